Context: an optimization exercise on an open-source flow, tuned for small area and a short achievable clock period. The choices shown serve that exercise and are no tape-out recipe.
RTL that was checked went through simulation tests only; none was proved equivalent to the original.
Order is by start time. A run may have started before the one above it ended, and the first run may already hold edits.
Not every run is shown, and edits may drop behaviour that the tests do not exercise.
Only the layout flow was run in runs 4 to 6, 8 and 10; the RTL was not checked for function there.

File: flow/config.mk
export PLATFORM = sky130hd
export DESIGN_NAME = inst_mem_responder
export DESIGN_NICKNAME = inst_mem_responder
export VERILOG_FILES = /design/flow/design.v
export SDC_FILE = /design/flow/constraint.sdc
export NUM_CORES = 4
export LEC_CHECK = 0
export CAP_MARGIN = 20
export CORE_MARGIN = 2
export CORE_UTILIZATION = 30
export SLEW_MARGIN = 20
File: flow/constraint.sdc
create_clock -name core_clock -period 5.5 [get_ports {clk}]
set_input_delay 1.1000 -clock core_clock [delete_from_list [all_inputs] [get_ports {clk}]]
set_output_delay 1.1000 -clock core_clock [all_outputs]
set_load 0.01 [all_outputs]
File: flow/design.v
module inst_mem_responder #(
    parameter int WORD_SIZE = 16,
    parameter int ADDR_BITS = 8,
    parameter int LATENCY   = 2     
) (
    input  logic                   clk,
    input  logic                   reset_n,
    input  logic                   readM,
    input  logic [WORD_SIZE-1:0]   address,
    output logic [WORD_SIZE-1:0]   data,
    output logic                   inputReady,
    output logic                   busy,
    input  logic                   load_en,
    input  logic [ADDR_BITS-1:0]   load_addr,
    input  logic [WORD_SIZE-1:0]   load_data,
    output logic [WORD_SIZE-1:0]   req_count
);
    localparam int         DEPTH  = 1 << ADDR_BITS;
    localparam logic [3:0] LAT_M1 = 4'(LATENCY - 1);
    typedef enum logic [1:0] {IDLE, WAIT, RESP} state_t;
    state_t               state_q;
    logic [3:0]           cnt_q;
    logic [ADDR_BITS-1:0] idx_q;
    logic [WORD_SIZE-1:0] data_q;
    logic                 ready_q;
    logic                 busy_q;
    logic [WORD_SIZE-1:0] count_q;
    logic [WORD_SIZE-1:0] mem_q [DEPTH];
    logic [ADDR_BITS-1:0] req_idx;
    logic                 accept;
    logic                 do_load;
    logic                 unused_addr_hi;
    assign req_idx        = address[ADDR_BITS-1:0];
    assign unused_addr_hi = ^address[WORD_SIZE-1:ADDR_BITS];
    assign do_load = (state_q == IDLE) && load_en;
    assign accept  = (state_q == IDLE) && readM && !load_en;
    always_ff @(posedge clk) begin
        if (do_load) mem_q[load_addr] <= load_data;
    end
    always_ff @(posedge clk or negedge reset_n) begin
        if (!reset_n) begin
            state_q <= IDLE;
            cnt_q   <= '0;
            idx_q   <= '0;
            data_q  <= '0;
            ready_q <= 1'b0;
            busy_q  <= 1'b0;
            count_q <= '0;
        end else begin
            case (state_q)
                IDLE: begin
                    ready_q <= 1'b0;
                    if (accept) begin
                        idx_q  <= req_idx;
                        cnt_q  <= LAT_M1;
                        busy_q <= 1'b1;
                        if (LATENCY == 1) begin
                            state_q <= RESP;
                            ready_q <= 1'b1;
                            data_q  <= mem_q[req_idx];
                        end else begin
                            state_q <= WAIT;
                        end
                    end
                end
                WAIT: begin
                    cnt_q <= cnt_q - 4'd1;
                    if (cnt_q == 4'd1) begin
                        state_q <= RESP;
                        ready_q <= 1'b1;
                        data_q  <= mem_q[idx_q];
                    end
                end
                RESP: begin
                    state_q <= IDLE;
                    ready_q <= 1'b0;
                    busy_q  <= 1'b0;
                    count_q <= count_q + 1'b1;
                end
                default: begin
                    state_q <= IDLE;
                    ready_q <= 1'b0;
                    busy_q  <= 1'b0;
                end
            endcase
        end
    end
    assign data       = data_q;
    assign inputReady = ready_q;
    assign busy       = busy_q;
    assign req_count  = count_q;
endmodule
File: flow/run.sh
#!/bin/bash
# synth_recipe.tcl (not shown) runs the flow's synth.tcl, then flattens the netlist and writes it again
# the make line also repeats each setting of config.mk as NAME=value (left out here)
make -C /OpenROAD-flow-scripts/flow DESIGN_CONFIG=/design/flow/config.mk WORK_HOME=/design/flow/orfs CLKGATE_MAP_FILE= SYNTH_SCRIPT=/design/flow/synth_recipe.tcl finish
==> flow_summary.toml, run 1 <==
[logic_synthesis]
synth_area_leaders = "edfxtp_1, mux4_2, mux2i_1"
synth_area_sq_mm = 0.1606
synth_seq_cells = 4144
synth_top_area_share = 0.7660
syn-num-nets = 7550
syn_avg_cell_area_sq_um = 21.40
synth_area_leader_cell = "edfxtp_1"
synth_cell_type_count = 83
yosysMostFrequentCell = "edfxtp_1"
ys_async_sr_fraction = 0.01158
ys_seq_area_frac = 0.7734
ys.flop_type = "edfxtp_1"
synth_common_cells = "edfxtp_1, mux4_2, mux2i_1"
syn_inst = 7503
synth_warnings = 1
synth_edf_count = 4096

[clock_tree]
postCtsHoldBufs = 0
cts_made_buffers = 420
cts_tree = "built"
post_cts_resized = 0
clkTransAtPathRegs_ns = 0.06
cts_sinks = 4144
clk_latency_ns = 0.99
cts_setup_buffers = 0
root_buffer = "clkbuf_16"
ctsHtreeMaxLevel = 5
clockBufferDepth = 4

[global_route]
grt_max_degree = 154
antenna_found_initial = 46
grt_pass1_vias = 81117
overflow = 0
grt_pass1_wl_um = 641600
grtUsageTotal = 0.1660

[sta]
hold_viol = 0
period_share = 0.9037
tightest_slew_ns = 1.220
slew_headroom = 0.1657
skew_ns = 0.06166
drv_slew = 0
rsz0062_at_grt = "no"
max_freq_mhz = 201.2
tns_ns = 0
period_minus_slack_ns = 4.970
setup_viol = 0

[routing]
ant_nets = 0
vias_per_cell = 5.295
via_count = 82268
wirelength_um = 463700
drt_iter0_drc = 11782
drc = 0
wl_per_cell_um = 29.85
drt_pass1_iterations = 6

[setup_path]
cp.buffers_inverters = 2
cp.arrival_ns = 5.84
r2r_slack_ns = 0.53
crit_path_end_kind = "flip-flop"
cp-start-kind = "flip-flop"
critPathMaxStageDelay_ns = 0.92
crit_required_ns = 6.37
worstPathMaxFanout = 18
path_class = "flip-flop to flip-flop"
path_cells = "buf_12 > nand3_2 > o22ai_1 > a211o_1 > o22ai_1 > a2111oi_1 > buf_4 > nand4_1 > o311ai_1"
crit_top_cell = "o22ai_1"
crit_slowest_cell = "a2111oi_1"
critical_path.top_delay_family = "compound AO/OA/AOI/OAI gates"

[floorplan]
chipWidth_um = 735.6
initial_core_util = 0.3014
placeableCoreArea_sq_mm = 0.5328
io-pin-count = 78
die_h_um = 735.6
rows = 268
die_area_sq_mm = 0.5411

[placement]
gp_congestion = 0.8499
hpwlAfterDp_um = 287300
io_buffers = 69

[hold_path]
min_path_type = "primary input to asynchronous set/reset pin"

[cells_and_area]
area_growth_pct = 15.67
nets = 8206
final_layout_size_suffix_gt1_frac = 0.2542

[job]
maxCapViolCount = 0

[run_status]
outcome = "timing/DRC/antenna clean"
==> layout make-up <==
cell class | instances | area (sq um)
Tap cell | 7020 | 8783
Multi-Input combinational cell | 2911 | 33490
Fill cell | 48679 | 347100
Antenna cell | 14 | 35.03
Timing Repair Buffer | 673 | 6067
Clock buffer | 531 | 11080
Sequential cell | 4144 | 124200
Clock inverter | 234 | 2027
Inverter | 9 | 46.29
==> path summary, 6_finish.rpt <==
path	start	end	cells after the start
worst max-delay path	idx_q[0]$_DFFE_PN0P_	data_q[15]$_DFFE_PN0P_	9
worst min-delay path	reset_n	count_q[12]$_DFFE_PN0N_	2
worst max register to register	idx_q[0]$_DFFE_PN0P_	data_q[15]$_DFFE_PN0P_	9
worst min register to register	count_q[15]$_DFFE_PN0N_	count_q[15]$_DFFE_PN0N_	1
max in group asynchronous	reset_n	idx_q[4]$_DFFE_PN0P_	2
min in group core_clock	count_q[15]$_DFFE_PN0N_	count_q[15]$_DFFE_PN0N_	1
==> per-stage QoR <==
| stage | hold slack (ns) | utilization | cell area, sq um | setup WS [ns] | std cells |
|---|---|---|---|---|---|
| after floorplan | 0.4576 | - | 160600 | 2.044 | 7503 |
| after global placement | 0.4608 | 0.3238 | 172600 | 0.6450 | 14756 |
| after global routing | 0.3255 | 0.3485 | 185700 | 0.4832 | 15523 |
| after CTS | 0.2609 | 0.3485 | 185700 | 0.5500 | 15521 |
| after detailed placement | 0.4893 | 0.3239 | 172600 | 0.5808 | 14756 |
| final | 0.2798 | 0.3486 | 185700 | 0.5295 | 15536 |
==> metal layers <==
metal,part of all wire,up-vias,wire [um],GRT usage
met3,0.11,743,51390,0.04042
met4,0.038,18,17850,0.05839
li1,-,32909,-,-
met2,0.46,4636,213800,0.2596
met5,0.00022,-,104,0
met1,0.39,43962,180500,0.2262
==> registers in the layout, summed over array words and instances, names as in the netlist <==
signal	flops
data_q	16
cnt_q	4
busy_q	1
state_q	2
idx_q	8
mem_q	4096
ready_q	1
count_q	16
==> cell usage in the layout, fill, tap and decap left out, types with 26 or more instances in the layout <==
cell	count
edfxtp_1	4096
mux4_2	818
buf_4	543
mux2i_1	460
clkbuf_16	425
nor2_1	275
nand2_1	247
o22ai_1	155
clkbuf_1	101
nor2_2	94
clkinv_1	93
o221ai_1	82
a21oi_1	82
a22oi_1	77
clkinv_2	77
nand3_1	68
o21ai_0	63
buf_12	60
clkdlybuf4s50_1	52
a211oi_1	51
nor3_1	50
dfrtp_1	43
mux4_1	42
nand4_1	30
bufinv_16	29
a2111oi_0	28
o211ai_1	26
==> logic make-up after synthesis <==
family / after synthesis / synth area share
DFF: 4144 / 0.7734
muxes: 1329 / 0.1509
and+or+nand+nor: 880 / 0.02413
AOI/OAI and AO/OA: 683 / 0.03023
buffers and inverters: 448 / 0.02019
xor gates and xnor gates: 16 / 0.0008726
adders and majority gates: 3 / 0.0002338
Power of run 1 is not shown: the default activity estimate is doubtful for this run.
==> run 2, diff against run 1 <==
==> flow/design.v (replaced) <==
module inst_mem_responder #(
    parameter int WORD_SIZE = 16,
    parameter int ADDR_BITS = 8,
    parameter int LATENCY   = 2
) (
    input  logic                   clk,
    input  logic                   reset_n,
    input  logic                   readM,
    input  logic [WORD_SIZE-1:0]   address,
    output logic [WORD_SIZE-1:0]   data,
    output logic                   inputReady,
    output logic                   busy,
    input  logic                   load_en,
    input  logic [ADDR_BITS-1:0]   load_addr,
    input  logic [WORD_SIZE-1:0]   load_data,
    output logic [WORD_SIZE-1:0]   req_count
);
    localparam int DEPTH = 1 << ADDR_BITS;
    localparam int LO    = ADDR_BITS / 2;
    localparam int HI    = ADDR_BITS - LO;
    logic                 busy_q;
    logic                 ready_q;
    logic [WORD_SIZE-1:0] count_q;
    logic [WORD_SIZE-1:0] data_q;
    logic [(1<<HI)-1:0]   hr_q;
    logic [(1<<HI)-1:0]   hw_q;
    logic [(1<<LO)-1:0]   lr_q;
    logic [(1<<LO)-1:0]   lw_q;
    logic [(1<<LO)-1:0]   lo_dec;
    logic [WORD_SIZE-1:0] wdata_q;
    logic                 idle;
    logic                 wr_next;
    logic                 rd_next;
    logic [ADDR_BITS-1:0] a_next;
    logic [(1<<HI)-1:0]   hi_dec;
    logic [DEPTH-1:0]     sel_n;
    logic [DEPTH-1:0]     we;
    logic [DEPTH-1:0]     wen;
    logic [WORD_SIZE-1:0] rd;
    logic [WORD_SIZE-1:0] word_q [DEPTH];
    assign idle    = !busy_q;
    assign wr_next = idle && load_en;
    assign rd_next = idle && readM && !load_en;
    assign a_next  = load_en ? load_addr : address[ADDR_BITS-1:0];
    assign hi_dec  = (1 << HI)'(1) << a_next[ADDR_BITS-1:LO];
    assign lo_dec  = (1 << LO)'(1) << a_next[LO-1:0];
    always_ff @(posedge clk) begin
        hr_q    <= hi_dec;
        hw_q    <= wr_next ? hi_dec : '0;
        lr_q    <= rd_next ? lo_dec : '0;
        lw_q    <= lo_dec;
        wdata_q <= load_data;
        data_q  <= rd;
    end
    for (genvar w = 0; w < DEPTH; w++) begin : g_word
        logic [WORD_SIZE-1:0] nxt;
        imr_nand2 u_sel (.a(hr_q[w >> LO]), .b(lr_q[w % (1 << LO)]), .y(sel_n[w]));
        imr_nand2 u_wen (.a(hw_q[w >> LO]), .b(lw_q[w % (1 << LO)]), .y(wen[w]));
        imr_inv   u_we  (.a(wen[w]), .y(we[w]));
        for (genvar b = 0; b < WORD_SIZE; b++) begin : g_bit
            imr_hold u_hold (
                .we(we[w]), .wen(wen[w]), .d(wdata_q[b]), .q(word_q[w][b]),
                .y(nxt[b])
            );
        end
        always_ff @(posedge clk) word_q[w] <= nxt;
    end
    for (genvar b = 0; b < WORD_SIZE; b++) begin : g_rd
        logic [127:0] l1;    
        logic [63:0]  l2;    
        logic [15:0]  l3;    
        logic [7:0]   l4;    
        logic [1:0]   l5;    
        for (genvar i = 0; i < 128; i++) begin : g_l1
            imr_o22n u (
                .a0(sel_n[2*i]), .b0(word_q[2*i][b]),
                .a1(sel_n[2*i+1]), .b1(word_q[2*i+1][b]),
                .y(l1[i])
            );
        end
        for (genvar i = 0; i < 64; i++) begin : g_l2
            imr_nor2 u (.a(l1[2*i]), .b(l1[2*i+1]), .y(l2[i]));
        end
        for (genvar i = 0; i < 16; i++) begin : g_l3
            imr_nand4 u (.a(l2[4*i +: 4]), .y(l3[i]));
        end
        for (genvar i = 0; i < 8; i++) begin : g_l4
            imr_nor2 u (.a(l3[2*i]), .b(l3[2*i+1]), .y(l4[i]));
        end
        for (genvar i = 0; i < 2; i++) begin : g_l5
            imr_nand4 u (.a(l4[4*i +: 4]), .y(l5[i]));
        end
        imr_nor2 u_l6 (.a(l5[0]), .b(l5[1]), .y(rd[b]));
    end
    always_ff @(posedge clk or negedge reset_n) begin
        if (!reset_n) begin
            busy_q  <= 1'b0;
            ready_q <= 1'b0;
            count_q <= '0;
        end else begin
            busy_q  <= idle ? rd_next : !ready_q;
            ready_q <= busy_q && !ready_q;
            if (ready_q) count_q <= count_q + 1'b1;
        end
    end
    assign data       = data_q;
    assign inputReady = ready_q;
    assign busy       = busy_q;
    assign req_count  = count_q;
endmodule
module imr_nand2 (
    input  logic a,
    input  logic b,
    output logic y
);
    assign y = !(a && b);
endmodule
module imr_inv (
    input  logic a,
    output logic y
);
    assign y = !a;
endmodule
module imr_hold (
    input  logic we,
    input  logic wen,
    input  logic d,
    input  logic q,
    output logic y
);
    assign y = (we && d) || (wen && q);
endmodule
module imr_o22n (
    input  logic a0,
    input  logic b0,
    input  logic a1,
    input  logic b1,
    output logic y
);
    assign y = !((a0 || b0) && (a1 || b1));
endmodule
module imr_nand4 (
    input  logic [3:0] a,
    output logic       y
);
    assign y = !(&a);
endmodule
module imr_nor2 (
    input  logic a,
    input  logic b,
    output logic y
);
    assign y = !(a || b);
endmodule
--- a/flow/config.mk
+++ b/flow/config.mk
@@ -9,3 +9,8 @@
 export CORE_MARGIN = 2
-export CORE_UTILIZATION = 30
+export CORE_UTILIZATION = 62
+export CTS_CLUSTER_DIAMETER = 50
+export CTS_CLUSTER_SIZE = 24
+export SETUP_SLACK_MARGIN = 3.3
 export SLEW_MARGIN = 20
+export SYNTH_HIERARCHICAL = 1
+export SYNTH_MINIMUM_KEEP_SIZE = 0
==> run 2 against run 1 <==
Wire length up 16%. Synthesized cell count rose by 70%. Die area is 57% lower. Area after synthesis is 11% lower. Via count rose by 53%. Clock skew shrank 0.0099 ns.
==> flow_summary.toml, run 2 <==
[run_status]
outcome = "timing/DRC/antenna clean"

[setup_path]
r2r-end = "data_q[2]$_DFF_P_"
cp-start-kind = "flip-flop"
crit_path_end_kind = "flip-flop"
path_cells = "buf_4 > buf_4 > buf_16 > nand2_8 > buf_4 > o22ai_1 > nor2_1 > nand4_1 > nor2_2 > nand4_1 > nor2_1"
crit_top_cell = "buf_4"
worstSetupStartpoint = "lr_q[10]$_SDFF_PN0_"
r2r_slack_ns = 2.75
crit_required_ns = 6.36
critPathMaxStageDelay_ns = 0.44
worstPathMaxFanout = 8
cp.arrival_ns = 3.62
timing.critical_path.to = "data_q[2]$_DFF_P_"
crit_slowest_cell = "dfxtp_4"
rr_startpoint = "lr_q[10]$_SDFF_PN0_"
rr_worst_depth = 11
path_class = "flip-flop to flip-flop"

[cells_and_area]
register_area_sq_mm = 0.08466
num-fill-cells = 15768
final_layout_size_suffix_gt1_frac = 0.1379
final_cell_mix = "a22o_1, dfxtp_1, o22ai_1"
multi_input_area_sq_mm = 0.06138
regMostFlops = "word_q"
largest_reg_flops = 4096
area_growth_pct = 17.37
stdcell_area_sq_mm = 0.1680
nets = 13553

[hold_path]
min_path_type = "flip-flop to flip-flop"

[clock_tree]
root_buffer = "clkbuf_16"
clk_latency_ns = 0.98
cts_made_buffers = 335
clockBufferDepth = 4
clkTransAtPathRegs_ns = 0.08
cts_sinks = 4210
cts_tree = "built"
ctsHtreeMaxLevel = 5
postCtsHoldBufs = 0

[sta]
tns_ns = 0
rsz0062_at_grt = "yes"
setup_ws_ns = 2.745
skew_ns = 0.05172
drv_slew = 0
max_freq_mhz = 363.0
hold_viol = 0
setup_viol = 0
tightest_slew_ns = 1.263
period_minus_slack_ns = 2.755
slew_headroom = 0.1580
period_share = 0.5008

[placement]
io_buffers = 69
placed_cell_area_sq_mm = 0.1486
place_ws_ns = 1.762
gp_congestion = 0.9669
hpwlAfterDp_um = 314200

[routing]
via_count = 125561
vias_per_cell = 7.469
wirelength_um = 535700
ant_nets = 0
wl_per_cell_um = 31.87
drt_pass1_iterations = 14
drc = 0
drt_iter0_drc = 17282

[logic_synthesis]
syn_avg_cell_area_sq_um = 11.23
synth_area_sq_mm = 0.1431
ys_async_sr_fraction = 0.004276
synth_edf_count = 0
yosysMostFrequentCell = "dfxtp_1"
ys_seq_area_frac = 0.5896
syn_inst = 12743
synth_seq_cells = 4210
synth_warnings = 9
synth_common_cells = "dfxtp_1, a22o_1, o22ai_1"
syn-num-nets = 12788
synth_area_leaders = "dfxtp_1, a22o_1, o22ai_1"
synth_area_leader_cell = "dfxtp_1"
synth_top_area_share = 0.5864
ys.flop_type = "dfxtp_1"
synth_cell_type_count = 38

[global_route]
grt_pass1_vias = 116420
grt_max_degree = 171
antenna_found_initial = 23
overflow = 0
grt_pass1_wl_um = 770200
grtUsageTotal = 0.4296

[floorplan]
rows = 176
chipWidth_um = 484.4
die_h_um = 484.4
die_area_sq_mm = 0.2347
placeableCoreArea_sq_mm = 0.2297
initial_core_util = 0.6231
io-pin-count = 78

[job]
maxCapViolCount = 0
[run 2: cell types whose count changed after synthesis, sizes merged, moves of 82 or more]
cell	previous run	this run
o221ai	84	0
o22ai	156	2048
dfxtp	0	4192
a21oi	82	0
a22o	5	4096
mux2i	460	3
edfxtp	4096	0
nand2	249	521
inv	8	261
clkbuf	137	1
nor2	370	1239
nand4	30	295
mux4	860	0
buf	302	4
[run 2: worst max-delay path: cells and delay by family (launching register included)]
kind                   cells  cell delay, ns
AND/OR/NAND/NOR            6            1.31
AO/OA/AOI/OAI              1            0.10
buffers and inverters      4            0.73
flip-flops                 1            0.44
[run 2: repair_timing]
item                       in CTS  in global routing
cloned                         12                  2
setup endpoints to repair    4181               1441
setup buffers                 164                 98
pin swaps                     176                144
resized for setup            1218                237
[run 2: logic make-up (layout without fill, tap and decap cells)]
family          count (synthesis)  in the layout  synth area share
xor+xnor                       15             15         0.0009180
compound gates               6160           6160            0.3411
mux                             7              7         0.0005508
other cells                     0             15                 0
simple gates                 2084           2096           0.06067
flops                        4210           4210            0.5896
buf+inv                       266           1280          0.007073
fa+ha+maj                       1              1        0.00008742
[run 2: how the worst min path moves through the flow]
stage | endpoint | slack [ns] | from | cells past startpoint
6_report | word_q[254][7]$_DFF_P_ | 0.47 | word_q[254][7]$_DFF_P_ | 1
5_1_grt | word_q[175][11]$_DFF_P_ | 0.48 | word_q[175][11]$_DFF_P_ | 1
4_1_cts | word_q[6][10]$_DFF_P_ | 0.47 | word_q[6][10]$_DFF_P_ | 1
3_5_place_dp | word_q[140][3]$_DFF_P_ | 0.45 | word_q[140][3]$_DFF_P_ | 1
3_3_place_gp | word_q[132][8]$_DFF_P_ | 0.45 | word_q[132][8]$_DFF_P_ | 1
2_1_floorplan | word_q[0][0]$_DFF_P_ | 0.44 | word_q[0][0]$_DFF_P_ | 1
[run 2: metal layers]
| metal | routed length, um | track usage | share of wire |
|---|---|---|---|
| met3 | 63320 | 0.1006 | 0.12 |
| met2 | 225400 | 0.6137 | 0.42 |
| met5 | 57 | 0 | 0.00011 |
| met1 | 202400 | 0.5705 | 0.38 |
| met4 | 44470 | 0.3108 | 0.083 |
[run 2: area by class of cell]
class | instances | share of cell area
antenna | 15 | 0.0002235
clock buffer | 383 | 0.05331
clock inverter | 215 | 0.01701
inverter | 261 | 0.009252
multi-input combinational | 8279 | 0.3654
sequential | 4210 | 0.5041
tap | 3026 | 0.02254
timing repair buffer | 421 | 0.02816
[run 2: per-stage QoR]
stage          std cells  hold WS, ns    util
2_1_floorplan      12743       0.4398       -
3_3_place_gp       15921       0.4518  0.6471
3_5_place_dp       15921       0.4530  0.6471
4_1_cts            16695       0.4742  0.7231
5_1_grt            16803       0.4827  0.7312
6_report           16810       0.4718  0.7313
[run 2: Yosys stat by module (local to each module, per instance)]
| module | copies in the design | cells |
|---|---|---|
| imr_hold | 4096 | 1 |
| imr_inv | 256 | 1 |
| imr_nand2 | 512 | 1 |
| imr_nand4 | 288 | 1 |
| imr_nor2 | 1168 | 1 |
| imr_o22n | 2048 | 1 |
| inst_mem_responder | 1 | 4375 |
Power of run 2 is not shown: the default activity estimate is doubtful for this run.
==> run 3, diff against run 2 <==
--- a/flow/config.mk
+++ b/flow/config.mk
@@ -9,6 +9,6 @@
 export CORE_MARGIN = 2
-export CORE_UTILIZATION = 62
-export CTS_CLUSTER_DIAMETER = 50
-export CTS_CLUSTER_SIZE = 24
-export SETUP_SLACK_MARGIN = 3.3
+export CORE_UTILIZATION = 55
+export CTS_CLUSTER_DIAMETER = 60
+export CTS_CLUSTER_SIZE = 30
+export SETUP_SLACK_MARGIN = 3.1
 export SLEW_MARGIN = 20
==> run 3 against run 2 <==
Still clean. First-iteration DRC count up 1.1%. Cell count up 2.0%. Clock skew up 0.0062 ns. Die area up 13%. Global-route usage down 4.5 points. Sequential share of layout area up 0.13 points. Wire length up 0.67%. Worst setup slack worse by 0.019 ns. Worst hold slack better by 0.0026 ns. Design area down 0.23%.
==> flow_summary.toml, run 3 <==
[setup_path]
crit_slowest_cell = "nand4_1"
path_cells = "buf_12 > nand2_8 > o22ai_1 > nor2_2 > nand4_1 > nor2_4 > nand4_1 > nor2_1"
cp.buffers_inverters = 1
crit_required_ns = 6.38
crit_top_cell = "nand4_1"
path_class = "flip-flop to flip-flop"
cp-start-kind = "flip-flop"
worstSetupStartpoint = "hr_q[4]$_DFF_P_"
rr_startpoint = "hr_q[4]$_DFF_P_"
critPathMaxStageDelay_ns = 0.58
crit_path_end_kind = "flip-flop"
cp.arrival_ns = 3.65
critical_path.top_delay_family = "simple AND/OR/NAND/NOR gates"
worstPathMaxFanout = 16

[global_route]
grt_pass1_wl_um = 774600
grt_max_degree = 133
grt_pass1_vias = 114418
grtUsageTotal = 0.3847
overflow = 0
antenna_found_initial = 16

[sta]
period_share = 0.5042
tightest_slew_ns = 1.228
setup_viol = 0
period_minus_slack_ns = 2.773
hold_viol = 0
rsz0062_at_grt = "yes"
skew_ns = 0.05790
max_freq_mhz = 360.6
drv_slew = 0
slew_headroom = 0.1814
tns_ns = 0

[logic_synthesis]
synth_area_leader_cell = "dfxtp_1"
ys_async_sr_fraction = 0.004276
synth_warnings = 9
ys_seq_area_frac = 0.5896
syn_inst = 12743
synth_area_leaders = "dfxtp_1, a22o_1, o22ai_1"
synth_common_cells = "dfxtp_1, a22o_1, o22ai_1"
synth_edf_count = 0
syn_avg_cell_area_sq_um = 11.23
synth_seq_cells = 4210
syn-num-nets = 12788
ys.flop_type = "dfxtp_1"
synth_cell_type_count = 38
synth_area_sq_mm = 0.1431
synth_top_area_share = 0.5864
yosysMostFrequentCell = "dfxtp_1"

[cells_and_area]
final_common_cell = "dfxtp_1"
final_layout_size_suffix_gt1_frac = 0.1360
num-fill-cells = 20016
regMostFlops = "word_q"
area_growth_pct = 17.09
nets = 13576
largest_reg_flops = 4096
final_cell_mix = "dfxtp_1, a22o_1, o22ai_1"

[routing]
vias_per_cell = 7.173
ant_nets = 0
wirelength_um = 539300
drt_pass1_iterations = 7
via_count = 123004
drt_iter0_drc = 17467
drc = 0
wl_per_cell_um = 31.45

[floorplan]
chipWidth_um = 514.1
placeableCoreArea_sq_mm = 0.2592
die_h_um = 514.1
io-pin-count = 78
rows = 187
initial_core_util = 0.5520
die_area_sq_mm = 0.2643

[clock_tree]
clockBufferDepth = 4
clk_latency_ns = 0.99
cts_tree = "built"
ctsHtreeMaxLevel = 4
root_buffer = "clkbuf_16"
postCtsHoldBufs = 0
cts_sinks = 4210
clkTransAtPathRegs_ns = 0.10
cts_made_buffers = 242

[hold_path]
hold_start = "word_q[37][12]$_DFF_P_"
min_path_type = "flip-flop to flip-flop"

[job]
maxCapViolCount = 0

[run_status]
outcome = "timing/DRC/antenna clean"

[placement]
gp_congestion = 0.9432
io_buffers = 69
hpwlAfterDp_um = 325100
## run 3: cell counts after synthesis
No cell type changed its count.
## run 3: cell families after synthesis
| logic type | Yosys count | synth area share |
|---|---|---|
| muxes | 7 | 0.0005508 |
| xor gates and xnor gates | 15 | 0.0009180 |
| AOI/OAI and AO/OA | 6160 | 0.3411 |
| DFF | 4210 | 0.5896 |
| and+or+nand+nor | 2084 | 0.06067 |
| buffers and inverters | 266 | 0.007073 |
| adders and majority gates | 1 | 0.00008742 |
## run 3: what timing repair did
| action | in CTS | in global routing |
|---|---|---|
| cloned | 17 | 8 |
| setup endpoints to repair | 3546 | 1353 |
| pin swaps | 160 | 246 |
| resized for setup | 1246 | 388 |
| setup buffers | 147 | 197 |
## run 3: area by class of cell
cell class                 count  area [sq um]  area share
tap                         3402          4257     0.02540
clock buffer                 257          6266     0.03739
clock inverter               190          2753     0.01643
inverter                     261          1471    0.008781
multi-input combinational   8291         62440      0.3726
sequential                  4210         84680      0.5054
antenna                       13         32.53   0.0001941
timing repair buffer         525          5668     0.03382
## run 3: modules after synthesis, one instance, submodules excluded
module,flops+latches,area [sq um],cells
imr_hold,0,8.758,1
imr_nand2,0,3.754,1
imr_o22n,0,6.256,1
imr_inv,0,3.754,1
inst_mem_responder,4210,85350,4375
imr_nor2,0,3.754,1
imr_nand4,0,6.256,1
## run 3: path summary, 6_finish.rpt
path,end,depth (start not counted),slack [ns]
setup / recovery,data_q[6]$_DFF_P_,8,2.73
hold / removal,word_q[37][12]$_DFF_P_,1,0.47
setup reg to reg,data_q[6]$_DFF_P_,8,2.73
hold reg to reg,word_q[37][12]$_DFF_P_,1,0.47
max in group asynchronous,busy_q$_DFF_PN0_,1,4.30
min in group asynchronous,count_q[5]$_DFFE_PN0P_,1,0.60
## run 3: metrics by stage
stage	std cells	instance area, sq um	hold slack (ns)	setup slack (ns)	util
floorplan	12743	143200	0.4398	3.517	-
CTS	16931	164000	0.4790	2.700	0.6326
detailed placement	16320	149300	0.4530	1.861	0.5760
global placement	16320	149300	0.4518	1.898	0.5760
global route	17140	167500	0.4882	2.714	0.6463
finish	17149	167600	0.4743	2.727	0.6464
## run 3: worst register-to-register path, delay by kind of cell (launching register included)
kind	cells	cell delay [ns]
buf+inv	1	0.18
flops	1	0.38
compound gates	1	0.12
simple gates	6	2.01
## run 3: per-layer routing
metal,vias up,share of wire,track usage
met5,-,0.00014,0
met4,10,0.069,0.2334
met3,1288,0.10,0.07366
met2,7005,0.43,0.5604
met1,61330,0.40,0.5283
li1,53371,-,-
Power of run 3 is not shown: the default activity estimate is doubtful for this run.
==> run 4, diff against run 3 <==
--- a/flow/design.v
+++ b/flow/design.v
@@ -21,2 +21,3 @@
     logic                 busy_q;
+    logic                 idle_q;
     logic                 ready_q;
@@ -26,3 +27,3 @@
     logic [(1<<HI)-1:0]   hw_q;
-    logic [(1<<LO)-1:0]   lr_q;
+    logic [(1<<LO)-1:0]   lr_q [2];
     logic [(1<<LO)-1:0]   lw_q;
@@ -40,3 +41,3 @@
     logic [WORD_SIZE-1:0] word_q [DEPTH];
-    assign idle    = !busy_q;
+    assign idle    = idle_q;
     assign wr_next = idle && load_en;
@@ -49,3 +50,4 @@
         hw_q    <= wr_next ? hi_dec : '0;
-        lr_q    <= rd_next ? lo_dec : '0;
+        lr_q[0] <= (rd_next && !a_next[ADDR_BITS-1]) ? lo_dec : '0;
+        lr_q[1] <= (rd_next &&  a_next[ADDR_BITS-1]) ? lo_dec : '0;
         lw_q    <= lo_dec;
@@ -56,3 +58,4 @@
         logic [WORD_SIZE-1:0] nxt;
-        imr_nand2 u_sel (.a(hr_q[w >> LO]), .b(lr_q[w % (1 << LO)]), .y(sel_n[w]));
+        imr_nand2 u_sel (.a(hr_q[w >> LO]), .b(lr_q[w >> (ADDR_BITS-1)][w % (1 << LO)]),
+                           .y(sel_n[w]));
         imr_nand2 u_wen (.a(hw_q[w >> LO]), .b(lw_q[w % (1 << LO)]), .y(wen[w]));
@@ -97,2 +100,3 @@
             busy_q  <= 1'b0;
+            idle_q  <= 1'b1;
             ready_q <= 1'b0;
@@ -101,2 +105,3 @@
             busy_q  <= idle ? rd_next : !ready_q;
+            idle_q  <= idle ? !rd_next : ready_q;
             ready_q <= busy_q && !ready_q;
--- a/flow/config.mk
+++ b/flow/config.mk
@@ -9,6 +9,6 @@
 export CORE_MARGIN = 2
-export CORE_UTILIZATION = 55
+export CORE_UTILIZATION = 60
 export CTS_CLUSTER_DIAMETER = 60
 export CTS_CLUSTER_SIZE = 30
-export SETUP_SLACK_MARGIN = 3.1
+export SETUP_SLACK_MARGIN = 2.95
 export SLEW_MARGIN = 20
==> run 4 against run 3 <==
Still clean. Area after synthesis grew 0.37%. Cell count shrank 3.2%. Critical path depth shrank 4. Synthesized cell count grew 0.39%. Design area shrank 4.3%.
==> flow_summary.toml, run 4 <==
[cells_and_area]
area_growth_pct = 11.63
final_cell_mix = "dfxtp_1, a22o_1, o22ai_1"
stdcell_area_sq_mm = 0.1603
final_layout_size_suffix_gt1_frac = 0.07714
biggestRegsByFlops = "word_q x4096, lr_q x32"
nets = 13291
final_cells = 16597
final_common_cell = "dfxtp_1"
largest_reg_flops = 4096
regMostFlops = "word_q"

[floorplan]
rows = 179
chipWidth_um = 493.3
io-pin-count = 78
initial_core_util = 0.6033
die_area_sq_mm = 0.2433
placeableCoreArea_sq_mm = 0.2381
die_h_um = 493.3

[logic_synthesis]
synth_area_leaders = "dfxtp_1, a22o_1, o22ai_1"
synth_edf_count = 0
syn_inst = 12793
yosysMostFrequentCell = "dfxtp_1"
synth_cell_type_count = 42
syn-num-nets = 12838
ys_async_sr_fraction = 0.004495
synth_seq_cells = 4227
synth_area_sq_mm = 0.1436
ys.flop_type = "dfxtp_1"
synth_top_area_share = 0.5865
synth_common_cells = "dfxtp_1, a22o_1, o22ai_1"
synth_area_leader_cell = "dfxtp_1"
syn_avg_cell_area_sq_um = 11.23
synth_warnings = 11
ys_seq_area_frac = 0.5898

[routing]
ant_nets = 0
drc = 0
vias_per_cell = 7.351
drt_iter0_drc = 16689
via_count = 122011
drt_pass1_iterations = 8
wl_per_cell_um = 31.32
wirelength_um = 519800

[setup_path]
crit_required_ns = 6.35
rr_startpoint = "lw_q[11]$_DFF_P_"
r2r-end = "word_q[75][0]$_DFF_P_"
worstPathMaxFanout = 17
rr_worst_depth = 4
path_class = "flip-flop to flip-flop"
r2r_slack_ns = 2.70
crit_path_end_kind = "flip-flop"
cp.arrival_ns = 3.65
cp-start-kind = "flip-flop"

[clock_tree]
postCtsHoldBufs = 0
cts_tree = "built"
clockBufferDepth = 3
cts_made_buffers = 209
cts_sinks = 4227
clk_latency_ns = 0.91
clkTransAtPathRegs_ns = 0.11
root_buffer = "clkbuf_16"
ctsHtreeMaxLevel = 4

[hold_path]
min_path_cells = 1
hold_start = "word_q[238][11]$_DFF_P_"
min_to = "word_q[238][11]$_DFF_P_"
min_path_type = "flip-flop to flip-flop"

[placement]
io_buffers = 69
dp_cells = 16095
placed_cell_area_sq_mm = 0.1493
gp_congestion = 1.009
hpwlAfterDp_um = 315200

[sta]
setup_viol = 0
slew_headroom = 0.1991
drv_slew = 0
skew_ns = 0.03255
period_minus_slack_ns = 2.800
tns_ns = 0
max_freq_mhz = 357.1
tightest_slew_ns = 1.198
rsz0062_at_grt = "yes"
hold_viol = 0
period_share = 0.5091

[global_route]
overflow = 0
grt_pass1_vias = 112546
antenna_found_initial = 21
grt_max_degree = 129
grt_pass1_wl_um = 751300
grtUsageTotal = 0.4034

[run_status]
outcome = "timing/DRC/antenna clean"

[job]
maxCapViolCount = 0
==> run 4: worst max-delay path by stage <==
stage,cells past startpoint,to,slack [ns],from
after CTS,8,data_q[1]$_DFF_P_,2.83,lr_q[0][7]$_SDFF_PN0_
after detailed placement,8,data_q[10]$_DFF_P_,2.14,lr_q[1][0]$_SDFF_PN0_
final,4,word_q[75][0]$_DFF_P_,2.70,lw_q[11]$_DFF_P_
after global routing,4,word_q[203][11]$_DFF_P_,2.84,lw_q[11]$_DFF_P_
after floorplan,5,lr_q[1][0]$_SDFF_PN0_,3.41,load_en
after global placement,8,data_q[3]$_DFF_P_,2.21,lr_q[1][0]$_SDFF_PN0_
==> run 4: Yosys stat by module (local to each module, per instance) <==
module / flops+latches / cells
imr_inv: 0 / 1
imr_o22n: 0 / 1
imr_nand2: 0 / 1
inst_mem_responder: 4227 / 4425
imr_nor2: 0 / 1
imr_hold: 0 / 1
imr_nand4: 0 / 1
==> run 4: critical path, stage by stage, from the launching register on <==
cell and delay (ns):
dfxtp_2 0.78, buf_4 0.63, nand2_1 0.60, clkinvlp_4 0.50
a22o_1 0.21
==> run 4: area by class of cell <==
| class | instances | area [sq um] |
|---|---|---|
| Sequential cell | 4227 | 85000 |
| Antenna cell | 12 | 30.03 |
| Clock inverter | 160 | 2183 |
| Clock buffer | 223 | 5355 |
| Tap cell | 3167 | 3963 |
| Timing Repair Buffer | 248 | 2947 |
| Inverter | 267 | 1130 |
| Fill cell | 17974 | 77740 |
| Multi-Input combinational cell | 8293 | 59730 |
==> run 4: routing by layer <==
metal | track usage | wire length, um | up-vias
met1 | 0.5540 | 205300 | 60332
li1 | - | - | 52716
met3 | 0.09102 | 59450 | 1332
met4 | 0.2398 | 34970 | 22
met5 | 0 | 137 | -
met2 | 0.5811 | 219900 | 7609
==> run 4: kinds of logic (layout without fill, tap and decap cells) <==
kind of cell,count (synthesis),in the layout,synth area share
AOI/OAI and AO/OA,6166,6166,0.3405
DFF,4227,4227,0.5898
and+or+nand+nor,2109,2110,0.06128
buffers and inverters,274,898,0.007395
xor gates and xnor gates,15,15,0.0009147
adders and majority gates,1,1,0.00008709
muxes,1,1,0.00007839
other,0,12,0
==> run 4: timing repair <==
item / 4_1_cts / 5_1_grt
cloned: 0 / 1
endpoints found under the setup margin: 570 / 1439
pin swaps: 26 / 33
resized for setup: 554 / 236
setup buffers: 50 / 55
==> run 4: metrics by stage <==
stage | worst slack, ns | hold WS, ns | utilization
4_1_cts | 2.834 | 0.4806 | 0.6662
2_1_floorplan | 3.409 | 0.4398 | -
3_3_place_gp | 2.214 | 0.4517 | 0.6270
5_1_grt | 2.844 | 0.4862 | 0.6734
6_report | 2.700 | 0.4763 | 0.6735
3_5_place_dp | 2.141 | 0.4530 | 0.6270
Power of run 4 is not shown: the default activity estimate is doubtful for this run.
==> run 5, diff against run 4 <==
--- a/flow/config.mk
+++ b/flow/config.mk
@@ -7,9 +7,9 @@
 export LEC_CHECK = 0
-export CAP_MARGIN = 20
+export CAP_MARGIN = 10
 export CORE_MARGIN = 2
 export CORE_UTILIZATION = 60
-export CTS_CLUSTER_DIAMETER = 60
-export CTS_CLUSTER_SIZE = 30
-export SETUP_SLACK_MARGIN = 2.95
-export SLEW_MARGIN = 20
+export CTS_CLUSTER_DIAMETER = 100
+export CTS_CLUSTER_SIZE = 26
+export SETUP_SLACK_MARGIN = 2.9
+export SLEW_MARGIN = 10
 export SYNTH_HIERARCHICAL = 1
==> run 5 against run 4 <==
Non-clock buffer count fell by 46. Critical path depth rose by 4. Register-to-register slack improved by 0.02 ns. Fmax rose by 0.78%. Flip-flop and latch count did not move. First-iteration DRC count fell by 1.1%. Wire length fell by 0.53%. Worst setup slack improved by 0.022 ns. Synthesized cell count did not move. Die area did not move. Area after synthesis did not move. Design area fell by 2.3%.
==> flow_summary.toml, run 5 <==
[sta]
slew_headroom = 0.06949
rsz0062_at_grt = "yes"
tightest_slew_ns = 1.396
hold_viol = 0
setup_viol = 0
period_share = 0.5052
drv_slew = 0
period_minus_slack_ns = 2.779
max_freq_mhz = 359.9
skew_ns = 0.03227
tns_ns = 0
whs_ns = 0.4768

[cells_and_area]
largest_reg_flops = 4096
stdcell_area_sq_mm = 0.1566
num-fill-cells = 18263
final_common_cell = "dfxtp_1"
regMostFlops = "word_q"
nets = 13215
area_growth_pct = 9.009
final_cells = 16383
final_layout_size_suffix_gt1_frac = 0.06191
biggestRegsByFlops = "word_q x4096, lr_q x32"
final_cell_mix = "dfxtp_1, a22o_1, o22ai_1"

[clock_tree]
ctsHtreeMaxLevel = 4
cts_tree = "built"
clk_latency_ns = 0.89
cts_sinks = 4227
root_buffer = "clkbuf_16"
clkTransAtPathRegs_ns = 0.10
cts_made_buffers = 180
clockBufferDepth = 3

[routing]
wirelength_um = 517000
drt_pass1_iterations = 9
drc = 0
ant_nets = 0
via_count = 121164
drt_iter0_drc = 16513
wl_per_cell_um = 31.56
vias_per_cell = 7.396

[placement]
gp_congestion = 1.009
placed_cell_area_sq_mm = 0.1493
dp_cells = 16095
hpwlAfterDp_um = 315000
io_buffers = 69

[floorplan]
io-pin-count = 78
chipWidth_um = 493.3
placeableCoreArea_sq_mm = 0.2381
die_area_sq_mm = 0.2433
rows = 179
initial_core_util = 0.6033
die_h_um = 493.3

[setup_path]
rr_startpoint = "lr_q[1][13]$_SDFF_PN0_"
r2r_slack_ns = 2.72
critical_path.top_delay_family = "simple AND/OR/NAND/NOR gates"
crit_slowest_cell = "nor2_4"
worstPathMaxFanout = 16
path_class = "flip-flop to flip-flop"
cp.buffers_inverters = 1
cp-start-kind = "flip-flop"
cp.arrival_ns = 3.57
path_cells = "buf_4 > nand2_4 > o22ai_1 > nor2_1 > nand4_1 > nor2_4 > nand4_1 > nor2_1"
crit_required_ns = 6.29
critPathMaxStageDelay_ns = 0.41
crit_path_end_kind = "flip-flop"
r2r-end = "data_q[11]$_DFF_P_"
rr_worst_depth = 8

[logic_synthesis]
ys_seq_area_frac = 0.5898
syn_inst = 12793
synth_cell_type_count = 42
synth_warnings = 11
synth_area_sq_mm = 0.1436
ys_async_sr_fraction = 0.004495
syn_avg_cell_area_sq_um = 11.23
synth_seq_cells = 4227
synth_area_leader_cell = "dfxtp_1"
ys.flop_type = "dfxtp_1"
synth_common_cells = "dfxtp_1, a22o_1, o22ai_1"
synth_edf_count = 0
synth_area_leaders = "dfxtp_1, a22o_1, o22ai_1"
yosysMostFrequentCell = "dfxtp_1"
synth_top_area_share = 0.5865
syn-num-nets = 12838

[global_route]
grt_pass1_wl_um = 747300
grtUsageTotal = 0.4020
overflow = 0
grt_pass1_vias = 111530
grt_max_degree = 129
antenna_found_initial = 20

[hold_path]
hold_start = "word_q[185][15]$_DFF_P_"
min_path_type = "flip-flop to flip-flop"
min_path_cells = 1
min_to = "word_q[185][15]$_DFF_P_"

[job]
maxCapViolCount = 0

[run_status]
outcome = "timing/DRC/antenna clean"
-- run 5: cell counts after synthesis --
Identical to the previous run, type by type.
-- run 5: per-module statistics from Yosys (local to each module, per instance) --
module / flip-flops and latches / copies in the design
imr_inv: 0 / 256
imr_nor2: 0 / 1168
imr_hold: 0 / 4096
imr_nand4: 0 / 288
imr_o22n: 0 / 2048
inst_mem_responder: 4227 / 1
imr_nand2: 0 / 512
-- run 5: layout make-up --
cell class	instances	area, sq um	area share
antenna	19	47.55	0.0003037
sequential	4227	84980	0.5428
clock inverter	10	125.1	0.0007991
clock buffer	199	4703	0.03004
multi-input combinational	8292	59380	0.3792
inverter	267	1179	0.007527
timing repair buffer	202	2203	0.01407
tap	3167	3963	0.02531
-- run 5: routing by layer --
layer  GRT usage  vias to the layer above  wire length, um
met3     0.08542                     1322            58720
met4      0.2465                       22            35670
met5           0                        -              142
li1            -                    52345                -
met2      0.5762                     7560           218500
met1      0.5551                    59915           204000
-- run 5: worst max-delay path by stage --
stage                                 from                    end  slack, ns  cells after the start
floorplan                          load_en  lr_q[1][0]$_SDFF_PN0_       3.41                      5
global placement     lr_q[1][0]$_SDFF_PN0_      data_q[3]$_DFF_P_       2.21                      8
detailed placement   lr_q[1][0]$_SDFF_PN0_     data_q[10]$_DFF_P_       2.13                      8
CTS                       hr_q[15]$_DFF_P_     data_q[10]$_DFF_P_       2.72                      7
global route        lr_q[1][13]$_SDFF_PN0_      data_q[0]$_DFF_P_       2.82                      8
finish              lr_q[1][13]$_SDFF_PN0_     data_q[11]$_DFF_P_       2.72                      8
-- run 5: stage by stage --
step / setup WS (ns) / utilization
after floorplan: 3.409 / -
after global placement: 2.214 / 0.6270
after detailed placement: 2.126 / 0.6270
after CTS: 2.724 / 0.6520
after global routing: 2.822 / 0.6575
final: 2.721 / 0.6577
-- run 5: worst reg2reg max path: stages, from the launching register on --
cell     delay, ns
dfxtp_1       0.31
buf_4         0.31
nand2_4       0.29
o22ai_1       0.13
nor2_1        0.25
nand4_1       0.39
nor2_4        0.42
nand4_1       0.40
nor2_1        0.21
-- run 5: what timing repair did --
action                                  in CTS  in global routing
pin swaps                                   24                 27
setup buffers                               27                 33
gates resized for setup                    489                207
endpoints found under the setup margin     632               1141
hold buffers                                 0                  0
-- run 5: cell families after synthesis --
logic type / share of synthesized area
fa+ha+maj: 0.00008709
buf+inv: 0.007395
xor+xnor: 0.0009147
simple gates: 0.06128
flops: 0.5898
compound gates: 0.3405
mux: 0.00007839
Power of run 5 is not shown: the default activity estimate is doubtful for this run.
==> run 6, diff against run 5 <==
--- a/flow/design.v
+++ b/flow/design.v
@@ -24,3 +24,3 @@
     logic [WORD_SIZE-1:0] count_q;
-    logic [WORD_SIZE-1:0] data_q;
+    logic [1:0]           half_q [WORD_SIZE];
     logic [(1<<HI)-1:0]   hr_q;
@@ -28,3 +28,3 @@
     logic [(1<<LO)-1:0]   lr_q [2];
-    logic [(1<<LO)-1:0]   lw_q;
+    logic [(1<<LO)-1:0]   lw_q [2];
     logic [(1<<LO)-1:0]   lo_dec;
@@ -39,3 +39,2 @@
     logic [DEPTH-1:0]     wen;
-    logic [WORD_SIZE-1:0] rd;
     logic [WORD_SIZE-1:0] word_q [DEPTH];
@@ -52,5 +51,5 @@
         lr_q[1] <= (rd_next &&  a_next[ADDR_BITS-1]) ? lo_dec : '0;
-        lw_q    <= lo_dec;
+        lw_q[0] <= !a_next[ADDR_BITS-1] ? lo_dec : '0;
+        lw_q[1] <=  a_next[ADDR_BITS-1] ? lo_dec : '0;
         wdata_q <= load_data;
-        data_q  <= rd;
     end
@@ -60,3 +59,4 @@
                            .y(sel_n[w]));
-        imr_nand2 u_wen (.a(hw_q[w >> LO]), .b(lw_q[w % (1 << LO)]), .y(wen[w]));
+        imr_nand2 u_wen (.a(hw_q[w >> LO]), .b(lw_q[w >> (ADDR_BITS-1)][w % (1 << LO)]),
+                           .y(wen[w]));
         imr_inv   u_we  (.a(wen[w]), .y(we[w]));
@@ -95,3 +95,4 @@
         end
-        imr_nor2 u_l6 (.a(l5[0]), .b(l5[1]), .y(rd[b]));
+        always_ff @(posedge clk) half_q[b] <= l5;
+        imr_nor2 u_l6 (.a(half_q[b][0]), .b(half_q[b][1]), .y(data[b]));
     end
@@ -110,3 +111,2 @@
     end
-    assign data       = data_q;
     assign inputReady = ready_q;
--- a/flow/config.mk
+++ b/flow/config.mk
@@ -12,3 +12,3 @@
 export CTS_CLUSTER_SIZE = 26
-export SETUP_SLACK_MARGIN = 2.9
+export SETUP_SLACK_MARGIN = 3.0
 export SLEW_MARGIN = 10
==> run 6 against run 5 <==
Non-clock buffer count shrank 1. Cell count up 0.32%. First-iteration DRC count up 3.9%. Register-to-register slack gained 0.099 ns. Worst setup slack gained 0.0061 ns. Fmax rose by 0.22%. Area after synthesis grew 0.52%. Flip-flop and latch count grew 32. Core utilization down 0.64 points. Critical endpoint is now data[2].
==> flow_summary.toml, run 6 <==
[run_status]
outcome = "timing/DRC/antenna clean"

[clock_tree]
clk_latency_ns = 0.89
cts_tree = "built"
postCtsHoldBufs = 0
cts_made_buffers = 181
clockBufferDepth = 3
root_buffer = "clkbuf_16"
clkTransAtPathRegs_ns = 0.11
ctsHtreeMaxLevel = 4
cts_sinks = 4259

[logic_synthesis]
ys.flop_type = "dfxtp_1"
synth_common_cells = "dfxtp_1, a22o_1, o22ai_1"
synth_seq_cells = 4259
synth_warnings = 15
synth_area_sq_mm = 0.1444
ys_seq_area_frac = 0.5912
synth_top_area_share = 0.5879
ys_async_sr_fraction = 0.004461
synth_area_leaders = "dfxtp_1, a22o_1, o22ai_1"
synth_area_leader_cell = "dfxtp_1"
synth_edf_count = 0
syn_avg_cell_area_sq_um = 11.25
syn-num-nets = 12883
synth_cell_type_count = 40
yosysMostFrequentCell = "dfxtp_1"
syn_inst = 12838

[setup_path]
cp-start-kind = "flip-flop"
path_class = "flip-flop to output port"
crit_path_end_kind = "output port"
worstPathMaxFanout = 1
cp.arrival_ns = 1.67
crit_required_ns = 4.40

[sta]
setup_viol = 0
period_minus_slack_ns = 2.773
tightest_slew_ns = 1.289
period_share = 0.5041
rsz0062_at_grt = "yes"
drv_slew = 0
slew_headroom = 0.1408
hold_viol = 0
tns_ns = 0
max_freq_mhz = 360.7
skew_ns = 0.03206

[global_route]
grt_pass1_vias = 112587
overflow = 0
grt_pass1_wl_um = 752700
antenna_found_initial = 27
grtUsageTotal = 0.4046
grt_max_degree = 140

[cells_and_area]
largest_reg_flops = 4096
regMostFlops = "word_q"
nets = 13250
num-fill-cells = 18650
area_growth_pct = 8.194
register_area_sq_mm = 0.08556
multi_input_area_sq_mm = 0.05878
final_layout_size_suffix_gt1_frac = 0.05725
final_common_cell = "dfxtp_1"
final_cell_mix = "dfxtp_1, a22o_1, o22ai_1"

[floorplan]
rows = 180
initial_core_util = 0.6020
die_area_sq_mm = 0.2446
placeableCoreArea_sq_mm = 0.2399
die_h_um = 494.6
io-pin-count = 78
chipWidth_um = 494.6

[routing]
wirelength_um = 522100
wl_per_cell_um = 31.76
drt_pass1_iterations = 6
drt_iter0_drc = 17153
vias_per_cell = 7.421
ant_nets = 0
drc = 0
via_count = 121973

[placement]
io_buffers = 69
hpwlAfterDp_um = 317200
gp_congestion = 0.9903

[job]
maxCapViolCount = 0

[hold_path]
min_path_type = "flip-flop to flip-flop"
-- run 6: cell count changes in the layout (fill, tap and decap cells not counted), sizes merged, moves of 2 or more --
cell and delta:
clkinvlp -8, nor3 +60, nor2 -42, and3 -8, nor4 +5, inv +3
nand2b -4, or2 -5, clkbuf -3, clkinv -2, dfxtp +32, nor2b +2
and2b -2, diode +10
-- run 6: final cells by class --
class                      count  share of cell area
tap                         3185             0.02551
clock inverter                 4           0.0002082
multi-input combinational   8296              0.3762
inverter                     266            0.007328
antenna                       29           0.0004645
sequential                  4259              0.5477
timing repair buffer         201             0.01241
clock buffer                 196             0.03017
-- run 6: what timing repair did --
item,in CTS,in global routing
cloned,0,0
setup buffers,16,5
resized for setup,432,129
endpoints found under the setup margin,436,1263
pin swaps,17,12
-- run 6: path summary, 6_finish.rpt --
check / from / to / slack, ns / cells past startpoint
worst max-delay path: half_q[2][0]$_DFF_P_ / data[2] / 2.73 / 2
worst min-delay path: word_q[105][5]$_DFF_P_ / word_q[105][5]$_DFF_P_ / 0.48 / 1
worst min register to register: word_q[105][5]$_DFF_P_ / word_q[105][5]$_DFF_P_ / 0.48 / 1
max in group asynchronous: reset_n / ready_q$_DFF_PN0_ / 4.25 / 1
min in group asynchronous: reset_n / count_q[2]$_DFFE_PN0P_ / 0.69 / 1
worst max register to register: lr_q[1][7]$_SDFF_PN0_ / half_q[9][1]$_DFF_P_ / 2.82 / 7
-- run 6: through the flow --
step	std cells	worst slack, ns	util	hold slack (ns)	cell area [sq um]
global route	16417	2.723	0.6511	0.4860	156200
CTS	16402	2.687	0.6492	0.4808	155700
detailed placement	16186	2.403	0.6261	0.4530	150200
finish	16436	2.727	0.6513	0.4769	156200
floorplan	12838	3.508	-	0.4398	144500
global placement	16186	2.217	0.6261	0.4518	150200
-- run 6: per-layer routing --
metal,global-route usage,wire (um),share of wire,vias to the layer above
met2,0.5814,222200,0.43,7674
met1,0.5425,203000,0.39,60275
li1,-,-,-,52488
met3,0.08442,55620,0.11,1526
met4,0.2872,41110,0.079,10
met5,0,69,0.00013,-
-- run 6: kinds of logic (layout without fill, tap and decap cells) --
kind of cell	Yosys count	in the layout	synth area share
compound gates	6162	6162	0.3388
flops	4259	4259	0.5912
simple gates	2117	2117	0.06121
buf+inv	283	667	0.007730
xor+xnor	15	15	0.0009098
fa+ha+maj	1	1	0.00008664
mux	1	1	0.00007798
other cells	0	29	0
-- run 6: worst max-delay path, stage by stage, from the launching register on --
cell	delay, ns
dfxtp_2	0.37
nor2_4	0.28
buf_6	0.15
-- run 6: modules after synthesis, one instance, submodules excluded --
module / flops+latches / cells / copies in the design / area (sq um)
inst_mem_responder: 4259 / 4470 / 1 / 86630
imr_nor2: 0 / 1 / 1168 / 3.754
imr_nand4: 0 / 1 / 288 / 6.256
imr_o22n: 0 / 1 / 2048 / 6.256
imr_hold: 0 / 1 / 4096 / 8.758
imr_nand2: 0 / 1 / 512 / 3.754
imr_inv: 0 / 1 / 256 / 3.754
Power of run 6 is not shown: the default activity estimate is doubtful for this run.
==> run 7, diff against run 6 <==
--- a/flow/design.v
+++ b/flow/design.v
@@ -24,3 +24,3 @@
     logic [WORD_SIZE-1:0] count_q;
-    logic [1:0]           half_q [WORD_SIZE];
+    logic [WORD_SIZE-1:0] data_q;
     logic [(1<<HI)-1:0]   hr_q;
@@ -39,2 +39,3 @@
     logic [DEPTH-1:0]     wen;
+    logic [WORD_SIZE-1:0] rd;
     logic [WORD_SIZE-1:0] word_q [DEPTH];
@@ -54,2 +55,3 @@
         wdata_q <= load_data;
+        data_q  <= rd;
     end
@@ -95,4 +97,3 @@
         end
-        always_ff @(posedge clk) half_q[b] <= l5;
-        imr_nor2 u_l6 (.a(half_q[b][0]), .b(half_q[b][1]), .y(data[b]));
+        imr_nor2 u_l6 (.a(l5[0]), .b(l5[1]), .y(rd[b]));
     end
@@ -111,2 +112,3 @@
     end
+    assign data       = data_q;
     assign inputReady = ready_q;
--- a/flow/config.mk
+++ b/flow/config.mk
@@ -12,3 +12,3 @@
 export CTS_CLUSTER_SIZE = 26
-export SETUP_SLACK_MARGIN = 3.0
+export SETUP_SLACK_MARGIN = 3.05
 export SLEW_MARGIN = 10
==> run 7 against run 6 <==
Die area down 0.25%. Area after synthesis shrank 0.26%. Flip-flop and latch count shrank 16. Wire length up 0.60%. Global-route usage up 0.31 points. Count of clock-buffer cells in the layout shrank 2. Highest routed layer unchanged. Still clean on timing, DRC and antenna. Core utilization is 1.4 points higher. Largest cell class unchanged. Sequential share of layout area down 0.92 points. Synthesized cell count about the same. Non-clock buffer count increased by 89. Critical path depth rose by 5. First-iteration DRC count fell by 3.1%.
==> flow_summary.toml, run 7 <==
[logic_synthesis]
synth_area_leaders = "dfxtp_1, a22o_1, o22ai_1"
synth_seq_cells = 4243
synth_area_leader_cell = "dfxtp_1"
yosysMostFrequentCell = "dfxtp_1"
ys.flop_type = "dfxtp_1"
syn_avg_cell_area_sq_um = 11.22
synth_cell_type_count = 42
syn_inst = 12833
synth_edf_count = 0
syn-num-nets = 12878
ys_seq_area_frac = 0.5905
synth_common_cells = "dfxtp_1, a22o_1, o22ai_1"
ys_async_sr_fraction = 0.004478
synth_warnings = 13
synth_top_area_share = 0.5872
synth_area_sq_mm = 0.1440

[routing]
drt_iter0_drc = 16613
drc = 0
wirelength_um = 525200
vias_per_cell = 7.397
ant_nets = 0
via_count = 122048
wl_per_cell_um = 31.83
drt_pass1_iterations = 8

[floorplan]
io-pin-count = 78
die_area_sq_mm = 0.2440
die_h_um = 493.9
placeableCoreArea_sq_mm = 0.2383
initial_core_util = 0.6044
chipWidth_um = 493.9
rows = 179

[clock_tree]
ctsHtreeMaxLevel = 4
clockBufferDepth = 3
cts_tree = "built"
clkTransAtPathRegs_ns = 0.10
cts_sinks = 4243
clk_latency_ns = 0.90
cts_made_buffers = 181
root_buffer = "clkbuf_16"

[global_route]
grt_pass1_wl_um = 756500
grt_pass1_vias = 113363
antenna_found_initial = 14
grt_max_degree = 137
overflow = 0
grtUsageTotal = 0.4076

[placement]
hpwlAfterDp_um = 319400
placed_cell_area_sq_mm = 0.1499
dp_cells = 16172
io_buffers = 69
gp_congestion = 1.012

[sta]
setup_viol = 0
slew_headroom = 0.05579
tns_ns = 0
rsz0062_at_grt = "yes"
period_share = 0.4720
max_freq_mhz = 385.2
hold_viol = 0
skew_ns = 0.02531
tightest_slew_ns = 1.416
period_minus_slack_ns = 2.596
drv_slew = 0

[cells_and_area]
final_common_cell = "dfxtp_1"
nets = 13337
largest_reg_flops = 4096
final_cell_mix = "dfxtp_1, a22o_1, o22ai_1"
final_cells = 16500
regMostFlops = "word_q"
final_layout_size_suffix_gt1_frac = 0.07135
area_growth_pct = 10.01
stdcell_area_sq_mm = 0.1584
biggestRegsByFlops = "word_q x4096, lr_q x32, lw_q x32"

[job]
maxCapViolCount = 0

[setup_path]
worstPathMaxFanout = 16
r2r_slack_ns = 2.90
critPathMaxStageDelay_ns = 0.59
worstSetupStartpoint = "hr_q[2]$_DFF_P_"
path_cells = "nand2_2 > o22ai_1 > nor2_1 > nand4_1 > nor2_4 > nand4_1 > nor2_1"
crit_slowest_cell = "dfxtp_2"
crit_required_ns = 6.31
path_class = "flip-flop to flip-flop"
rr_worst_depth = 7
cp.arrival_ns = 3.40
timing.critical_path.to = "data_q[14]$_DFF_P_"
cp-start-kind = "flip-flop"
r2r-end = "data_q[14]$_DFF_P_"
crit_path_end_kind = "flip-flop"
rr_startpoint = "hr_q[2]$_DFF_P_"

[hold_path]
min_path_type = "flip-flop to flip-flop"

[run_status]
outcome = "timing/DRC/antenna clean"
run 7: cell count changes in the layout (fill, tap and decap cells not counted), moves of 24 or more:
cell,change
nand2_2,-54
dfxtp_2,-54
buf_4,+53
nor2_1,-25
nand2_8,+44
nor2_2,+28
dfxtp_4,+39
nand2_4,+82
nand2_1,-64
buf_12,+24
run 7: worst max-delay path, delay by kind of cell (launching register included):
kind             cells  cell delay [ns]
AND/OR/NAND/NOR      6             1.77
flip-flops           1             0.59
AO/OA/AOI/OAI        1             0.14
run 7: cells by family (layout without fill, tap and decap cells):
family | Yosys count | count (layout) | synth area share
AOI/OAI and AO/OA | 6165 | 6165 | 0.3393
xor gates and xnor gates | 15 | 15 | 0.0009644
adders and majority gates | 1 | 1 | 0.00008686
buffers and inverters | 278 | 759 | 0.007411
DFF | 4243 | 4243 | 0.5905
muxes | 2 | 2 | 0.0001477
other | 0 | 19 | 0
and+or+nand+nor | 2129 | 2129 | 0.06162
run 7: layout make-up:
class,count,area (sq um)
well taps,3167,3963
repair buffers,290,2969
flip-flops and latches,4243,85320
fillers,18423,79860
inverters,264,1137
clock inverters,11,140.1
multi-input cells,8312,60180
clock buffers,194,4684
diodes,19,47.55
run 7: worst min path at each step:
stage	start	endpoint	slack, ns	cells after the start
floorplan	word_q[0][0]$_DFF_P_	word_q[0][0]$_DFF_P_	0.44	1
global placement	word_q[174][2]$_DFF_P_	word_q[174][2]$_DFF_P_	0.45	1
detailed placement	word_q[130][0]$_DFF_P_	word_q[130][0]$_DFF_P_	0.45	1
CTS	word_q[118][15]$_DFF_P_	word_q[118][15]$_DFF_P_	0.48	1
global route	word_q[191][10]$_DFF_P_	word_q[191][10]$_DFF_P_	0.49	1
finish	word_q[109][14]$_DFF_P_	word_q[109][14]$_DFF_P_	0.48	1
run 7: metrics by stage:
stage	hold slack [ns]	utilization	setup slack, ns
2_1_floorplan	0.4398	-	3.312
3_3_place_gp	0.4518	0.6291	2.200
3_5_place_dp	0.4530	0.6291	2.142
4_1_cts	0.4774	0.6557	2.910
5_1_grt	0.4876	0.6648	2.854
6_report	0.4756	0.6649	2.904
run 7: per-module statistics from Yosys (local to each module, per instance):
module | copies in the design | flip-flops and latches | cells
imr_nand2 | 512 | 0 | 1
imr_nand4 | 288 | 0 | 1
inst_mem_responder | 1 | 4243 | 4465
imr_o22n | 2048 | 0 | 1
imr_nor2 | 1168 | 0 | 1
imr_hold | 4096 | 0 | 1
imr_inv | 256 | 0 | 1
run 7: what timing repair did:
item | 4_1_cts | 5_1_grt
hold buffers | 0 | 0
pin swaps | 26 | 59
setup buffers | 17 | 87
setup endpoints to repair | 879 | 1778
gates resized for setup | 626 | 292
run 7: per-layer routing:
| layer | track usage | wire length [um] |
|---|---|---|
| met3 | 0.08656 | 56980 |
| met4 | 0.2938 | 40870 |
| met1 | 0.5473 | 203700 |
| met5 | 0 | 108 |
| met2 | 0.5822 | 223500 |
Power of run 7 is not shown: the default activity estimate is doubtful for this run.
==> run 8, diff against run 7 <==
--- a/flow/design.v
+++ b/flow/design.v
@@ -29,3 +29,4 @@
     logic [(1<<LO)-1:0]   lw_q [2];
-    logic [(1<<LO)-1:0]   lo_dec;
+    logic [(1<<LO)-1:0]   lr_dec;
+    logic [(1<<LO)-1:0]   lw_dec;
     logic [WORD_SIZE-1:0] wdata_q;
@@ -34,4 +35,4 @@
     logic                 rd_next;
-    logic [ADDR_BITS-1:0] a_next;
-    logic [(1<<HI)-1:0]   hi_dec;
+    logic [(1<<HI)-1:0]   hr_dec;
+    logic [(1<<HI)-1:0]   hw_dec;
     logic [DEPTH-1:0]     sel_n;
@@ -44,12 +45,13 @@
     assign rd_next = idle && readM && !load_en;
-    assign a_next  = load_en ? load_addr : address[ADDR_BITS-1:0];
-    assign hi_dec  = (1 << HI)'(1) << a_next[ADDR_BITS-1:LO];
-    assign lo_dec  = (1 << LO)'(1) << a_next[LO-1:0];
+    assign hr_dec  = (1 << HI)'(1) << address[ADDR_BITS-1:LO];
+    assign lr_dec  = (1 << LO)'(1) << address[LO-1:0];
+    assign hw_dec  = (1 << HI)'(1) << load_addr[ADDR_BITS-1:LO];
+    assign lw_dec  = (1 << LO)'(1) << load_addr[LO-1:0];
     always_ff @(posedge clk) begin
-        hr_q    <= hi_dec;
-        hw_q    <= wr_next ? hi_dec : '0;
-        lr_q[0] <= (rd_next && !a_next[ADDR_BITS-1]) ? lo_dec : '0;
-        lr_q[1] <= (rd_next &&  a_next[ADDR_BITS-1]) ? lo_dec : '0;
-        lw_q[0] <= !a_next[ADDR_BITS-1] ? lo_dec : '0;
-        lw_q[1] <=  a_next[ADDR_BITS-1] ? lo_dec : '0;
+        hr_q    <= hr_dec;
+        hw_q    <= wr_next ? hw_dec : '0;
+        lr_q[0] <= (rd_next && !address[ADDR_BITS-1]) ? lr_dec : '0;
+        lr_q[1] <= (rd_next &&  address[ADDR_BITS-1]) ? lr_dec : '0;
+        lw_q[0] <= !load_addr[ADDR_BITS-1] ? lw_dec : '0;
+        lw_q[1] <=  load_addr[ADDR_BITS-1] ? lw_dec : '0;
         wdata_q <= load_data;
--- a/flow/config.mk
+++ b/flow/config.mk
@@ -12,3 +12,3 @@
 export CTS_CLUSTER_SIZE = 26
-export SETUP_SLACK_MARGIN = 3.05
+export SETUP_SLACK_MARGIN = 3.1
 export SLEW_MARGIN = 10
==> run 8 against run 7 <==
Fmax fell by 2.5%. Non-clock buffer count rose by 42. Sequential share of layout area fell by 0.37 points. Critical endpoint is now data_q[7]$_DFF_P_. Synthesized cell count fell by 0.19%. Critical path depth rose by 4. Cell count rose by 0.16%. Flip-flop and latch count did not move. Design area rose by 0.65%.
==> flow_summary.toml, run 8 <==
[run_status]
outcome = "timing/DRC/antenna clean"

[cells_and_area]
final_cell_mix = "dfxtp_1, a22o_1, o22ai_1"
nets = 13360
multi_input_area_sq_mm = 0.06074
register_area_sq_mm = 0.08529
largest_reg_flops = 4096
area_growth_pct = 10.90
regMostFlops = "word_q"
final_layout_size_suffix_gt1_frac = 0.08083
biggestRegsByFlops = "word_q x4096, lr_q x32, lw_q x32"
num-fill-cells = 18077
final_common_cell = "dfxtp_1"

[routing]
wirelength_um = 520100
drt_pass1_iterations = 9
ant_nets = 0
drc = 0
vias_per_cell = 7.387
drt_iter0_drc = 16016
wl_per_cell_um = 31.47
via_count = 122076

[global_route]
overflow = 0
antenna_found_initial = 33
grt_pass1_wl_um = 748800
grt_max_degree = 140
grt_pass1_vias = 112092
grtUsageTotal = 0.4026

[floorplan]
die_area_sq_mm = 0.2436
io-pin-count = 78
chipWidth_um = 493.6
placeableCoreArea_sq_mm = 0.2381
die_h_um = 493.6
rows = 179
initial_core_util = 0.6040

[hold_path]
hold_start = "word_q[109][8]$_DFF_P_"
min_path_type = "flip-flop to flip-flop"

[logic_synthesis]
synth_seq_cells = 4243
ys_seq_area_frac = 0.5913
synth_edf_count = 0
synth_common_cells = "dfxtp_1, a22o_1, o22ai_1"
syn-num-nets = 12853
yosysMostFrequentCell = "dfxtp_1"
ys_async_sr_fraction = 0.004478
synth_top_area_share = 0.5880
ys.flop_type = "dfxtp_1"
syn_avg_cell_area_sq_um = 11.23
synth_area_sq_mm = 0.1438
synth_warnings = 13
syn_inst = 12808
synth_area_leader_cell = "dfxtp_1"
synth_cell_type_count = 32
synth_area_leaders = "dfxtp_1, a22o_1, o22ai_1"

[setup_path]
rr_startpoint = "hr_q[6]$_SDFF_PP0_"
cp-start-kind = "flip-flop"
crit_path_end_kind = "flip-flop"
worstPathMaxFanout = 6
cp.arrival_ns = 3.49
path_class = "flip-flop to flip-flop"
crit_required_ns = 6.33
worstSetupStartpoint = "hr_q[6]$_SDFF_PP0_"

[clock_tree]
clk_latency_ns = 0.93
cts_made_buffers = 181
clockBufferDepth = 3
cts_sinks = 4243
cts_tree = "built"
root_buffer = "clkbuf_16"
clkTransAtPathRegs_ns = 0.10
ctsHtreeMaxLevel = 4

[placement]
hpwlAfterDp_um = 317300
gp_congestion = 0.9943
io_buffers = 69

[sta]
drv_slew = 0
setup_viol = 0
tightest_slew_ns = 1.216
slew_headroom = 0.1892
tns_ns = 0
period_share = 0.4841
period_minus_slack_ns = 2.663
skew_ns = 0.03947
max_freq_mhz = 375.6
hold_viol = 0
rsz0062_at_grt = "yes"

[job]
maxCapViolCount = 0
run 8: changes by cell type in the layout (fill, tap and decap cells not counted), moves of 12 or more:
cell / previous run / this run
o22ai_1: 2048 / 2026
inv_1: 225 / 195
o22ai_4: 0 / 12
nand2_2: 105 / 89
buf_6: 29 / 55
clkinvlp_4: 39 / 63
nor2_2: 59 / 81
buf_4: 161 / 186
nor3_1: 52 / 10
nand2_8: 44 / 65
nor2_4: 46 / 58
nand2_1: 279 / 262
run 8: final timing paths:
path / to / cells past startpoint / slack, ns
max in group asynchronous: ready_q$_DFF_PN0_ / 1 / 4.12
worst min register to register: word_q[109][8]$_DFF_P_ / 1 / 0.48
worst max-delay path: data_q[7]$_DFF_P_ / 11 / 2.84
min in group asynchronous: count_q[3]$_DFFE_PN0P_ / 1 / 0.73
worst min-delay path: word_q[109][8]$_DFF_P_ / 1 / 0.48
worst max register to register: data_q[7]$_DFF_P_ / 11 / 2.84
run 8: cells by family (layout without fill, tap and decap cells):
kind of cell	Yosys count	in the layout	share of synthesized area
xor gates and xnor gates	15	15	0.0009136
adders and majority gates	1	1	0.00008699
AOI/OAI and AO/OA	6145	6145	0.3386
other	0	22	0
buffers and inverters	267	795	0.007021
and+or+nand+nor	2136	2137	0.06198
DFF	4243	4243	0.5913
muxes	1	1	0.00007830
run 8: Yosys stat by module (local to each module, per instance):
module	area, sq um	cells inside	times used	flip-flops and latches
inst_mem_responder	86050	4440	1	4243
imr_hold	8.758	1	4096	0
imr_nand4	6.256	1	288	0
imr_o22n	6.256	1	2048	0
imr_inv	3.754	1	256	0
imr_nand2	3.754	1	512	0
imr_nor2	3.754	1	1168	0
run 8: worst max-delay path, cell delays in order, from the launching register on:
cell and delay (ns):
dfxtp_4 0.39, buf_16 0.16, buf_16 0.17, nand2_8 0.10, buf_8 0.13, buf_4 0.13, o22ai_4 0.06, nor2_2 0.14
nand4_1 0.40, nor2_4 0.43, nand4_1 0.30, nor2_1 0.17
run 8: metal layers:
metal	up-vias	part of all wire	track usage
met2	7513	0.43	0.5853
met5	-	0.00039	0
met3	1390	0.10	0.08366
met1	60477	0.39	0.5404
met4	26	0.075	0.2714
li1	52670	-	-
run 8: area by class of cell:
cell class | instances | area share
Sequential cell | 4243 | 0.5348
Multi-Input combinational cell | 8299 | 0.3808
Clock buffer | 195 | 0.02953
Tap cell | 3167 | 0.02485
Timing Repair Buffer | 332 | 0.02121
Inverter | 258 | 0.007555
Clock inverter | 10 | 0.0008709
Antenna cell | 22 | 0.0003452
run 8: through the flow:
step	hold WS [ns]	instance area (sq um)	setup WS [ns]	utilization	std cells
3_5_place_dp	0.4530	149700	2.122	0.6289	16159
2_1_floorplan	0.4398	143900	3.584	-	12808
4_1_cts	0.4791	156700	2.704	0.6580	16387
3_3_place_gp	0.4518	149700	2.165	0.6289	16159
6_report	0.4768	159500	2.837	0.6699	16526
5_1_grt	0.4875	159500	2.864	0.6698	16515
run 8: what timing repair did:
item	4_1_cts	5_1_grt
setup buffers	23	116
pin swaps	40	134
hold buffers	0	0
resized for setup	744	384
setup endpoints to repair	1594	1801
gates cloned	0	1
Power of run 8 is not shown: the default activity estimate is doubtful for this run.
==> run 9, diff against run 8 <==
--- a/flow/design.v
+++ b/flow/design.v
@@ -29,4 +29,3 @@
     logic [(1<<LO)-1:0]   lw_q [2];
-    logic [(1<<LO)-1:0]   lr_dec;
-    logic [(1<<LO)-1:0]   lw_dec;
+    logic [(1<<LO)-1:0]   lo_dec;
     logic [WORD_SIZE-1:0] wdata_q;
@@ -35,4 +34,4 @@
     logic                 rd_next;
-    logic [(1<<HI)-1:0]   hr_dec;
-    logic [(1<<HI)-1:0]   hw_dec;
+    logic [ADDR_BITS-1:0] a_next;
+    logic [(1<<HI)-1:0]   hi_dec;
     logic [DEPTH-1:0]     sel_n;
@@ -45,13 +44,12 @@
     assign rd_next = idle && readM && !load_en;
-    assign hr_dec  = (1 << HI)'(1) << address[ADDR_BITS-1:LO];
-    assign lr_dec  = (1 << LO)'(1) << address[LO-1:0];
-    assign hw_dec  = (1 << HI)'(1) << load_addr[ADDR_BITS-1:LO];
-    assign lw_dec  = (1 << LO)'(1) << load_addr[LO-1:0];
+    assign a_next  = load_en ? load_addr : address[ADDR_BITS-1:0];
+    assign hi_dec  = (1 << HI)'(1) << a_next[ADDR_BITS-1:LO];
+    assign lo_dec  = (1 << LO)'(1) << a_next[LO-1:0];
     always_ff @(posedge clk) begin
-        hr_q    <= hr_dec;
-        hw_q    <= wr_next ? hw_dec : '0;
-        lr_q[0] <= (rd_next && !address[ADDR_BITS-1]) ? lr_dec : '0;
-        lr_q[1] <= (rd_next &&  address[ADDR_BITS-1]) ? lr_dec : '0;
-        lw_q[0] <= !load_addr[ADDR_BITS-1] ? lw_dec : '0;
-        lw_q[1] <=  load_addr[ADDR_BITS-1] ? lw_dec : '0;
+        hr_q    <= hi_dec;
+        hw_q    <= wr_next ? hi_dec : '0;
+        lr_q[0] <= (rd_next && !a_next[ADDR_BITS-1]) ? lo_dec : '0;
+        lr_q[1] <= (rd_next &&  a_next[ADDR_BITS-1]) ? lo_dec : '0;
+        lw_q[0] <= !a_next[ADDR_BITS-1] ? lo_dec : '0;
+        lw_q[1] <=  a_next[ADDR_BITS-1] ? lo_dec : '0;
         wdata_q <= load_data;
--- a/flow/config.mk
+++ b/flow/config.mk
@@ -9,6 +9,6 @@
 export CORE_MARGIN = 2
-export CORE_UTILIZATION = 60
+export CORE_UTILIZATION = 66
 export CTS_CLUSTER_DIAMETER = 100
-export CTS_CLUSTER_SIZE = 26
-export SETUP_SLACK_MARGIN = 3.1
+export CTS_CLUSTER_SIZE = 28
+export SETUP_SLACK_MARGIN = 3.05
 export SLEW_MARGIN = 10
==> run 9 against run 8 <==
Still clean on timing, DRC and antenna. Die area shrank 8.9%. Wire length shrank 2.2%. Core utilization is 5.5 points higher. Worst setup slack improved by 0.021 ns. Cell count shrank 2.3%.
==> flow_summary.toml, run 9 <==
[logic_synthesis]
synth_edf_count = 0
syn-num-nets = 12878
synth_seq_cells = 4243
synthSimpleGateAreaFrac = 0.06162
synth_area_leader_cell = "dfxtp_1"
synth_cell_type_count = 42
synth_compound_area_frac = 0.3393
synth_common_cells = "dfxtp_1, a22o_1, o22ai_1"
synth_warnings = 13
ys_seq_area_frac = 0.5905
yosysMostFrequentCell = "dfxtp_1"
synth_area_sq_mm = 0.1440
synth_comb_area_leader = "compound AO/OA/AOI/OAI gates"
synth_top_area_share = 0.5872
syn_avg_cell_area_sq_um = 11.22
ys_async_sr_fraction = 0.004478
synthMuxAreaShare = 0.0001477
synth_xor_area_frac = 0.0009643
syn_inst = 12833
synth-adder-area-share = 0.00008688
ys.flop_type = "dfxtp_1"
synth_area_leaders = "dfxtp_1, a22o_1, o22ai_1"

[routing]
top_layer = "met5"
vias_per_cell = 7.627
wl_met2_um = 212100
wl_per_cell_um = 31.49
wirelength_um = 508500
drt-met1-wl_um = 193200
drt_iter0_drc = 19270
drt_pass1_iterations = 8
via_count = 123154
drc = 0
met3_length_um = 61650
ant_nets = 0

[placement]
placed_cell_area_sq_mm = 0.1496
gp_congestion = 1.044
hpwlAfterDp_um = 310500
io_buffers = 69

[floorplan]
placeableCoreArea_sq_mm = 0.2170
chipWidth_um = 471.1
initial_core_util = 0.6638
die_h_um = 471.1
rows = 171
die_area_sq_mm = 0.2220
io-pin-count = 78

[setup_path]
crit_required_ns = 6.28
cp-start-kind = "flip-flop"
crit_path_end_kind = "flip-flop"
worstPathMaxFanout = 16
cp.arrival_ns = 3.42
path_class = "flip-flop to flip-flop"
rr_worst_depth = 8

[global_route]
overflow = 0
grt_pass1_vias = 113458
grt_max_degree = 137
antenna_found_initial = 25
grtUsageTotal = 0.4332
grt_pass1_wl_um = 740900

[cells_and_area]
largest_reg_flops = 4096
area_growth_pct = 9.153
biggestRegsByFlops = "word_q x4096, lr_q x32, lw_q x32"
regMostFlops = "word_q"
fin_util = 0.7246
stdcell_area_sq_mm = 0.1572
nets = 13295
final_cell_mix = "dfxtp_1, a22o_1, o22ai_1"
final_layout_size_suffix_gt1_frac = 0.06898
final_common_cell = "dfxtp_1"

[sta]
tightest_slew_ns = 1.291
skew_ns = 0.03160
rsz0062_at_grt = "yes"
setup_viol = 0
drv_slew = 0
max_freq_mhz = 378.5
hold_viol = 0
period_minus_slack_ns = 2.642
tns_ns = 0
slew_headroom = 0.1395
period_share = 0.4803

[clock_tree]
clkTransAtPathRegs_ns = 0.10
cts_sinks = 4243
cts_tree = "built"
postCtsHoldBufs = 0
cts_made_buffers = 169
clockBufferDepth = 3
ctsHtreeMaxLevel = 4
root_buffer = "clkbuf_16"
clk_latency_ns = 0.87

[hold_path]
min_path_cells = 1
min_path_type = "flip-flop to flip-flop"

[job]
maxCapViolCount = 0

[run_status]
outcome = "timing/DRC/antenna clean"
run 9: cell type report:
type | count | area (sq um)
timing repair buffer | 259 | 2511
antenna | 29 | 72.57
clock inverter | 3 | 33.78
multi-input combinational | 8313 | 60240
inverter | 264 | 1171
tap | 2854 | 3571
clock buffer | 183 | 4367
fill | 15394 | 59750
sequential | 4243 | 85230
run 9: metal layers:
| metal | up-vias | GRT usage |
|---|---|---|
| met1 | 60544 | 0.5850 |
| met5 | - | 0 |
| met2 | 8499 | 0.6142 |
| li1 | 52552 | - |
| met3 | 1551 | 0.1019 |
| met4 | 8 | 0.3005 |
run 9: modules after synthesis (local to each module, per instance):
module	times used	flops+latches	cell area, sq um	cells
imr_o22n	2048	0	6.256	1
imr_nor2	1168	0	3.754	1
imr_nand2	512	0	3.754	1
imr_nand4	288	0	6.256	1
inst_mem_responder	1	4243	86260	4465
imr_inv	256	0	3.754	1
imr_hold	4096	0	8.758	1
run 9: critical path, cell delays in order, from the launching register on:
cell     delay [ns]
dfxtp_1        0.39
buf_6          0.25
nand2_8        0.18
o22ai_1        0.10
nor2_1         0.35
nand4_1        0.35
nor2_2         0.42
nand4_1        0.31
nor2_1         0.16
run 9: repair_timing:
| action | 4_1_cts | 5_1_grt |
|---|---|---|
| pin swaps | 16 | 51 |
| resized for setup | 535 | 380 |
| hold endpoints to repair | 0 | 0 |
| setup endpoints to repair | 142 | 1217 |
| gates cloned | 0 | 1 |
| setup buffers | 17 | 45 |
run 9: final timing paths:
path / start / to / slack [ns]
worst min register to register: word_q[109][11]$_DFF_P_ / word_q[109][11]$_DFF_P_ / 0.48
worst max-delay path: lr_q[1][4]$_SDFF_PN0_ / data_q[13]$_DFF_P_ / 2.86
worst max register to register: lr_q[1][4]$_SDFF_PN0_ / data_q[13]$_DFF_P_ / 2.86
worst min-delay path: word_q[109][11]$_DFF_P_ / word_q[109][11]$_DFF_P_ / 0.48
max in group asynchronous: reset_n / ready_q$_DFF_PN0_ / 4.12
min in group asynchronous: reset_n / count_q[11]$_DFFE_PN0P_ / 0.75
run 9: stage by stage:
| stage | hold WS (ns) | cells | setup slack (ns) |
|---|---|---|---|
| 6_report | 0.4793 | 16148 | 2.858 |
| 5_1_grt | 0.4903 | 16132 | 2.906 |
| 4_1_cts | 0.4822 | 16073 | 2.905 |
| 3_5_place_dp | 0.4530 | 15870 | 2.314 |
| 3_3_place_gp | 0.4518 | 15870 | 2.345 |
| 2_1_floorplan | 0.4398 | 12833 | 3.312 |
run 9: cells by family after synthesis:
group,count (synthesis)
compound gates,6165
xor+xnor,15
fa+ha+maj,1
buf+inv,278
flops,4243
mux,2
simple gates,2129
Power of run 9 is not shown: the default activity estimate is doubtful for this run.
==> run 10, diff against run 9 <==
--- a/flow/design.v
+++ b/flow/design.v
@@ -29,3 +29,4 @@
     logic [(1<<LO)-1:0]   lw_q [2];
-    logic [(1<<LO)-1:0]   lo_dec;
+    logic [(1<<LO)-1:0]   lr_dec;
+    logic [(1<<LO)-1:0]   lw_dec;
     logic [WORD_SIZE-1:0] wdata_q;
@@ -34,4 +35,4 @@
     logic                 rd_next;
-    logic [ADDR_BITS-1:0] a_next;
-    logic [(1<<HI)-1:0]   hi_dec;
+    logic [(1<<HI)-1:0]   hr_dec;
+    logic [(1<<HI)-1:0]   hw_dec;
     logic [DEPTH-1:0]     sel_n;
@@ -44,12 +45,13 @@
     assign rd_next = idle && readM && !load_en;
-    assign a_next  = load_en ? load_addr : address[ADDR_BITS-1:0];
-    assign hi_dec  = (1 << HI)'(1) << a_next[ADDR_BITS-1:LO];
-    assign lo_dec  = (1 << LO)'(1) << a_next[LO-1:0];
+    assign hr_dec  = (1 << HI)'(1) << address[ADDR_BITS-1:LO];
+    assign lr_dec  = (1 << LO)'(1) << address[LO-1:0];
+    assign hw_dec  = (1 << HI)'(1) << load_addr[ADDR_BITS-1:LO];
+    assign lw_dec  = (1 << LO)'(1) << load_addr[LO-1:0];
     always_ff @(posedge clk) begin
-        hr_q    <= hi_dec;
-        hw_q    <= wr_next ? hi_dec : '0;
-        lr_q[0] <= (rd_next && !a_next[ADDR_BITS-1]) ? lo_dec : '0;
-        lr_q[1] <= (rd_next &&  a_next[ADDR_BITS-1]) ? lo_dec : '0;
-        lw_q[0] <= !a_next[ADDR_BITS-1] ? lo_dec : '0;
-        lw_q[1] <=  a_next[ADDR_BITS-1] ? lo_dec : '0;
+        hr_q    <= hr_dec;
+        hw_q    <= wr_next ? hw_dec : '0;
+        lr_q[0] <= (rd_next && !address[ADDR_BITS-1]) ? lr_dec : '0;
+        lr_q[1] <= (rd_next &&  address[ADDR_BITS-1]) ? lr_dec : '0;
+        lw_q[0] <= !load_addr[ADDR_BITS-1] ? lw_dec : '0;
+        lw_q[1] <=  load_addr[ADDR_BITS-1] ? lw_dec : '0;
         wdata_q <= load_data;
--- a/flow/config.mk
+++ b/flow/config.mk
@@ -12,3 +12,3 @@
 export CTS_CLUSTER_SIZE = 28
-export SETUP_SLACK_MARGIN = 3.05
+export SETUP_SLACK_MARGIN = 3.0
 export SLEW_MARGIN = 10
==> run 10 against run 9 <==
Critical path type unchanged. Design area decreased by 0.16%. Register-to-register slack got worse by 0.096 ns. Via count shrank 0.64%. Fmax fell by 3.5%. Critical path depth unchanged. Highest routed layer unchanged. Die area shrank 0.15%. Worst hold slack worse by 0.0010 ns. Worst setup slack worse by 0.096 ns.
==> flow_summary.toml, run 10 <==
[run_status]
outcome = "timing/DRC/antenna clean"

[setup_path]
crit_required_ns = 6.29
worstPathMaxFanout = 16
cp.arrival_ns = 3.53
cp-start-kind = "flip-flop"
crit_path_end_kind = "flip-flop"
path_class = "flip-flop to flip-flop"
rr_worst_depth = 8

[logic_synthesis]
synth_area_sq_mm = 0.1438
ys_async_sr_fraction = 0.004478
syn_inst = 12808
synth_cell_type_count = 32
synth_warnings = 13
synth_seq_cells = 4243
synth_edf_count = 0
syn-num-nets = 12853
synth_top_area_share = 0.5880
syn_avg_cell_area_sq_um = 11.23
synth_common_cells = "dfxtp_1, a22o_1, o22ai_1"
yosysMostFrequentCell = "dfxtp_1"
ys_seq_area_frac = 0.5913
synth_area_leader_cell = "dfxtp_1"
ys.flop_type = "dfxtp_1"
synth_area_leaders = "dfxtp_1, a22o_1, o22ai_1"

[cells_and_area]
biggestRegsByFlops = "word_q x4096, lr_q x32, lw_q x32"
area_growth_pct = 9.139
nets = 13281
regMostFlops = "word_q"
largest_reg_flops = 4096
final_cells = 16144
final_common_cell = "dfxtp_1"
final_layout_size_suffix_gt1_frac = 0.06564
final_cell_mix = "dfxtp_1, a22o_1, o22ai_1"

[global_route]
overflow = 0
grt_max_degree = 141
grt_pass1_vias = 112696
grt_pass1_wl_um = 737000
grtUsageTotal = 0.4325
antenna_found_initial = 29

[clock_tree]
cts_sinks = 4243
clkTransAtPathRegs_ns = 0.11
cts_tree = "built"
cts_made_buffers = 169
root_buffer = "clkbuf_16"
ctsHtreeMaxLevel = 4
clockBufferDepth = 3
postCtsHoldBufs = 0
clk_latency_ns = 0.88

[routing]
vias_per_cell = 7.579
drt_pass1_iterations = 9
wirelength_um = 507500
ant_nets = 0
drc = 0
via_count = 122363
drt_iter0_drc = 17533
wl_per_cell_um = 31.43

[sta]
skew_ns = 0.03291
drv_slew = 0
setup_ws_ns = 2.762
period_minus_slack_ns = 2.738
slew_headroom = 0.1698
rsz0062_at_grt = "yes"
max_freq_mhz = 365.2
tns_ns = 0
tightest_slew_ns = 1.245
setup_viol = 0
period_share = 0.4978
hold_viol = 0

[placement]
dp_cells = 15831
hpwlAfterDp_um = 310300
place_ws_ns = 2.098
gp_congestion = 1.020
io_buffers = 69

[floorplan]
placeableCoreArea_sq_mm = 0.2170
chipWidth_um = 470.8
rows = 171
io-pin-count = 78
die_h_um = 470.8
initial_core_util = 0.6629
die_area_sq_mm = 0.2216

[job]
maxCapViolCount = 0

[hold_path]
min_path_cells = 1
min_path_type = "flip-flop to flip-flop"
[run 10: cell count changes after synthesis, sizes merged, moves of 6 or more]
cell    previous run  this run
a21oi              7         1
buf               13         1
clkbuf             1         8
inv              264       258
nand2b             2        11
nor2            1228      1260
nor3              52        13
[run 10: final cells by class]
class	count	area, sq um
Antenna cell	35	87.58
Clock buffer	189	4504
Clock inverter	1	8.758
Fill cell	15439	60000
Inverter	258	1032
Multi-Input combinational cell	8299	59780
Sequential cell	4243	85280
Tap cell	2854	3571
Timing Repair Buffer	265	2688
[run 10: metrics by stage]
stage | cell area, sq um | hold WS, ns | utilization
floorplan | 143900 | 0.4398 | -
global placement | 149200 | 0.4517 | 0.6879
detailed placement | 149200 | 0.4530 | 0.6879
CTS | 155000 | 0.4825 | 0.7145
global route | 156900 | 0.4898 | 0.7232
finish | 157000 | 0.4783 | 0.7234
[run 10: metal layers]
layer,up-vias,track usage,share of wire
met5,-,0,0.00025
met4,18,0.3019,0.080
met3,1623,0.1091,0.12
met2,8415,0.6204,0.42
met1,59808,0.5723,0.38
li1,52499,-,-
[run 10: Yosys stat by module (local to each module, per instance), excerpt]
module | cell area (sq um) | flip-flops and latches | cells
inst_mem_responder | 86050 | 4243 | 4440
imr_hold | 8.758 | 0 | 1
imr_o22n | 6.256 | 0 | 1
imr_nand4 | 6.256 | 0 | 1
imr_nand2 | 3.754 | 0 | 1
imr_inv | 3.754 | 0 | 1
[run 10: worst max-delay path: stages, from the launching register on]
cell and delay [ns]:
dfxtp_2 0.46, buf_4 0.30, nand2_8 0.18, o22ai_1 0.12, nor2_2 0.20, nand4_1 0.41, nor2_4 0.49, nand4_1 0.29
nor2_1 0.17
[run 10: final timing paths]
| kind | from | end | slack (ns) |
|---|---|---|---|
| hold / removal | word_q[109][5]$_DFF_P_ | word_q[109][5]$_DFF_P_ | 0.48 |
| hold reg to reg | word_q[109][5]$_DFF_P_ | word_q[109][5]$_DFF_P_ | 0.48 |
| setup / recovery | lr_q[0][6]$_SDFF_PN0_ | data_q[14]$_DFF_P_ | 2.76 |
| min in group asynchronous | reset_n | count_q[12]$_DFFE_PN0P_ | 0.65 |
| max in group asynchronous | reset_n | idle_q$_DFF_PN1_ | 4.25 |
| setup reg to reg | lr_q[0][6]$_SDFF_PN0_ | data_q[14]$_DFF_P_ | 2.76 |
[run 10: cell families (layout without fill, tap and decap cells)]
| family | after synthesis | after routing | share of synthesized area |
|---|---|---|---|
| XOR/XNOR | 15 | 15 | 0.0009136 |
| AO/OA/AOI/OAI | 6145 | 6145 | 0.3386 |
| buffers and inverters | 267 | 713 | 0.007021 |
| AND/OR/NAND/NOR | 2136 | 2137 | 0.06198 |
| flip-flops | 4243 | 4243 | 0.5913 |
| multiplexers | 1 | 1 | 0.00007830 |
| adder cells (fa/ha/maj) | 1 | 1 | 0.00008699 |
| other | 0 | 35 | 0 |
[run 10: timing repair]
item / 4_1_cts / 5_1_grt
pin swaps: 28 / 52
setup buffers: 15 / 71
gates cloned: 0 / 1
endpoints found under the setup margin: 64 / 1053
endpoints found under the hold margin: 0 / 0
gates resized for setup: 579 / 267
Power of run 10 is not shown: the default activity estimate is doubtful for this run.
==> run 11, diff against run 10 <==
--- a/flow/design.v
+++ b/flow/design.v
@@ -27,3 +27,3 @@
     logic [(1<<HI)-1:0]   hw_q;
-    logic [(1<<LO)-1:0]   lr_q [2];
+    logic [(1<<LO)-1:0]   lr_q [4];
     logic [(1<<LO)-1:0]   lw_q [2];
@@ -52,4 +52,5 @@
         hw_q    <= wr_next ? hw_dec : '0;
-        lr_q[0] <= (rd_next && !address[ADDR_BITS-1]) ? lr_dec : '0;
-        lr_q[1] <= (rd_next &&  address[ADDR_BITS-1]) ? lr_dec : '0;
+        for (int k = 0; k < 4; k++) begin
+            lr_q[k] <= (rd_next && address[ADDR_BITS-1 -: 2] == 2'(k)) ? lr_dec : '0;
+        end
         lw_q[0] <= !load_addr[ADDR_BITS-1] ? lw_dec : '0;
@@ -61,3 +62,3 @@
         logic [WORD_SIZE-1:0] nxt;
-        imr_nand2 u_sel (.a(hr_q[w >> LO]), .b(lr_q[w >> (ADDR_BITS-1)][w % (1 << LO)]),
+        imr_nand2 u_sel (.a(hr_q[w >> LO]), .b(lr_q[w >> (ADDR_BITS-2)][w % (1 << LO)]),
                            .y(sel_n[w]));
--- a/flow/config.mk
+++ b/flow/config.mk
@@ -9,6 +9,6 @@
 export CORE_MARGIN = 2
-export CORE_UTILIZATION = 66
+export CORE_UTILIZATION = 60
 export CTS_CLUSTER_DIAMETER = 100
-export CTS_CLUSTER_SIZE = 28
-export SETUP_SLACK_MARGIN = 3.0
+export CTS_CLUSTER_SIZE = 26
+export SETUP_SLACK_MARGIN = 3.05
 export SLEW_MARGIN = 10
==> run 11 against run 10 <==
Still clean. Non-clock buffer count up 13. Clock skew up 0.0052 ns. Worst hold slack worse by 0.0014 ns. Wire length up 2.6%. Cell count up 2.6%. Critical path type unchanged.
==> flow_summary.toml, run 11 <==
[run_status]
outcome = "timing/DRC/antenna clean"

[setup_path]
path_class = "flip-flop to flip-flop"
worstPathMaxFanout = 16
r2r_slack_ns = 2.63
crit_path_end_kind = "flip-flop"
rr_worst_depth = 8
r2r-end = "data_q[2]$_DFF_P_"
crit_required_ns = 6.30
rr_startpoint = "hr_q[2]$_SDFF_PP0_"
cp-start-kind = "flip-flop"
cp.arrival_ns = 3.66

[logic_synthesis]
synth_xor_area_frac = 0.0009081
syn_inst = 12887
synth_compound_area_frac = 0.3365
synthMuxAreaShare = 0.00007784
ys_async_sr_fraction = 0.004444
synth_area_sq_mm = 0.1447
synth-adder-area-share = 0.00008649
synthSimpleGateAreaFrac = 0.06296
ys.flop_type = "dfxtp_1"
synth_common_cells = "dfxtp_1, a22o_1, o22ai_1"
synth_edf_count = 0
synth_area_leader_cell = "dfxtp_1"
synth_cell_type_count = 34
synth_warnings = 13
syn-num-nets = 12932
ys_seq_area_frac = 0.5922
syn_avg_cell_area_sq_um = 11.23
synth_area_leaders = "dfxtp_1, a22o_1, o22ai_1"
synth_comb_area_leader = "compound AO/OA/AOI/OAI gates"
synth_seq_cells = 4275
synth_top_area_share = 0.5890
yosysMostFrequentCell = "dfxtp_1"

[clock_tree]
clockBufferDepth = 3
cts_tree = "built"
clk_latency_ns = 0.89
root_buffer = "clkbuf_16"
postCtsHoldBufs = 0
cts_sinks = 4275
clkTransAtPathRegs_ns = 0.10
cts_made_buffers = 182
ctsHtreeMaxLevel = 4

[global_route]
overflow = 0
grt_pass1_vias = 113625
grt_use_met3 = 0.09915
use_met1 = 0.5674
grt_use_met2 = 0.5674
grtUsageTotal = 0.4026
antenna_found_initial = 26
top_usage_layer = "met2"
grt_pass1_wl_um = 753200
grt_max_degree = 137

[routing]
via_count = 122529
drt_pass1_iterations = 12
wl_per_cell_um = 31.43
ant_nets = 0
drt_iter0_drc = 17736
wirelength_um = 520700
vias_per_cell = 7.397
drc = 0

[floorplan]
rows = 180
placeableCoreArea_sq_mm = 0.2401
chipWidth_um = 495.0
io-pin-count = 78
die_h_um = 495.0
die_area_sq_mm = 0.2451
initial_core_util = 0.6026

[cells_and_area]
area_growth_pct = 10.17
nets = 13384
final_common_cell = "dfxtp_1"
final_layout_size_suffix_gt1_frac = 0.07905
regMostFlops = "word_q"
largest_reg_flops = 4096
biggestRegsByFlops = "word_q x4096, lr_q x64, lw_q x32"
final_cell_mix = "dfxtp_1, a22o_1, o22ai_1"

[sta]
period_minus_slack_ns = 2.865
max_freq_mhz = 349.0
drv_slew = 0
tightest_slew_ns = 1.196
slew_headroom = 0.1968
skew_ns = 0.03813
period_share = 0.5209
hold_viol = 0
rsz0062_at_grt = "yes"
setup_viol = 0
tns_ns = 0

[hold_path]
min_to = "word_q[15][14]$_DFF_P_"
hold_start = "word_q[15][14]$_DFF_P_"
min_path_type = "flip-flop to flip-flop"
min_path_cells = 1

[job]
maxCapViolCount = 0

[placement]
hpwlAfterDp_um = 323500
io_buffers = 69
gp_congestion = 1.013
==> run 11: changes by cell type in the layout (fill, tap and decap cells not counted), moves of 6 or more <==
cell | previous run | this run
clkinvlp_4 | 17 | 81
buf_12 | 40 | 32
diode_2 | 35 | 21
nand2_2 | 118 | 107
o22ai_1 | 2046 | 2039
nor2_4 | 34 | 40
inv_6 | 1 | 8
nand2_4 | 92 | 144
dfxtp_2 | 25 | 59
inv_1 | 241 | 179
nor2_1 | 1162 | 1187
clkbuf_16 | 177 | 188
buf_4 | 145 | 161
nand2_1 | 279 | 243
==> run 11: cell families (layout without fill, tap and decap cells) <==
logic type | after synthesis | count (layout)
AOI/OAI and AO/OA | 6144 | 6144
xor gates and xnor gates | 15 | 15
adders and majority gates | 1 | 1
buffers and inverters | 272 | 742
DFF | 4275 | 4275
muxes | 1 | 1
other | 0 | 21
and+or+nand+nor | 2179 | 2181
==> run 11: metrics by stage <==
stage | instance area (sq um) | setup WS [ns] | instances | utilization | hold slack (ns)
2_1_floorplan | 144700 | 3.522 | 12887 | - | 0.4398
3_3_place_gp | 150500 | 2.153 | 16236 | 0.6269 | 0.4519
3_5_place_dp | 150500 | 2.174 | 16236 | 0.6269 | 0.4530
4_1_cts | 157900 | 2.908 | 16487 | 0.6578 | 0.4788
5_1_grt | 159400 | 2.752 | 16558 | 0.6638 | 0.4891
6_report | 159400 | 2.635 | 16565 | 0.6639 | 0.4769
==> run 11: layout make-up <==
class | instances | area [sq um]
flip-flops and latches | 4275 | 85950
fillers | 18535 | 80700
multi-input cells | 8342 | 60530
clock buffers | 193 | 4702
well taps | 3185 | 3985
repair buffers | 278 | 2761
inverters | 260 | 1280
clock inverters | 11 | 118.9
diodes | 21 | 52.55
==> run 11: how the worst max path moves through the flow <==
stage                      startpoint                      to
6_report           hr_q[2]$_SDFF_PP0_       data_q[2]$_DFF_P_
5_1_grt            hr_q[4]$_SDFF_PP0_       data_q[2]$_DFF_P_
4_1_cts        count_q[9]$_DFFE_PN0P_            req_count[9]
3_5_place_dp       hr_q[4]$_SDFF_PP0_      data_q[11]$_DFF_P_
3_3_place_gp       hr_q[4]$_SDFF_PP0_      data_q[11]$_DFF_P_
2_1_floorplan              address[6]  lr_q[0][10]$_SDFF_PN0_
==> run 11: repair_timing <==
action	4_1_cts	5_1_grt
setup buffers	46	55
pin swaps	75	76
cloned	1	2
gates resized for setup	824	240
endpoints found under the hold margin	0	0
endpoints found under the setup margin	1638	2010
==> run 11: modules after synthesis, one instance, submodules excluded <==
module	cell area [sq um]	times used	cells	flops+latches
imr_hold	8.758	4096	1	0
imr_nor2	3.754	1168	1	0
imr_inv	3.754	256	1	0
imr_nand2	3.754	512	1	0
inst_mem_responder	86910	1	4519	4275
imr_nand4	6.256	288	1	0
imr_o22n	6.256	2048	1	0
==> run 11: worst max-delay path, cell delays in order (launching register included) <==
cell	delay, ns
dfxtp_4	0.45
buf_8	0.21
nand2_8	0.17
o22ai_1	0.09
nor2_1	0.22
nand4_1	0.31
nor2_4	0.33
nand4_1	0.69
nor2_1	0.28
==> run 11: routing by layer <==
layer	wire (um)	vias up
li1	-	52784
met1	209900	60878
met2	218200	7652
met3	62060	1203
met4	30510	12
met5	107	-
Power of run 11 is not shown: the default activity estimate is doubtful for this run.
==> run 12, diff against run 11 <==
--- a/flow/config.mk
+++ b/flow/config.mk
@@ -12,3 +12,3 @@
 export CTS_CLUSTER_SIZE = 26
-export SETUP_SLACK_MARGIN = 3.05
+export SETUP_SLACK_MARGIN = 3.12
 export SLEW_MARGIN = 10
==> run 12 against run 11 <==
First-iteration DRC count shrank 1.6%. Critical path type unchanged. Wire length grew 0.27%. Cell count is essentially flat. Register-to-register slack lost 0.07 ns.
==> flow_summary.toml, run 12 <==
[cells_and_area]
regMostFlops = "word_q"
num-fill-cells = 18436
final_cells = 16572
stdcell_area_sq_mm = 0.1599
biggestRegsByFlops = "word_q x4096, lr_q x64, lw_q x32"
register_area_sq_mm = 0.08595
area_growth_pct = 10.51
final_layout_size_suffix_gt1_frac = 0.08439
final_cell_mix = "dfxtp_1, a22o_1, o22ai_1"
nets = 13392
largest_reg_flops = 4096
multi_input_area_sq_mm = 0.06081
final_common_cell = "dfxtp_1"

[logic_synthesis]
syn_inst = 12887
ys_seq_area_frac = 0.5922
synth_area_leaders = "dfxtp_1, a22o_1, o22ai_1"
yosysMostFrequentCell = "dfxtp_1"
synth_cell_type_count = 34
syn-num-nets = 12932
synth_warnings = 13
synth_area_sq_mm = 0.1447
synth_top_area_share = 0.5890
syn_avg_cell_area_sq_um = 11.23
ys.flop_type = "dfxtp_1"
synth_edf_count = 0
ys_async_sr_fraction = 0.004444
synth_common_cells = "dfxtp_1, a22o_1, o22ai_1"
synth_area_leader_cell = "dfxtp_1"
synth_seq_cells = 4275

[floorplan]
rows = 180
initial_core_util = 0.6026
die_h_um = 495.0
die_area_sq_mm = 0.2451
placeableCoreArea_sq_mm = 0.2401
io-pin-count = 78
chipWidth_um = 495.0

[sta]
period_minus_slack_ns = 2.939
tns_ns = 0
period_share = 0.5343
hold_viol = 0
slew_headroom = 0.1976
skew_ns = 0.03878
tightest_slew_ns = 1.204
setup_viol = 0
drv_slew = 0
rsz0062_at_grt = "yes"
max_freq_mhz = 340.3

[setup_path]
cp.buffers_inverters = 2
worstPathMaxFanout = 6
crit_required_ns = 6.29
r2r-end = "data_q[2]$_DFF_P_"
path_class = "flip-flop to flip-flop"
crit_top_cell = "nand4_1"
rr_worst_depth = 9
critPathMaxStageDelay_ns = 0.69
r2r_slack_ns = 2.56
cp-start-kind = "flip-flop"
path_cells = "buf_16 > buf_12 > nand2_8 > o22ai_4 > nor2_2 > nand4_1 > nor2_4 > nand4_1 > nor2_1"
critical_path.top_delay_family = "simple AND/OR/NAND/NOR gates"
rr_startpoint = "hr_q[4]$_SDFF_PP0_"
cp.arrival_ns = 3.73
crit_slowest_cell = "nand4_1"
crit_path_end_kind = "flip-flop"

[global_route]
antenna_found_initial = 26
grtUsageTotal = 0.4039
grt_pass1_wl_um = 755500
overflow = 0
grt_pass1_vias = 113852
grt_max_degree = 137

[placement]
hpwlAfterDp_um = 323500
placed_cell_area_sq_mm = 0.1505
gp_congestion = 1.013
dp_cells = 16236
io_buffers = 69

[clock_tree]
clkTransAtPathRegs_ns = 0.10
cts_made_buffers = 182
root_buffer = "clkbuf_16"
clockBufferDepth = 3
cts_sinks = 4275
ctsHtreeMaxLevel = 4
clk_latency_ns = 0.90
cts_tree = "built"
postCtsHoldBufs = 0

[routing]
vias_per_cell = 7.402
via_count = 122663
drt_iter0_drc = 17455
drt_pass1_iterations = 9
wl_per_cell_um = 31.50
wirelength_um = 522100
drc = 0
ant_nets = 0

[hold_path]
hold_start = "word_q[205][11]$_DFF_P_"
min_path_cells = 1
min_to = "word_q[205][11]$_DFF_P_"
min_path_type = "flip-flop to flip-flop"

[job]
maxCapViolCount = 0

[run_status]
outcome = "timing/DRC/antenna clean"
## run 12: cell counts after synthesis
Identical to the previous run, type by type.
## run 12: metrics by stage
step | util | hold WS [ns] | setup slack (ns)
after detailed placement | 0.6269 | 0.4530 | 2.174
after global placement | 0.6269 | 0.4519 | 2.153
after CTS | 0.6619 | 0.4788 | 2.885
after global routing | 0.6658 | 0.4891 | 2.700
after floorplan | - | 0.4398 | 3.522
final | 0.6659 | 0.4777 | 2.561
## run 12: modules after synthesis, one instance, submodules excluded
module | flops+latches | copies in the design
imr_nor2 | 0 | 1168
imr_nand2 | 0 | 512
inst_mem_responder | 4275 | 1
imr_hold | 0 | 4096
imr_o22n | 0 | 2048
imr_inv | 0 | 256
imr_nand4 | 0 | 288
## run 12: layout make-up
| cell class | instances | share of cell area |
|---|---|---|
| sequential | 4275 | 0.5376 |
| tap | 3185 | 0.02493 |
| clock inverter | 11 | 0.0007435 |
| antenna | 20 | 0.0003131 |
| clock buffer | 193 | 0.02941 |
| multi-input combinational | 8345 | 0.3804 |
| inverter | 260 | 0.008265 |
| timing repair buffer | 283 | 0.01828 |
## run 12: worst reg2reg max path, delay by kind of cell (launching register included)
kind | cells | cell delay (ns)
AO/OA/AOI/OAI | 1 | 0.08
AND/OR/NAND/NOR | 6 | 2.06
buffers and inverters | 2 | 0.32
flip-flops | 1 | 0.40
## run 12: repair_timing
action / in CTS / in global routing
gates resized for setup: 962 / 179
cloned: 6 / 0
setup buffers: 76 / 30
endpoints found under the setup margin: 2042 / 2029
pin swaps: 110 / 78
## run 12: metal layers
metal,track usage,share of wire,routed length [um]
met5,0,0.00023,119
met3,0.09907,0.12,62640
met4,0.2173,0.061,31690
met1,0.5695,0.40,209800
met2,0.5686,0.42,217800
## run 12: cell families (layout without fill, tap and decap cells)
logic type,count (synthesis),after routing,share of synthesized area
AO/OA/AOI/OAI,6144,6144,0.3365
XOR/XNOR,15,15,0.0009081
adder cells (fa/ha/maj),1,1,0.00008647
buffers and inverters,272,747,0.007179
flip-flops,4275,4275,0.5922
multiplexers,1,1,0.00007783
other,0,20,0
AND/OR/NAND/NOR,2179,2184,0.06296
## run 12: how the worst max path moves through the flow
| stage | endpoint | cells after the start | startpoint | slack [ns] |
|---|---|---|---|---|
| 4_1_cts | data_q[11]$_DFF_P_ | 9 | hr_q[4]$_SDFF_PP0_ | 2.89 |
| 5_1_grt | data_q[2]$_DFF_P_ | 9 | hr_q[4]$_SDFF_PP0_ | 2.70 |
| 3_5_place_dp | data_q[11]$_DFF_P_ | 7 | hr_q[4]$_SDFF_PP0_ | 2.17 |
| 3_3_place_gp | data_q[11]$_DFF_P_ | 7 | hr_q[4]$_SDFF_PP0_ | 2.15 |
| 6_report | data_q[2]$_DFF_P_ | 9 | hr_q[4]$_SDFF_PP0_ | 2.56 |
| 2_1_floorplan | lr_q[0][10]$_SDFF_PN0_ | 5 | address[6] | 3.52 |
Power of run 12 is not shown: the default activity estimate is doubtful for this run.

-- re-timing with driven ports --
Ports are ideal in the flow. The routed layouts listed here were re-timed in OpenROAD.
Step 1: set_driving_cell puts a clkbuf_16 on clk and a buf_2 on each other input, an assumption about the parent block.
Step 2 times the ports against the registers' clock, not the clock port: input delays grow and output delays shrink by t, the midpoint of the rising clock arrivals with the driver on.
Slacks: ideal ports / drivers / drivers and shift; pairs: ideal ports / drivers.
| run | t (ns) | setup WS [ns] | worst slew at a driven data input, ns |
|---|---|---|---|
| run 1 | 1.092 | 0.530 / 0.530 / 0.530 | 0.27 |
| run 2 | 1.065 | 2.745 / 2.745 / 2.406 | 0.20 |
| run 3 | 1.046 | 2.727 / 2.640 / 2.189 | 0.13 |
| run 4 | 0.996 | 2.700 / 2.700 / 2.066 | 0.19 |
| run 5 | 0.976 | 2.721 / 2.721 / 2.071 | 0.18 |
| run 6 | 0.966 | 2.727 / 2.629 / 2.298 | 0.29 |
| run 7 | 0.976 | 2.904 / 2.842 / 2.202 | 0.16 |
| run 8 | 1.010 | 2.837 / 2.788 / 2.194 | 0.22 |
| run 9 | 0.955 | 2.858 / 2.845 / 2.358 | 0.29 |
| run 10 | 0.972 | 2.762 / 2.734 / 2.261 | 0.23 |
| run 11 | 0.986 | 2.635 / 2.635 / 2.005 | 0.21 |
| run 12 | 0.968 | 2.561 / 2.561 / 2.021 | 0.21 |
After both steps every run listed still meets setup and hold. For run 7, which loses most, drivers alone change the setup slack by -0.062 ns; drivers and shift together by -0.702 ns.
